This design comes from an exercise in tuning for small area on the open sky130 flow, not from production work.
Only simulation tests tie the RTL to the original design; equivalence was not proved.
Runs are listed by start time; runs that overlapped did not see each other's results, and the first one shown may already differ from the original design.
The series may have gaps, and a smaller design here may also do less where the tests do not look.
No activity file was given, so power comes from the tool's default toggle rates. No driver is modelled on the clock port, so clocking that relies on it looks cheaper here than on a real chip.

==> design.v <==
`default_nettype none
package sd_bus_pkg;
  localparam int CMD_FRAME_BITS    = 48;     
  localparam int RESP_PAYLOAD_BITS = 47;     
  localparam int CMD_PAD_CLKS      = 4;      
  localparam int SECTOR_WORDS      = 64;     
  localparam int WORD_BITS         = 64;
  localparam int SECTOR_NIBBLES    = 1024;   
  localparam int DATA_TAIL_CLKS    = 21;     
  typedef logic [5:0] buf_addr_t;            
endpackage
`default_nettype wire
`default_nettype none
package sd_cmd_pkg;
  localparam logic [5:0] CMD_GO_IDLE     = 6'd0;
  localparam logic [5:0] CMD_SEND_IF_COND = 6'd8;
  localparam logic [5:0] CMD_APP         = 6'd55;   
  localparam logic [5:0] ACMD_OP_COND    = 6'd41;
  localparam logic [5:0] CMD_SEND_RCA    = 6'd3;
  localparam logic [5:0] CMD_SELECT      = 6'd7;
  localparam logic [5:0] ACMD_BUS_WIDTH  = 6'd6;
  localparam logic [5:0] CMD_READ_MULTI  = 6'd18;
  localparam logic [5:0] CMD_STOP        = 6'd12;
  localparam logic [7:0]  CHECK_PATTERN = 8'hAA;
  localparam logic [31:0] ARG_IF_COND   = {20'h0, 4'h1, CHECK_PATTERN};   
  localparam logic [31:0] ARG_OP_COND   = 32'h4010_0000;   
  localparam logic [31:0] ARG_BUS4      = 32'h0000_0002;   
  localparam int OCR_READY_BIT = 39;   
  localparam int RCA_MSB       = 39;   
  typedef enum logic [3:0] {
    SEQ_IDLE,
    SEQ_CMD0,
    SEQ_CMD8,
    SEQ_APP41,
    SEQ_ACMD41,
    SEQ_CMD3,
    SEQ_CMD7,
    SEQ_APP6,
    SEQ_ACMD6,
    SEQ_READY,    
    SEQ_CMD18,
    SEQ_DATA,
    SEQ_CMD12
  } seq_state_t;
endpackage
`default_nettype wire
`timescale 1ns/100ps
`default_nettype none
module sd_clock_gen #(
  parameter int unsigned CLK_DIV_SLOW = 125,   
  parameter int unsigned CLK_DIV_FAST = 2
) (
  input  wire  clk_100mhz,
  input  wire  reset_ah,
  input  wire  run_i,
  input  wire  fast_i,
  output logic sdclk_o,
  output logic rise_o,
  output logic fall_o
);
  localparam int CNT_W = $clog2(CLK_DIV_SLOW + 1);
  logic [CNT_W-1:0] cnt_q;
  logic [CNT_W-1:0] half_m1;
  logic             tick;
  assign half_m1 = fast_i ? CNT_W'(CLK_DIV_FAST - 1) : CNT_W'(CLK_DIV_SLOW - 1);
  assign tick    = (run_i || sdclk_o) && (cnt_q >= half_m1);   
  assign rise_o  = tick && !sdclk_o;
  assign fall_o  = tick && sdclk_o;
  always_ff @(posedge clk_100mhz) begin
    if (reset_ah) begin
      cnt_q    <= '0;
      sdclk_o  <= 1'b0;
    end else if (tick) begin
      cnt_q    <= '0;
      sdclk_o  <= !sdclk_o;
    end else if (run_i || sdclk_o) begin
      cnt_q    <= cnt_q + 1'b1;
    end else begin
      cnt_q    <= '0;   
    end
  end
endmodule
`default_nettype wire
`timescale 1ns/100ps
`default_nettype none
module sd_cmd_engine (
  input  wire         clk_100mhz,
  input  wire         reset_ah,
  input  wire         cmd_start_i,
  input  wire         data_start_i,
  input  wire  [5:0]  cmd_index_i,
  input  wire  [31:0] cmd_arg_i,
  input  wire         no_resp_i,
  input  wire         rise_i,
  input  wire         fall_i,
  input  wire         cmd_i,
  input  wire         dat0_i,
  output logic        busy_o,
  output logic        cmd_o,
  output logic        cmd_oe_o,
  output logic        done_o,
  output logic        ok_o,
  output logic        resp_shift_o,   
  output logic        chk_ok_o,     
  output logic        nib_en_o,
  output logic        wr_en_o,
  output logic [5:0]  pend_idx_o,     
  output logic        sector_done_o
);
  typedef enum logic [2:0] {E_IDLE, E_TX, E_WAIT, E_RESP, R_WAIT, R_DATA, R_TAIL} eng_state_t;
  eng_state_t  state_q;
  logic [15:0] cnt_q;
  logic [6:0]  crc_q;
  logic [63:0] frame_lut;   
  logic        fb;
  function automatic logic [6:0] crc7_step(input logic [6:0] crc, input logic din);
    logic fbk;
    fbk = crc[6] ^ din;
    crc7_step = {crc[5:0], fbk} ^ {3'b000, fbk, 3'b000};
  endfunction
  always_comb begin
    logic [39:0] frame;
    frame     = {2'b01, cmd_index_i, cmd_arg_i};
    frame_lut = '0;
    for (int c = 4; c < 44; c++) frame_lut[c] = frame[43 - c];
  end
  assign fb = frame_lut[cnt_q[5:0]];
  assign busy_o        = (state_q != E_IDLE);
  assign nib_en_o      = (state_q == R_DATA) && rise_i;
  assign wr_en_o       = nib_en_o && (cnt_q[3:0] == 4'hF);
  assign pend_idx_o    = (cnt_q[9:4] - 6'd1) | {6{state_q == R_TAIL}};
  assign resp_shift_o  = (state_q == E_RESP) && rise_i && (cnt_q[5:0] < 6'd23);
  always_ff @(posedge clk_100mhz) begin
    if (reset_ah) begin
      state_q       <= E_IDLE;
      cmd_oe_o      <= 1'b0;
      done_o        <= 1'b0;
      sector_done_o <= 1'b0;
    end else begin
      done_o        <= 1'b0;
      sector_done_o <= nib_en_o && (cnt_q[9:0] == 10'd1023);
      case (state_q)
        E_IDLE: begin
          cnt_q <= '0;
          crc_q <= '0;
          if (cmd_start_i) state_q <= E_TX;
          else if (data_start_i) state_q <= R_WAIT;
        end
        E_TX: begin
          if (fall_i) begin
            cnt_q <= cnt_q + 1'b1;
            if (cnt_q[5:0] == 6'd52) begin
              cmd_oe_o <= 1'b0;
              cnt_q    <= '0;
              if (no_resp_i) begin
                state_q <= E_IDLE;
                done_o  <= 1'b1;
                ok_o    <= 1'b1;
              end else begin
                state_q <= E_WAIT;
              end
            end else if (cnt_q[5:0] >= 6'd4) begin
              cmd_oe_o <= 1'b1;
              if (cnt_q[5:0] < 6'd44) begin
                cmd_o <= fb;
                crc_q <= crc7_step(crc_q, fb);
              end else if (cnt_q[5:0] < 6'd51) begin
                cmd_o <= crc_q[6];
                crc_q <= {crc_q[5:0], 1'b0};
              end else begin
                cmd_o <= 1'b1;
              end
            end
          end
        end
        E_WAIT: begin
          if (rise_i) begin
            cnt_q <= cnt_q + 1'b1;
            if (!cmd_i) begin
              state_q <= E_RESP;
              cnt_q   <= '0;
            end else if (cnt_q[5:0] == 6'd63) begin
              state_q <= E_IDLE;
              done_o  <= 1'b1;
              ok_o    <= 1'b0;
            end
          end
        end
        E_RESP: begin
          if (rise_i) begin
            cnt_q <= cnt_q + 1'b1;
            if (cnt_q[5:0] == 6'd46) begin
              state_q <= E_IDLE;
              done_o  <= 1'b1;
              ok_o    <= 1'b1;
            end
          end
        end
        R_WAIT: begin
          if (rise_i) begin
            cnt_q <= cnt_q + 1'b1;
            if (!dat0_i) begin
              state_q <= R_DATA;
              cnt_q   <= '0;
            end else if (cnt_q == 16'd49999) begin
              state_q <= E_IDLE;
              done_o  <= 1'b1;
              ok_o    <= 1'b0;
            end
          end
        end
        R_DATA: begin
          if (rise_i) begin
            cnt_q <= cnt_q + 1'b1;
            if (cnt_q[9:0] == 10'd1023) begin
              state_q <= R_TAIL;
              cnt_q   <= '0;
            end
          end
        end
        default: begin   
          if (fall_i) begin
            cnt_q <= cnt_q + 1'b1;
            if (cnt_q[4:0] == 5'd20) begin
              state_q <= E_IDLE;
              done_o  <= 1'b1;
              ok_o    <= 1'b1;
            end
          end
        end
      endcase
    end
  end
  always_ff @(posedge clk_100mhz) begin
    if (state_q == E_RESP && rise_i) begin
      if (cnt_q[5:0] >= 6'd31 && cnt_q[5:0] < 6'd39) begin
        chk_ok_o <= ((cnt_q[5:0] == 6'd31) | chk_ok_o) & (cmd_i == cnt_q[0]);
      end
    end
  end
endmodule
`default_nettype wire
`timescale 1ns/100ps
`default_nettype none
module sd_card_sequencer (
  input  wire         clk_100mhz,
  input  wire         reset_ah,
  input  wire         start_i,
  input  wire  [19:0] sector_pos_i,
  input  wire  [19:0] sector_count_i,
  input  wire         done_i,       
  input  wire         ok_i,         
  input  wire         chk_ok_i,     
  input  wire         resp_bit_i,   
  input  wire         resp_shift_i,
  output logic        cmd_start_o,
  output logic        data_start_o,
  output logic [5:0]  cmd_index_o,
  output logic [31:0] cmd_arg_o,
  output logic        no_resp_o,
  output logic        fast_o,
  output logic        init_done_o,
  output logic        run_done_o
);
  localparam logic [3:0] S_IDLE   = 4'd0;
  localparam logic [3:0] S_CMD0   = 4'd1;
  localparam logic [3:0] S_CMD8   = 4'd2;
  localparam logic [3:0] S_APP41  = 4'd3;
  localparam logic [3:0] S_ACMD41 = 4'd4;
  localparam logic [3:0] S_CMD3   = 4'd5;
  localparam logic [3:0] S_CMD7   = 4'd6;
  localparam logic [3:0] S_APP6   = 4'd7;
  localparam logic [3:0] S_READY  = 4'd8;
  localparam logic [3:0] S_CMD18  = 4'd9;
  localparam logic [3:0] S_DATA   = 4'd10;
  localparam logic [3:0] S_CMD12  = 4'd11;
  localparam logic [3:0] S_ACMD6  = 4'd12;
  logic [3:0]  state_q;
  logic [3:0]  nxt_state;
  logic        pend_q;
  logic [19:0] cur_q;     
  logic [19:0] rem_q;     
  assign init_done_o = state_q[3] & ~state_q[2];
  assign fast_o      = state_q[3] | (state_q == S_APP6);
  assign no_resp_o   = (state_q == S_CMD0);
  logic rs_en;   
  assign rs_en       = ~state_q[3] & ~(state_q[2] & state_q[1]);
  always_comb begin
    cmd_index_o = 6'd0;
    cmd_arg_o   = '0;
    nxt_state   = state_q;
    case (state_q)
      S_CMD0: nxt_state = S_CMD8;
      S_CMD8: begin
        cmd_index_o = 6'd8;
        cmd_arg_o   = 32'h0000_01AA;
        if (ok_i && chk_ok_i) nxt_state = S_APP41;
      end
      S_APP41: begin
        cmd_index_o = 6'd55;
        if (ok_i) nxt_state = S_ACMD41;
      end
      S_ACMD41: begin
        cmd_index_o = 6'd41;
        cmd_arg_o   = 32'h4010_0000;
        nxt_state   = (ok_i && cur_q[15]) ? S_CMD3 : S_APP41;
      end
      S_CMD3: begin
        cmd_index_o = 6'd3;
        if (ok_i) nxt_state = S_CMD7;
      end
      S_CMD7: begin
        cmd_index_o = 6'd7;
        cmd_arg_o   = {cur_q[15:0], 16'h0};
        if (ok_i) nxt_state = S_APP6;
      end
      S_APP6: begin
        cmd_index_o = 6'd55;
        cmd_arg_o   = {cur_q[15:0], 16'h0};
        if (ok_i) nxt_state = S_ACMD6;
      end
      S_ACMD6: begin
        cmd_index_o = 6'd6;
        cmd_arg_o   = 32'h0000_0002;
        nxt_state   = ok_i ? S_READY : S_APP6;
      end
      S_CMD18: begin
        cmd_index_o = 6'd18;
        cmd_arg_o   = {12'h0, cur_q};
        if (ok_i) nxt_state = S_DATA;
      end
      S_CMD12: begin
        cmd_index_o = 6'd12;
        if (ok_i) nxt_state = S_READY;
      end
      default: nxt_state = state_q;
    endcase
  end
  always_ff @(posedge clk_100mhz) begin
    if (rs_en && resp_shift_i) cur_q[15:0] <= {cur_q[14:0], resp_bit_i};
    if (reset_ah) begin
      state_q      <= S_IDLE;
      pend_q       <= 1'b0;
      cmd_start_o  <= 1'b0;
      data_start_o <= 1'b0;
      run_done_o   <= 1'b0;
    end else begin
      cmd_start_o  <= 1'b0;
      data_start_o <= 1'b0;
      run_done_o   <= 1'b0;
      case (state_q)
        S_IDLE: begin
          if (start_i) state_q <= S_CMD0;
        end
        S_READY: begin
          if (start_i && sector_count_i != '0) begin
            cur_q   <= sector_pos_i;
            rem_q   <= sector_count_i;
            state_q <= S_CMD18;
          end
        end
        S_DATA: begin
          if (!pend_q) begin
            data_start_o <= 1'b1;
            pend_q       <= 1'b1;
          end else if (done_i) begin
            pend_q <= 1'b0;
            if (!ok_i) begin
              state_q <= S_CMD18;
            end else begin
              cur_q <= cur_q + 20'd1;
              if (rem_q == 20'd1) state_q <= S_CMD12;
              else rem_q <= rem_q - 20'd1;
            end
          end
        end
        default: begin
          if (!pend_q) begin
            cmd_start_o <= 1'b1;
            pend_q      <= 1'b1;
            if (state_q == S_CMD12) begin
              run_done_o <= rem_q[0];   
              rem_q[0]   <= 1'b0;
            end
          end else if (done_i) begin
            pend_q  <= 1'b0;
            state_q <= nxt_state;
          end
        end
      endcase
    end
  end
endmodule
`default_nettype wire
`timescale 1ns/100ps
`default_nettype none
module sd_sector_rx (
  input  wire         clk_100mhz,
  input  wire         reset_ah,
  input  wire         nib_en_i,     
  input  wire         wr_en_i,      
  input  wire  [5:0]  pend_idx_i,   
  input  wire  [3:0]  dat_i,
  input  wire  [5:0]  buf_addr_i,
  output logic [63:0] buf_data_o
);
  logic [59:0]   nib_q;      
  logic [63:0]   pend_q;     
  logic          pv_q;
  logic [5:0]    ph_q;
  logic [4095:0] ring_q;     
  logic [5:0]    slot_q;     
  logic          from_pend_q;
  logic          flush;
  logic [63:0]   word;
  logic [63:0]   onehot;
  always_comb begin
    for (int n = 0; n < 15; n++) begin
      word[8*(n/2) + ((n % 2 == 1) ? 0 : 4) +: 4] = nib_q[4*(14-n) +: 4];
    end
    word[59:56] = dat_i;
  end
  assign flush = pv_q && (pend_idx_i == ~ph_q);
  always_ff @(posedge clk_100mhz) begin
    if (reset_ah) begin
      pv_q <= 1'b0;
      ph_q <= '0;
    end else begin
      ph_q <= ph_q + 1'b1;
      if (wr_en_i) pv_q <= 1'b1;
      else if (flush) pv_q <= 1'b0;
    end
  end
  always_ff @(posedge clk_100mhz) begin
    if (nib_en_i) nib_q <= {nib_q[55:0], dat_i};
    if (wr_en_i) pend_q <= word;
    ring_q      <= {ring_q[4031:0], flush ? pend_q : ring_q[4095:4032]};
    slot_q      <= buf_addr_i + ph_q + 6'd1;
    from_pend_q <= pv_q && (pend_idx_i == buf_addr_i) && !wr_en_i;
  end
  logic [7:0] hi, lo;
  always_comb begin
    for (int k = 0; k < 8; k++) begin
      hi[k] = (slot_q[5:3] == 3'(k)) && !from_pend_q;
      lo[k] = (slot_q[2:0] == 3'(k));
    end
    onehot = '0;
    buf_data_o = {64{from_pend_q}} & pend_q;
    for (int h = 0; h < 8; h++) begin
      logic [63:0] g;
      g = '0;
      for (int l = 0; l < 8; l++) g = g | ({64{lo[l]}} & ring_q[64*(8*h+l) +: 64]);
      buf_data_o = buf_data_o | ({64{hi[h]}} & g);
    end
  end
endmodule
`default_nettype wire
`timescale 1ns/100ps
`default_nettype none
module sdio_burst_reader #(
  parameter int unsigned CLK_DIV_SLOW = 125,    
  parameter int unsigned CLK_DIV_FAST = 2       
) (
  input  wire         clk_100mhz,
  input  wire         reset_ah,
  input  wire         start_i,
  input  wire  [19:0] sector_pos_i,
  input  wire  [19:0] sector_count_i,
  input  wire  sd_bus_pkg::buf_addr_t buf_addr_i,
  output logic [sd_bus_pkg::WORD_BITS-1:0] buf_data_o,
  output logic        init_done_o,
  output logic        sector_done_o,
  output logic        run_done_o,
  output logic        sdclk_o,
  output logic        cmd_o,
  output logic        cmd_oe_o,
  input  wire         cmd_i,
  input  wire  [3:0]  dat_i
);
  logic        cmd_start;
  logic        data_start;
  logic [5:0]  cmd_index;
  logic [31:0] cmd_arg;
  logic        no_resp;
  logic        done;
  logic        ok;
  logic        resp_shift;
  logic        chk_ok;
  logic        fast;
  logic        rise;
  logic        fall;
  logic        busy;
  logic        nib_en;
  logic        wr_en;
  logic [5:0]  pend_idx;
  sd_card_sequencer seq0 (
    .clk_100mhz, .reset_ah, .start_i, .sector_pos_i, .sector_count_i,
    .done_i(done), .ok_i(ok), .chk_ok_i(chk_ok), .resp_bit_i(cmd_i), .resp_shift_i(resp_shift),
    .cmd_start_o(cmd_start), .data_start_o(data_start),
    .cmd_index_o(cmd_index), .cmd_arg_o(cmd_arg), .no_resp_o(no_resp),
    .fast_o(fast), .init_done_o, .run_done_o
  );
  sd_clock_gen #(.CLK_DIV_SLOW(CLK_DIV_SLOW), .CLK_DIV_FAST(CLK_DIV_FAST)) clk0 (
    .clk_100mhz, .reset_ah, .run_i(busy), .fast_i(fast),
    .sdclk_o, .rise_o(rise), .fall_o(fall)
  );
  sd_cmd_engine eng0 (
    .clk_100mhz, .reset_ah, .cmd_start_i(cmd_start), .data_start_i(data_start),
    .cmd_index_i(cmd_index), .cmd_arg_i(cmd_arg), .no_resp_i(no_resp),
    .rise_i(rise), .fall_i(fall), .cmd_i, .dat0_i(dat_i[0]),
    .busy_o(busy), .cmd_o, .cmd_oe_o, .done_o(done), .ok_o(ok),
    .resp_shift_o(resp_shift), .chk_ok_o(chk_ok), .nib_en_o(nib_en), .wr_en_o(wr_en), .pend_idx_o(pend_idx),
    .sector_done_o
  );
  sd_sector_rx buf0 (
    .clk_100mhz, .reset_ah, .nib_en_i(nib_en), .wr_en_i(wr_en), .pend_idx_i(pend_idx),
    .dat_i, .buf_addr_i, .buf_data_o
  );
endmodule
`default_nettype wire
==> flow/run.sh <==
#!/bin/bash
# Standard layout (standard.sh) with three changes:
#  - the sector buffer's read multiplexer in the synthesised netlist is re-mapped by
#    flow/rdmux.py (registers untouched; checked equivalent with yosys before use);
#  - clock tree: clkbuf_16 leaf clusters of up to 25 sinks, no dummy loads;
#  - port buffers are buf_1 cells.
# Each tool's output goes to a log of its own in this folder.
set -euo pipefail
RES=orfs/results/${FLOW_PLATFORM}/sdio_burst_reader/base
LIB=${FLOW_HOME}/platforms/${FLOW_PLATFORM}/lib/sky130_fd_sc_hd__tt_025C_1v80.lib
KNOBS=(
  "CTS_ARGS=-sink_clustering_enable -repair_clock_nets -dont_use_dummy_load -sink_clustering_size 25 -sink_clustering_max_diameter 80 -buf_list sky130_fd_sc_hd__clkbuf_16"
  "BUFFER_PORTS_ARGS=-buffer_cell sky130_fd_sc_hd__buf_1"
)

bash standard.sh "${KNOBS[@]}" synth > run_synth.log 2>&1
cp $RES/1_2_yosys.v $RES/1_2_yosys.std.v
if python3 flow/rdmux.py $RES/1_2_yosys.std.v $RES/1_2_yosys.mux.v > run_rdmux.log 2>&1 \
  && sed -e "s|@LIB@|$LIB|" -e "s|@STD@|$RES/1_2_yosys.std.v|" -e "s|@MUX@|$RES/1_2_yosys.mux.v|" \
       flow/eq.ys > run_eq.ys \
  && yosys -q run_eq.ys -l run_eq.log > /dev/null 2>&1; then
  echo "read multiplexer re-mapped" >> run_rdmux.log
  cp $RES/1_2_yosys.mux.v $RES/1_2_yosys.v
  rm -f $RES/1_synth.odb $RES/1_synth.sdc
else
  echo "re-mapping failed, keeping the standard netlist" >> run_rdmux.log
fi
bash standard.sh "${KNOBS[@]}" finish > run_layout.log 2>&1
==> flow/eq.ys <==
read_liberty -ignore_miss_func @LIB@
read_verilog @STD@
rename sdio_burst_reader gold
read_verilog @MUX@
rename sdio_burst_reader gate
flatten
proc
equiv_make gold gate equiv
hierarchy -top equiv
equiv_simple
equiv_status -assert
==> flow/rdmux.py <==
#!/usr/bin/env python3
"""Re-map the sector buffer's read multiplexer in the standard synthesis netlist.

The read port is buf_data_o = OR over slots k of (slot_q == k & !from_pend_q) & ring_q[64k+j],
plus from_pend_q & pend_q[j]. ABC maps it with a mix of cells; here the whole fan-in cone of
buf_data_o (up to the registers) is replaced by a one-hot decoder and, per output bit, 22
and-or-invert cells (a222oi) reduced by a nand/nor tree. Registers are left untouched.

usage: rdmux.py IN.v OUT.v
"""
import re
import sys

OUT_PINS = {"Z", "Q", "Y", "COUT_N", "Q_N", "GCLK", "COUT", "X", "HI", "LO", "SUM"}
SC = "sky130_fd_sc_hd__"


def main(src, dst):
    text = open(src).read()
    m = re.search(r"^module sdio_burst_reader\(.*?\);\n", text, re.M | re.S)
    start = m.end()
    end = text.rindex("endmodule")
    body = text[start:end]
    # split body into declarations and instances
    inst_re = re.compile(r"^  (\S+) (\\\S+ |\S+) \((.*?)\n  \);\n", re.M | re.S)
    insts = []
    for im in inst_re.finditer(body):
        ctype, name, conns = im.group(1), im.group(2), im.group(3)
        pins = {}
        for pm in re.finditer(r"\.(\w+)\(((?:\\\S+ )|[^()]*?)\)", conns):
            pins[pm.group(1)] = pm.group(2).strip()
        insts.append(dict(type=ctype, name=name, pins=pins, span=(im.start(), im.end())))
    other = inst_re.sub("", body)
    if re.search(r"^\s*assign", other, re.M):
        raise SystemExit("netlist has assign statements")
    drv = {}
    loads = {}
    for i, c in enumerate(insts):
        for p, n in c["pins"].items():
            if p in OUT_PINS:
                drv[n] = i
            else:
                loads.setdefault(n, []).append(i)

    def is_seq(c):
        return c["type"].startswith(SC + "df") or c["type"].startswith(SC + "edf")

    outs = [f"buf_data_o[{j}]" for j in range(64)]
    cone = set()
    stack = [drv[n] for n in outs]
    while stack:
        i = stack.pop()
        if i in cone or is_seq(insts[i]):
            continue
        cone.add(i)
        for p, n in insts[i]["pins"].items():
            if p not in OUT_PINS and n in drv:
                stack.append(drv[n])
    # cells of the cone that something outside it still needs
    needed = set()
    stack = []
    for i, c in enumerate(insts):
        if i in cone:
            continue
        for p, n in c["pins"].items():
            if p not in OUT_PINS and n in drv and drv[n] in cone:
                stack.append(drv[n])
    while stack:
        i = stack.pop()
        if i in needed:
            continue
        needed.add(i)
        for p, n in insts[i]["pins"].items():
            if p not in OUT_PINS and n in drv and drv[n] in cone:
                stack.append(drv[n])
    delete = cone - needed

    # register outputs the new multiplexer reads, found by register name
    def q_of(reg):
        for c in insts:
            if c["name"].startswith("\\" + reg + "$_") and is_seq(c):
                return c["pins"]["Q"]
        raise SystemExit("register not found: " + reg)

    qnet = {}
    for c in insts:
        if is_seq(c):
            nm = c["name"].split("$_")[0].lstrip("\\")
            qnet[nm] = c["pins"]["Q"]

    def reg(nm):
        if nm not in qnet:
            raise SystemExit("register not found: " + nm)
        return qnet[nm]

    ring = [reg(f"buf0.ring_q[{i}]") for i in range(4096)]
    pend = [reg(f"buf0.pend_q[{j}]") for j in range(64)]
    slot = [reg(f"buf0.slot_q[{k}]") for k in range(6)]
    fp = reg("buf0.from_pend_q")

    new = []
    wires = []
    cnt = [0]

    def w(prefix):
        cnt[0] += 1
        nm = f"rdmux_{prefix}_{cnt[0]}"
        wires.append(nm)
        return nm

    def cell(ctype, pins):
        cnt[0] += 1
        conns = ",\n".join(f"    .{p}({n} )" if n.startswith("\\") else f"    .{p}({n})"
                           for p, n in pins.items())
        new.append(f"  {SC}{ctype} rdmux_c{cnt[0]} (\n{conns}\n  );\n")

    # decoder: sel[k] = (slot == k) & !fp, sel[64] = fp
    slot_n = []
    for k in range(6):
        y = w("sn")
        cell("inv_1", {"A": slot[k], "Y": y})
        slot_n.append(y)
    fp_n = w("fpn")
    cell("inv_1", {"A": fp, "Y": fp_n})

    def lit(b, v):
        return slot[b] if v else slot_n[b]

    hn = []
    for h in range(8):
        y = w("hn")
        cell("nand3_1", {"A": lit(5, h >> 2 & 1), "B": lit(4, h >> 1 & 1), "C": lit(3, h & 1), "Y": y})
        hn.append(y)
    ln = []
    for l in range(8):
        y = w("ln")
        cell("nand4_1", {"A": lit(2, l >> 2 & 1), "B": lit(1, l >> 1 & 1), "C": lit(0, l & 1), "D": fp_n, "Y": y})
        ln.append(y)
    sel = []
    for k in range(64):
        y = w("sel")
        cell("nor2_1", {"A": hn[k >> 3], "B": ln[k & 7], "Y": y})
        sel.append(y)
    sel.append(fp)

    for j in range(64):
        data = [ring[64 * k + j] for k in range(64)] + [pend[j]]
        pairs = list(zip(sel, data))
        g = []
        for t in range(0, 65, 3):
            grp = pairs[t:t + 3]
            y = w("g")
            if len(grp) == 3:
                cell("a222oi_1", {"A1": grp[0][0], "A2": grp[0][1], "B1": grp[1][0], "B2": grp[1][1],
                                  "C1": grp[2][0], "C2": grp[2][1], "Y": y})
            else:
                cell("a22oi_1", {"A1": grp[0][0], "A2": grp[0][1], "B1": grp[1][0], "B2": grp[1][1], "Y": y})
            g.append(y)
        # 22 active-low group outputs -> 6 active-high
        h = []
        for t in range(0, 20, 4):
            y = w("h")
            cell("nand4_1", {"A": g[t], "B": g[t + 1], "C": g[t + 2], "D": g[t + 3], "Y": y})
            h.append(y)
        y = w("h")
        cell("nand2_1", {"A": g[20], "B": g[21], "Y": y})
        h.append(y)
        n0 = w("n")
        cell("nor3_1", {"A": h[0], "B": h[1], "C": h[2], "Y": n0})
        n1 = w("n")
        cell("nor3_1", {"A": h[3], "B": h[4], "C": h[5], "Y": n1})
        cell("nand2_1", {"A": n0, "B": n1, "Y": f"buf_data_o[{j}]"})

    # rebuild the body
    keep_text = []
    pos = 0
    for i, c in enumerate(insts):
        s, e = c["span"]
        keep_text.append(body[pos:s])
        if i not in delete:
            keep_text.append(body[s:e])
        pos = e
    keep_text.append(body[pos:])
    newbody = "".join(keep_text)
    decl = "".join(f"  wire {x};\n" for x in wires)
    out = text[:start] + decl + newbody + "".join(new) + text[end:]
    open(dst, "w").write(out)
    print(f"rdmux: cone {len(cone)} cells, kept {len(needed)}, deleted {len(delete)}, added {len(new)}",
          file=sys.stderr)


if __name__ == "__main__":
    main(sys.argv[1], sys.argv[2])
==> standard.sh <==
#!/bin/bash
# synth_recipe.tcl (not shown) runs the flow's synth.tcl, then flattens the netlist and writes it again
# the make line also repeats each setting of config.mk as NAME=value (left out here)
make -C /OpenROAD-flow-scripts/flow DESIGN_CONFIG=/design/flow/config.mk WORK_HOME=/design/flow/orfs CLKGATE_MAP_FILE= SYNTH_SCRIPT=/design/flow/synth_recipe.tcl "${@:-finish}"
==> config.mk <==
export PLATFORM = sky130hd
export DESIGN_NAME = sdio_burst_reader
export DESIGN_NICKNAME = sdio_burst_reader
export VERILOG_FILES = /design/flow/design.v
export SDC_FILE = /design/flow/constraint.sdc
export NUM_CORES = 4
export LEC_CHECK = 0
export CAP_MARGIN = 20
export CORE_MARGIN = 2
export CORE_UTILIZATION = 65
export SLEW_MARGIN = 20
==> constraint.sdc <==
create_clock -name core_clock -period 10.0 [get_ports {clk_100mhz}]
set_input_delay 2.0000 -clock core_clock [delete_from_list [all_inputs] [get_ports {clk_100mhz}]]
set_output_delay 2.0000 -clock core_clock [all_outputs]
set_load 0.01 [all_outputs]
==> flow_summary.toml, run 1 <==
[pwr]
powerDensity_nw_per_um2 = 222
p_int_uw = 21000
pwr-share-seq_pct = 65.3
p_sw_share_pct = 21.4
power_leakage_uw = 0.0439
power_switching_uw = 5730
ir_drop_mv = 0.196
pwr-share-comb_pct = 3.3
clkPwrFrac_pct = 31.4

[global_route]
grt_pass1_vias = 67562
overflow = 0
grt_max_degree = 60
grt_use_total_pct = 35.3
grt_pass1_wl_um = 457000
antenna_found_initial = 9

[drt]
drtPass1Iterations = 14
post-route-drc-count = 0
final_antenna_net_count = 0
wl_per_cell_um = 32.2
via_count = 69343
wirelength_um = 316000
avgViaCountPerCell = 7.06
drt_iter0_drc = 13735

[clock_network]
cts_hold_buf = 0
h-tree-depth = 4
cts_setup_buffers = 0
cts_inserted_buffers = 193
cts_tree = "built"
cts_num_sinks = 4322
clock_latency_ps = 880
ctsLongestPathBuffers = 3
post_cts_resized = 0
cts_root_buf = "clkbuf_16"
path_clk_slew_ps = 90

[sta]
finalCriticalPeriod_ps = 7590
worstMarginPinSlew_ps = 1290
setup_violations = 0
slew-limit-headroom_pct = 14.2
slew_viol_final = 0
fin_skew_ps = 98.5
min_period_over_period_pct = 75.9
fmax_mhz = 132
worst_slack_ps = 2410
rsz0062_at_grt = "no"
tns_ps = 0
hold_viol = 0

[critical_path]
reg2reg_slack_ps = 5180
critPathTopFamily = "simple AND/OR/NAND/NOR gates"
start_kind = "flip-flop"
path_buf_inv = 4
r2r-start = "seq0.state_q[2]$_SDFFE_PP0P_"
crit_fanout = 35
criticalPathCategory = "reg -> out"
path_cells = "inv_1 > nand4_1 > nor2_4 > buf_4 > buf_4 > a222oi_1 > nand4_1 > nor3_1 > nand2_1 > buf_1"
reg2reg_depth = 10
reg2reg_to = "buf0.pend_q[10]$_DFFE_PP_"
slowest_delay_ps = 1010
cp_data_arrival_time_ps = 5590
slowest_stage = "nor2_4"
required_ps = 8000
cp-end-kind = "primary output"

[finish]
drive_above_1_share_pct = 6.21
fin_cells = 9817
syn2layout_area_growth_pct = 8.38
fill_cells = 11519
nets = 7679

[synthesis]
avgSynthCellArea_sq_um = 15.4
syn_inst = 7220
synth_fp_nets = 7300
synth_warnings = 4
synthesis.area_sq_um = 111000

[die]
start_util_pct = 65.5
die_area_sq_um = 174000
io_pins = 124
core_area_sq_um = 170000
rows = 151
die_w_um = 417
die_h_um = 417

[outcome]
status = "timing/DRC/antenna clean"

[placement]
place.gp.congestion = 0.856
dp_cells = 9621
io_buffers = 123
pre_cts_slack_ps = 3530
hpwlAfterDp_um = 185000

[job]
drv_cap = 0

[min_path]
hold_path_end = "buf0.ring_q[1259]$_DFF_P_"
hold_class = "reg -> reg"
hp-start = "buf0.ring_q[1195]$_DFF_P_"
holdPathStages = 0
==> state kept, by name (all words and copies together), names as in the netlist, 3 cells and up <==
| register | flops |
|---|---|
| buf0.ring_q | 4096 |
| buf0.pend_q | 64 |
| buf0.nib_q | 60 |
| seq0.cur_q | 20 |
| seq0.rem_q | 20 |
| eng0.cnt_q | 16 |
| clk0.cnt_q | 7 |
| eng0.crc_q | 7 |
| buf0.ph_q | 6 |
| buf0.slot_q | 6 |
| seq0.state_q | 4 |
| eng0.state_q | 3 |
==> worst max-delay path by stage <==
stage	cells after the start	slack [ps]	endpoint	start
floorplan	7	3970	buf_data_o[0]	buf0.from_pend_q$_DFF_P_
global placement	10	3590	buf_data_o[31]	buf0.from_pend_q$_DFF_P_
detailed placement	10	3530	buf_data_o[31]	buf0.from_pend_q$_DFF_P_
CTS	10	2590	buf_data_o[31]	buf0.from_pend_q$_DFF_P_
global route	9	2500	buf_data_o[62]	buf0.from_pend_q$_DFF_P_
finish	10	2410	buf_data_o[31]	buf0.from_pend_q$_DFF_P_
==> power groups by stage <==
stage | clock, uW | combinational (uW) | sequential, uW
after floorplan | 0 | 495 | 17800
after global placement | 0 | 833 | 17900
after detailed placement | 0 | 844 | 17900
after CTS | 8460 | 847 | 17500
after global routing | 9060 | 906 | 17500
final | 8410 | 874 | 17500
==> through the flow <==
stage	hold WS [ps]	instance area (sq um)	total power, uW	util (%)
2_1_floorplan	330	111000	18300	-
3_3_place_gp	333	115000	18700	68.1
3_5_place_dp	334	116000	18700	68.1
4_1_cts	322	120000	26800	71.0
5_1_grt	329	120000	27500	71.0
6_report	318	120000	26800	71.0
==> per-layer routing <==
metal  vias up  track usage (%)  part of all wire [%]
li1      29779                -                     -
met1     34757             49.9                    40
met2      4124             54.9                    45
met3       681             6.76                    11
met4         2             12.4                   3.8
met5         -                0                0.0041
==> final cells by class <==
cell class / count / area, sq um / share of cell area [%]
clock buffer: 193 / 4830 / 4.01
sequential: 4322 / 88300 / 73.3
timing repair buffer: 248 / 1480 / 1.23
inverter: 31 / 118 / 0.0977
multi-input combinational: 2803 / 22900 / 19.1
antenna: 2 / 5.00 / 0.00416
tap: 2218 / 2780 / 2.30
==> layout by cell type (no fill, tap or decap), drive strengths merged, types with 43 or more instances in the layout <==
cell type	n
dfxtp	4148
a222oi	1344
nand4	341
buf	248
nand2	215
clkbuf	193
edfxtp	174
nor2	158
nor3	148
mux2	73
a22oi	69
o21ai	62
a21oi	43
==> worst register-to-register path: cells and delay by family, from the launching register on <==
kind	cells	cell delay [ps]
buffers and inverters	1	890
adder cells (fa/ha/maj)	1	220
AND/OR/NAND/NOR	5	1500
flip-flops	1	870
AO/OA/AOI/OAI	3	910
==> run 2: changes to the inputs <==
--- a/flow/run.sh
+++ b/flow/run.sh
@@ -4,3 +4,3 @@
 #    flow/rdmux.py (registers untouched; checked equivalent with yosys before use);
-#  - clock tree: clkbuf_16 leaf clusters of up to 25 sinks, no dummy loads;
+#  - clock tree: clkbuf_16 leaf clusters of up to 28 sinks, no dummy loads;
 #  - port buffers are buf_1 cells.
@@ -11,3 +11,3 @@
 KNOBS=(
-  "CTS_ARGS=-sink_clustering_enable -repair_clock_nets -dont_use_dummy_load -sink_clustering_size 25 -sink_clustering_max_diameter 80 -buf_list sky130_fd_sc_hd__clkbuf_16"
+  "CTS_ARGS=-sink_clustering_enable -repair_clock_nets -dont_use_dummy_load -sink_clustering_size 28 -sink_clustering_max_diameter 100 -buf_list sky130_fd_sc_hd__clkbuf_16"
   "BUFFER_PORTS_ARGS=-buffer_cell sky130_fd_sc_hd__buf_1"
--- a/config.mk
+++ b/config.mk
@@ -9,3 +9,3 @@
 export CORE_MARGIN = 2
-export CORE_UTILIZATION = 65
+export CORE_UTILIZATION = 70
 export SLEW_MARGIN = 20
==> run 2 against run 1 <==
Utilization is 4.8 points higher. Global-route usage is 1.0 points higher. Maximum frequency is 3.5% higher. Sequential share of layout area is 0.38 points higher. Die area is 7.1% lower.
==> flow_summary.toml, run 2 <==
[outcome]
status = "timing/DRC/antenna clean"

[die]
core_area_sq_um = 158000
die_w_um = 402
die_h_um = 402
die_area_sq_um = 162000
rows = 146
start_util_pct = 70.3
io_pins = 124

[global_route]
grt_use_total_pct = 36.4
overflow = 0
antenna_found_initial = 14
grt_pass1_vias = 67215
grt_max_degree = 65
grt_pass1_wl_um = 442000

[clock_network]
ctsLongestPathBuffers = 3
cts_inserted_buffers = 172
cts_root_buf = "clkbuf_16"
cts_hold_buf = 0
cts_tree = "built"
clock_latency_ps = 840
cts_setup_buffers = 0
path_clk_slew_ps = 100
post_cts_resized = 0
cts_num_sinks = 4322
h-tree-depth = 4

[critical_path]
start_kind = "flip-flop"
cp-end-kind = "primary output"
cp_data_arrival_time_ps = 5330
crit_fanout = 30
reg2reg_slack_ps = 5560
criticalPathCategory = "reg -> out"
required_ps = 8000

[drt]
drt_iter0_drc = 13919
wl_per_cell_um = 31.4
avgViaCountPerCell = 7.13
drtPass1Iterations = 13
wirelength_um = 302000
final_antenna_net_count = 0
post-route-drc-count = 0
via_count = 68706

[finish]
largest_register_ffs = 4096
drive_above_1_share_pct = 5.83
top_register = "buf0.ring_q"
final_common_cell = "dfxtp_1"
nets = 7649
top_regs = "buf0.ring_q: 4096 flops, buf0.pend_q: 64 flops, buf0.nib_q: 60 flops"
fin_cells = 9641
layout_common_cells = "dfxtp_1, a222oi_1, nand4_1"
syn2layout_area_growth_pct = 7.81

[sta]
min_period_over_period_pct = 73.3
fin_skew_ps = 59.3
setup_violations = 0
rsz0062_at_grt = "no"
fmax_mhz = 136
finalCriticalPeriod_ps = 7330
hold_viol = 0
slew_viol_final = 0
slew-limit-headroom_pct = 16.2
tns_ps = 0
worstMarginPinSlew_ps = 1260

[placement]
place.gp.congestion = 0.859
dp_cells = 9466
io_buffers = 123
hpwlAfterDp_um = 172000

[synthesis]
avgSynthCellArea_sq_um = 15.4
synth_warnings = 4
synth_fp_nets = 7300
synthesis.area_sq_um = 111000
syn_inst = 7220

[pwr]
power_leakage_uw = 0.0437
powerDensity_nw_per_um2 = 219
ir_drop_mv = 0.205
finalPower_uw = 26300

[job]
drv_cap = 0

[min_path]
hold_class = "reg -> reg"
-- run 2: changes by cell type in the layout (fill, tap and decap cells not counted) --
cell	delta
a31oi_2	-1
buf_12	-2
buf_16	+9
buf_4	-16
clkbuf_16	-21
a31oi_1	+1
-- run 2: layout make-up --
| cell class | count | area, sq um |
|---|---|---|
| sequential | 4322 | 88300 |
| fill | 9827 | 38200 |
| multi-input combinational | 2803 | 22900 |
| clock buffer | 172 | 4300 |
| tap | 2072 | 2590 |
| timing repair buffer | 239 | 1570 |
| inverter | 31 | 118 |
| antenna | 2 | 5.00 |
-- run 2: through the flow --
step / cell area (sq um) / setup WS [ps] / hold slack [ps] / utilization (%)
after floorplan: 111000 / 3970 / 330 / -
after global placement: 115000 / 3690 / 331 / 72.9
after detailed placement: 115000 / 3670 / 334 / 73.1
after CTS: 120000 / 2810 / 302 / 75.8
after global routing: 120000 / 2620 / 324 / 75.8
final: 120000 / 2670 / 315 / 75.8
-- run 2: final timing paths --
kind                                             endpoint                    startpoint  depth (start not counted)
worst max-delay path                       buf_data_o[45]      buf0.from_pend_q$_DFF_P_                         10
worst min-delay path            buf0.ring_q[1933]$_DFF_P_     buf0.ring_q[1869]$_DFF_P_                          0
worst max register to register  buf0.pend_q[14]$_DFFE_PP_  seq0.state_q[2]$_SDFFE_PP0P_                         11
worst min register to register  buf0.ring_q[1933]$_DFF_P_     buf0.ring_q[1869]$_DFF_P_                          0
-- run 2: worst max-delay path, stage by stage (launching register included) --
cell      delay (ps)
dfxtp_4          480
inv_1            230
nand4_1          750
nor2_4           830
buf_4            760
buf_4            620
a222oi_1         190
nand4_1          160
nor3_1            70
nand2_1          240
buf_1            200
-- run 2: where the power goes --
| part | switching, uW | internal [uW] | total [uW] |
|---|---|---|---|
| clock | 4850 | 3100 | 7950 |
| combinational | 640 | 220 | 859 |
| sequential | 114 | 17400 | 17500 |
-- run 2: metal layers --
metal	part of all wire, %	wire [um]	vias to the layer above	global-route usage (%)
met5	0.012	35	-	0
met4	4.5	13600	6	14.8
met3	12	35900	642	7.61
met2	43	131000	4245	54.3
met1	40	122000	34136	52.2
li1	-	-	29677	-
==> run 3: changes to the inputs <==
--- a/config.mk
+++ b/config.mk
@@ -7,5 +7,5 @@
 export LEC_CHECK = 0
-export CAP_MARGIN = 20
+export CAP_MARGIN = 5
 export CORE_MARGIN = 2
 export CORE_UTILIZATION = 70
-export SLEW_MARGIN = 20
+export SLEW_MARGIN = 5
==> run 3 against run 2 <==
Largest power group unchanged. Flip-flop and latch count did not move. Critical path type unchanged. Global-route usage fell by 0.11 points. Synthesized area did not move. Highest routed layer unchanged.
==> flow_summary.toml, run 3 <==
[pwr]
finalPower_uw = 26300
ir_drop_mv = 0.207
powerDensity_nw_per_um2 = 220
power_leakage_uw = 0.0435

[sta]
tns_ps = 0
min_period_over_period_pct = 74.1
finalCriticalPeriod_ps = 7410
setup_violations = 0
rsz0062_at_grt = "no"
fin_skew_ps = 61.4
worstMarginPinSlew_ps = 1410
slew_viol_final = 0
fmax_mhz = 135
hold_viol = 0
slew-limit-headroom_pct = 5.75

[synthesis]
synth_warnings = 4
synthesis.area_sq_um = 111000
syn_inst = 7220
synth_fp_nets = 7300
avgSynthCellArea_sq_um = 15.4

[drt]
wl_per_cell_um = 31.3
via_count = 68646
final_antenna_net_count = 0
wirelength_um = 301000
drt_iter0_drc = 13871
avgViaCountPerCell = 7.13
post-route-drc-count = 0
drtPass1Iterations = 13

[critical_path]
criticalPathCategory = "reg -> out"
reg2reg_depth = 11
crit_path_end = "buf_data_o[45]"
cp_data_arrival_time_ps = 5410
required_ps = 8000
cp-end-kind = "primary output"
reg2reg_to = "buf0.pend_q[20]$_DFFE_PP_"
crit_fanout = 35
worstSetupStartpoint = "buf0.from_pend_q$_DFF_P_"
r2r-start = "seq0.state_q[2]$_SDFFE_PP0P_"
start_kind = "flip-flop"
reg2reg_slack_ps = 5580

[placement]
place.gp.congestion = 0.859
io_buffers = 123
hpwlAfterDp_um = 170000

[clock_network]
cts_hold_buf = 0
h-tree-depth = 4
path_clk_slew_ps = 100
cts_inserted_buffers = 172
cts_setup_buffers = 0
ctsLongestPathBuffers = 3
cts_tree = "built"
cts_num_sinks = 4322
clock_latency_ps = 840
cts_root_buf = "clkbuf_16"
post_cts_resized = 0

[die]
rows = 146
die_h_um = 402
die_area_sq_um = 162000
start_util_pct = 70.3
core_area_sq_um = 158000
io_pins = 124
die_w_um = 402

[finish]
drive_above_1_share_pct = 5.65
nets = 7637
largest_register_ffs = 4096
layout_common_cells = "dfxtp_1, a222oi_1, nand4_1"
top_regs = "buf0.ring_q: 4096 flops, buf0.pend_q: 64 flops, buf0.nib_q: 60 flops"
syn2layout_area_growth_pct = 7.51
final_common_cell = "dfxtp_1"
top_register = "buf0.ring_q"

[min_path]
hp-start = "buf0.ring_q[3977]$_DFF_P_"
hold_class = "reg -> reg"
holdPathStages = 0

[global_route]
grt_pass1_wl_um = 441000
grt_use_total_pct = 36.2
overflow = 0
grt_max_degree = 65
grt_pass1_vias = 67072
antenna_found_initial = 15

[outcome]
status = "timing/DRC/antenna clean"

[job]
drv_cap = 0
run 3: worst min path at each step:
| stage | endpoint | slack [ps] |
|---|---|---|
| 6_report | buf0.ring_q[4041]$_DFF_P_ | 310 |
| 3_3_place_gp | buf0.ring_q[473]$_DFF_P_ | 330 |
| 4_1_cts | buf0.ring_q[1287]$_DFF_P_ | 310 |
| 5_1_grt | buf0.ring_q[1216]$_DFF_P_ | 320 |
| 2_1_floorplan | buf0.ring_q[100]$_DFF_P_ | 330 |
| 3_5_place_dp | buf0.ring_q[2759]$_DFF_P_ | 330 |
run 3: critical path, cell delays in order, from the launching register on:
cell and delay (ps):
dfxtp_4 480, inv_1 230, nand4_1 740, nor2_4 1370, buf_4 820, a222oi_1 240
nand4_1 160, nor3_1 70, nand2_1 230, buf_1 210
run 3: metrics by stage:
stage | hold WS [ps] | worst slack (ps) | utilization, % | std cells | cell area, sq um
3_3_place_gp | 331 | 3690 | 72.9 | 9455 | 115000
6_report | 313 | 2590 | 75.6 | 9631 | 119000
2_1_floorplan | 330 | 3970 | - | 7220 | 111000
3_5_place_dp | 334 | 3550 | 72.9 | 9455 | 115000
5_1_grt | 321 | 2570 | 75.6 | 9628 | 119000
4_1_cts | 309 | 2660 | 75.6 | 9627 | 119000
run 3: layout make-up:
cell class | instances | area, sq um
Sequential cell | 4322 | 88300
Fill cell | 9906 | 38500
Multi-Input combinational cell | 2803 | 22900
Clock buffer | 172 | 4300
Tap cell | 2072 | 2590
Timing Repair Buffer | 227 | 1240
Inverter | 31 | 118
Antenna cell | 4 | 10.0
run 3: report_power, final:
| part | internal, uW | total (uW) | switching (uW) |
|---|---|---|---|
| combinational | 212 | 849 | 637 |
| clock | 3100 | 7930 | 4830 |
| sequential | 17400 | 17500 | 114 |
| total | 20700 | 26300 | 5580 |
run 3: routing by layer:
metal / GRT usage [%] / vias up / routed length [um] / share of wire [%]
met5: 0 / - / 7 / 0.0023
met4: 15.4 / 2 / 13100 / 4.3
met3: 7.26 / 604 / 34900 / 12
met2: 53.7 / 4193 / 130000 / 43
met1: 52.4 / 34209 / 123000 / 41
li1: - / 29638 / - / -
==> run 4: changes to the inputs <==
--- a/config.mk
+++ b/config.mk
@@ -7,5 +7,5 @@
 export LEC_CHECK = 0
-export CAP_MARGIN = 5
+export CAP_MARGIN = 0
 export CORE_MARGIN = 2
 export CORE_UTILIZATION = 70
-export SLEW_MARGIN = 5
+export SLEW_MARGIN = 0
==> run 4 against run 3 <==
Still clean on timing, DRC and antenna. Sequential share of layout area stayed put. Final area stayed put. Utilization stayed put. Sequential power hardly changed. Global-route usage stayed put. Clock skew stayed put. Die area stayed put. Via count stayed put. Worst hold slack stayed put. Non-clock buffer count stayed put. Critical endpoint unchanged. Highest routed layer unchanged.
==> flow_summary.toml, run 4 <==
[min_path]
hold_class = "reg -> reg"
holdPathStages = 0

[die]
core_area_sq_um = 158000
die_h_um = 402
die_area_sq_um = 162000
io_pins = 124
start_util_pct = 70.3
die_w_um = 402
rows = 146

[global_route]
grt_pass1_vias = 67072
grt_pass1_wl_um = 441000
overflow = 0
grt_use_met3_pct = 7.26
grt_use_met2_pct = 53.7
grt_max_degree = 65
met1_usage_pct = 52.4
grt_use_total_pct = 36.2
busiest_layer = "met2"
antenna_found_initial = 15

[clock_network]
post_cts_resized = 0
cts_root_buf = "clkbuf_16"
ctsLongestPathBuffers = 3
cts_inserted_buffers = 172
cts_setup_buffers = 0
h-tree-depth = 4
cts_tree = "built"
cts_hold_buf = 0
clock_latency_ps = 840
cts_num_sinks = 4322
path_clk_slew_ps = 100

[drt]
drt_iter0_drc = 13871
final_antenna_net_count = 0
avgViaCountPerCell = 7.13
wl_per_cell_um = 31.3
post-route-drc-count = 0
via_count = 68646
wirelength_um = 301000
drtPass1Iterations = 13

[pwr]
p_sw_share_pct = 21.3
pwr-share-seq_pct = 66.6
clkPwrFrac_pct = 30.2
pwr-share-comb_pct = 3.2
power_switching_uw = 5580
power_leakage_uw = 0.0435
powerDensity_nw_per_um2 = 220
ir_drop_mv = 0.207
p_int_uw = 20700

[sta]
fmax_mhz = 135
min_period_over_period_pct = 74.1
worstMarginPinSlew_ps = 1410
fin_skew_ps = 61.4
setup_violations = 0
finalCriticalPeriod_ps = 7410
hold_viol = 0
slew-limit-headroom_pct = 5.75
slew_viol_final = 0
tns_ps = 0
whs_ps = 313
rsz0062_at_grt = "no"

[critical_path]
crit_top_cell = "nand4_1"
reg2reg_depth = 11
slowest_delay_ps = 1370
required_ps = 8000
path_cells = "inv_1 > nand4_1 > nor2_4 > buf_4 > a222oi_1 > nand4_1 > nor3_1 > nand2_1 > buf_1"
cp_data_arrival_time_ps = 5410
cp-end-kind = "primary output"
reg2reg_slack_ps = 5580
crit_fanout = 35
slowest_stage = "nor2_4"
start_kind = "flip-flop"
criticalPathCategory = "reg -> out"

[finish]
layout_common_cells = "dfxtp_1, a222oi_1, nand4_1"
final_common_cell = "dfxtp_1"
largest_register_ffs = 4096
syn2layout_area_growth_pct = 7.51
top_register = "buf0.ring_q"
nets = 7637
fin_cells = 9631
utilization_pct = 75.6
fin_area_sq_um = 119000
top_regs = "buf0.ring_q: 4096 flops, buf0.pend_q: 64 flops, buf0.nib_q: 60 flops"
fill_cells = 9906
drive_above_1_share_pct = 5.65

[placement]
dp_cells = 9455
placed_area_sq_um = 115000
place.gp.congestion = 0.859
io_buffers = 123
hpwlAfterDp_um = 170000

[synthesis]
synth_fp_nets = 7300
synthesis.area_sq_um = 111000
syn_inst = 7220
synth_warnings = 4
avgSynthCellArea_sq_um = 15.4

[outcome]
status = "timing/DRC/antenna clean"

[job]
drv_cap = 0
## run 4: layout make-up
class / instances / area [sq um] / share of cell area (%)
repair buffers: 227 / 1240 / 1.04
inverters: 31 / 118 / 0.0984
flip-flops and latches: 4322 / 88300 / 73.9
well taps: 2072 / 2590 / 2.17
clock buffers: 172 / 4300 / 3.60
multi-input cells: 2803 / 22900 / 19.2
diodes: 4 / 10.0 / 0.00838
## run 4: per-stage QoR
step | setup WS, ps | power (uW)
2_1_floorplan | 3970 | 18300
6_report | 2590 | 26300
3_5_place_dp | 3550 | 18700
3_3_place_gp | 3690 | 18700
4_1_cts | 2660 | 26300
5_1_grt | 2570 | 26900
## run 4: final timing paths
check,startpoint,end
worst min register to register,buf0.ring_q[3977]$_DFF_P_,buf0.ring_q[4041]$_DFF_P_
worst min-delay path,buf0.ring_q[3977]$_DFF_P_,buf0.ring_q[4041]$_DFF_P_
worst max register to register,seq0.state_q[2]$_SDFFE_PP0P_,buf0.pend_q[20]$_DFFE_PP_
worst max-delay path,buf0.from_pend_q$_DFF_P_,buf_data_o[45]
## run 4: power by group through the flow
stage                     clock network (uW)  logic, uW  registers, uW
after CTS                               7960        820          17500
after global routing                    8530        882          17500
after global placement                     0        803          17900
after floorplan                            0        495          17800
final                                   7930        849          17500
after detailed placement                   0        818          17900
## run 4: metal layers
layer / vias up / share of wire [%]
met1: 34209 / 41
met3: 604 / 12
met5: - / 0.0023
met2: 4193 / 43
met4: 2 / 4.3
li1: 29638 / -
## run 4: worst max-delay path: cells and delay by family, from the launching register on
family | cells | cell delay, ps
flops | 1 | 480
simple gates | 5 | 2570
compound gates | 1 | 240
buf+inv | 3 | 1260
==> run 5: changes to the inputs <==
--- a/flow/run.sh
+++ b/flow/run.sh
@@ -4,3 +4,3 @@
 #    flow/rdmux.py (registers untouched; checked equivalent with yosys before use);
-#  - clock tree: clkbuf_16 leaf clusters of up to 28 sinks, no dummy loads;
+#  - clock tree: clkbuf_16 leaf clusters of up to 30 sinks, no dummy loads;
 #  - port buffers are buf_1 cells.
@@ -11,3 +11,3 @@
 KNOBS=(
-  "CTS_ARGS=-sink_clustering_enable -repair_clock_nets -dont_use_dummy_load -sink_clustering_size 28 -sink_clustering_max_diameter 100 -buf_list sky130_fd_sc_hd__clkbuf_16"
+  "CTS_ARGS=-sink_clustering_enable -repair_clock_nets -dont_use_dummy_load -sink_clustering_size 30 -sink_clustering_max_diameter 100 -buf_list sky130_fd_sc_hd__clkbuf_16"
   "BUFFER_PORTS_ARGS=-buffer_cell sky130_fd_sc_hd__buf_1"
--- a/config.mk
+++ b/config.mk
@@ -7,5 +7,5 @@
 export LEC_CHECK = 0
-export CAP_MARGIN = 0
+export CAP_MARGIN = 5
 export CORE_MARGIN = 2
 export CORE_UTILIZATION = 70
-export SLEW_MARGIN = 0
+export SLEW_MARGIN = 5
==> run 5 against run 4 <==
Maximum frequency fell by 0.42%. Synthesized area did not move. Still clean. Largest power group unchanged. Clock skew fell by 9.6 ps. Global-route usage barely moved. Flip-flop and latch count did not move. Register-to-register slack got worse by 70 ps.
==> flow_summary.toml, run 5 <==
[outcome]
status = "timing/DRC/antenna clean"

[finish]
drive_above_1_share_pct = 5.53
fin_cells = 9624
regArea_sq_um = 88300
final_common_cell = "dfxtp_1"
nets = 7627
utilization_pct = 75.5
top_register = "buf0.ring_q"
layout_common_cells = "dfxtp_1, a222oi_1, nand4_1"
top_regs = "buf0.ring_q: 4096 flops, buf0.pend_q: 64 flops, buf0.nib_q: 60 flops"
largest_register_ffs = 4096
fill_cells = 9931
syn2layout_area_growth_pct = 7.30
multi_input_area_sq_um = 22900

[critical_path]
cp_data_arrival_time_ps = 5440
crit_fanout = 35
required_ps = 8000
cp-end-kind = "primary output"
reg2reg_slack_ps = 5510
start_kind = "flip-flop"
criticalPathCategory = "reg -> out"

[global_route]
antenna_found_initial = 14
grt_max_degree = 65
grt_pass1_vias = 66866
grt_pass1_wl_um = 441000
overflow = 0
grt_use_total_pct = 36.3

[synthesis]
syn_inst = 7220
synth_warnings = 4
synth_fp_nets = 7300
avgSynthCellArea_sq_um = 15.4
synthesis.area_sq_um = 111000

[pwr]
power_switching_uw = 5550
p_int_uw = 20500
pwr-share-seq_pct = 67.1
power_leakage_uw = 0.0434
clkPwrFrac_pct = 29.7
p_sw_share_pct = 21.3
pwr-share-comb_pct = 3.3
ir_drop_mv = 0.210
powerDensity_nw_per_um2 = 219

[sta]
worstMarginPinSlew_ps = 1430
whs_ps = 313
min_period_over_period_pct = 74.4
slew-limit-headroom_pct = 4.19
hold_viol = 0
fmax_mhz = 134
rsz0062_at_grt = "no"
fin_skew_ps = 51.8
slew_viol_final = 0
tns_ps = 0
finalCriticalPeriod_ps = 7440
setup_violations = 0

[drt]
wl_per_cell_um = 31.3
drtPass1Iterations = 10
dr_wl_met2_um = 130000
drt-met1-wl_um = 123000
wirelength_um = 301000
dr_wl_met3_um = 35300
highest_layer = "met5"
via_count = 68744
drt_iter0_drc = 14099
post-route-drc-count = 0
avgViaCountPerCell = 7.14
final_antenna_net_count = 0

[min_path]
hold_class = "reg -> reg"

[clock_network]
cts_num_sinks = 4322
post_cts_resized = 0
path_clk_slew_ps = 110
cts_tree = "built"
cts_hold_buf = 0
cts_inserted_buffers = 162
cts_root_buf = "clkbuf_16"
cts_setup_buffers = 0
ctsLongestPathBuffers = 3
clock_latency_ps = 830
h-tree-depth = 4

[job]
drv_cap = 0

[placement]
place.gp.congestion = 0.859
io_buffers = 123
hpwlAfterDp_um = 170000
dp_cells = 9455

[die]
start_util_pct = 70.3
core_area_sq_um = 158000
die_h_um = 402
rows = 146
die_w_um = 402
io_pins = 124
die_area_sq_um = 162000
==> run 5: path summary, 6_finish.rpt <==
kind                                      from                         to  cells past startpoint
hold / removal       buf0.ring_q[2748]$_DFF_P_  buf0.ring_q[2812]$_DFF_P_                      0
hold reg to reg      buf0.ring_q[2748]$_DFF_P_  buf0.ring_q[2812]$_DFF_P_                      0
setup reg to reg  seq0.state_q[2]$_SDFFE_PP0P_  buf0.pend_q[15]$_DFFE_PP_                     11
setup / recovery      buf0.from_pend_q$_DFF_P_             buf_data_o[45]                      9
==> run 5: power by group through the flow <==
stage | sequential (uW) | clock, uW | combinational (uW)
global placement | 17900 | 0 | 803
floorplan | 17800 | 0 | 495
finish | 17500 | 7730 | 852
detailed placement | 17900 | 0 | 818
CTS | 17500 | 7750 | 822
global route | 17500 | 8330 | 884
==> run 5: worst max-delay path: stages, from the launching register on <==
cell and delay [ps]:
dfxtp_4 480, inv_1 230, nand4_1 750, nor2_4 1370, buf_4 830, a222oi_1 240, nand4_1 150, nor3_1 70
nand2_1 230, buf_1 210
==> run 5: layout make-up <==
cell class	instances	share of cell area, %
Clock buffer	162	3.40
Timing Repair Buffer	227	1.04
Sequential cell	4322	74.0
Multi-Input combinational cell	2803	19.2
Antenna cell	7	0.0147
Tap cell	2072	2.17
Inverter	31	0.0986
==> run 5: metal layers <==
metal,up-vias,GRT usage [%]
li1,29636,-
met1,34302,52.4
met2,4218,53.8
met3,582,7.26
met4,6,15.1
met5,-,0
==> run 5: per-stage QoR <==
step           power (uW)  cell area [sq um]  worst slack (ps)
2_1_floorplan       18300             111000              3970
3_3_place_gp        18700             115000              3690
3_5_place_dp        18700             115000              3550
4_1_cts             26100             119000              2640
5_1_grt             26700             119000              2580
6_report            26100             119000              2560
==> run 6: changes to the inputs <==
--- a/flow/run.sh
+++ b/flow/run.sh
@@ -4,3 +4,3 @@
 #    flow/rdmux.py (registers untouched; checked equivalent with yosys before use);
-#  - clock tree: clkbuf_16 leaf clusters of up to 30 sinks, no dummy loads;
+#  - clock tree: clkbuf_16 leaf clusters of up to 32 sinks, no dummy loads;
 #  - port buffers are buf_1 cells.
@@ -11,3 +11,3 @@
 KNOBS=(
-  "CTS_ARGS=-sink_clustering_enable -repair_clock_nets -dont_use_dummy_load -sink_clustering_size 30 -sink_clustering_max_diameter 100 -buf_list sky130_fd_sc_hd__clkbuf_16"
+  "CTS_ARGS=-sink_clustering_enable -repair_clock_nets -dont_use_dummy_load -sink_clustering_size 32 -sink_clustering_max_diameter 100 -buf_list sky130_fd_sc_hd__clkbuf_16"
   "BUFFER_PORTS_ARGS=-buffer_cell sky130_fd_sc_hd__buf_1"
==> run 6 against run 5 <==
Clock power is 2% lower. Wire length shrank 0.32%. Register-to-register slack improved by 50 ps. Setup slack lost 59 ps. Sequential share of layout area up 0.14 points. Critical path type unchanged. Largest power group unchanged. Highest routed layer unchanged.
==> flow_summary.toml, run 6 <==
[critical_path]
cp-end-kind = "primary output"
cp_data_arrival_time_ps = 5500
slowest_stage = "nor2_4"
criticalPathCategory = "reg -> out"
path_buf_inv = 3
start_kind = "flip-flop"
required_ps = 8000
critPathTopFamily = "simple AND/OR/NAND/NOR gates"
path_cells = "inv_1 > nand4_1 > nor2_4 > buf_4 > a222oi_1 > nand4_1 > nor3_1 > nand2_1 > buf_1"
slowest_delay_ps = 1420
crit_fanout = 35
crit_top_cell = "nand4_1"

[clock_network]
cts_num_sinks = 4322
post_cts_resized = 0
cts_hold_buf = 0
cts_tree = "built"
cts_inserted_buffers = 153
ctsLongestPathBuffers = 3
cts_root_buf = "clkbuf_16"
path_clk_slew_ps = 110
h-tree-depth = 4
cts_setup_buffers = 0
clock_latency_ps = 840

[sta]
whs_ps = 332
rsz0062_at_grt = "no"
slew_viol_final = 0
tns_ps = 0
fin_skew_ps = 53.5
finalCriticalPeriod_ps = 7500
worstMarginPinSlew_ps = 1450
fmax_mhz = 133
slew-limit-headroom_pct = 2.78
min_period_over_period_pct = 75.0
setup_violations = 0
hold_viol = 0

[drt]
drtPass1Iterations = 14
wirelength_um = 300000
drt_iter0_drc = 13833
via_count = 68548
highest_layer = "met5"
wl_per_cell_um = 31.2
post-route-drc-count = 0
final_antenna_net_count = 0
dr_wl_met3_um = 35400
dr_wl_met2_um = 129000
avgViaCountPerCell = 7.13
drt-met1-wl_um = 122000

[global_route]
grt_use_total_pct = 36.2
overflow = 0
grt_pass1_wl_um = 440000
antenna_found_initial = 16
grt_max_degree = 65
grt_pass1_vias = 66842

[pwr]
power_leakage_uw = 0.0433
powerDensity_nw_per_um2 = 217
ir_drop_mv = 0.216
clkPwrFrac_pct = 29.1
finalPower_uw = 25900
power_switching_uw = 5510
p_int_uw = 20400
pwr-share-seq_pct = 67.6
p_sw_share_pct = 21.3
pwr-share-comb_pct = 3.3

[synthesis]
syn_inst = 7220
synth_fp_nets = 7300
avgSynthCellArea_sq_um = 15.4
synthesis.area_sq_um = 111000
synth_warnings = 4

[finish]
top_regs = "buf0.ring_q: 4096 flops, buf0.pend_q: 64 flops, buf0.nib_q: 60 flops"
utilization_pct = 75.3
drive_above_1_share_pct = 5.41
final_common_cell = "dfxtp_1"
nets = 7618
syn2layout_area_growth_pct = 7.09
largest_register_ffs = 4096
top_register = "buf0.ring_q"
layout_common_cells = "dfxtp_1, a222oi_1, nand4_1"
fill_cells = 9961

[placement]
place.gp.congestion = 0.859
io_buffers = 123
hpwlAfterDp_um = 170000

[die]
core_area_sq_um = 158000
start_util_pct = 70.3
die_h_um = 402
die_w_um = 402
io_pins = 124
die_area_sq_um = 162000
rows = 146

[outcome]
status = "timing/DRC/antenna clean"

[min_path]
hold_class = "reg -> reg"

[job]
drv_cap = 0
-- run 6: stage by stage --
stage | worst slack [ps] | area [sq um] | cells
finish | 2500 | 119000 | 9612
global route | 2510 | 119000 | 9609
CTS | 2650 | 119000 | 9608
detailed placement | 3550 | 115000 | 9455
global placement | 3690 | 115000 | 9455
floorplan | 3970 | 111000 | 7220
-- run 6: worst reg2reg max path, stage by stage (launching register included) --
cell and delay (ps):
dfxtp_1 890, nand2_1 270, o21bai_1 460, ha_1 250, a21o_1 140, o21bai_1 150
o211a_1 230, nand3_1 210, nor2_4 180, buf_4 490, buf_4 780
-- run 6: power groups by stage --
stage	registers (uW)	logic (uW)	clock network (uW)
5_1_grt	17500	884	8140
2_1_floorplan	17800	495	0
4_1_cts	17500	822	7560
6_report	17500	851	7540
3_3_place_gp	17900	803	0
3_5_place_dp	17900	818	0
-- run 6: cell type report --
| cell class | count | area, sq um | area share (%) |
|---|---|---|---|
| well taps | 2072 | 2590 | 2.18 |
| clock buffers | 153 | 3830 | 3.22 |
| inverters | 31 | 118 | 0.0988 |
| diodes | 4 | 10.0 | 0.00841 |
| multi-input cells | 2803 | 22900 | 19.3 |
| flip-flops and latches | 4322 | 88300 | 74.2 |
| repair buffers | 227 | 1240 | 1.04 |
-- run 6: worst paths after layout --
path	from	end	slack, ps	cells past startpoint
setup / recovery	buf0.from_pend_q$_DFF_P_	buf_data_o[45]	2500	9
hold / removal	buf0.ring_q[3516]$_DFF_P_	buf0.ring_q[3580]$_DFF_P_	330	0
setup reg to reg	seq0.state_q[2]$_SDFFE_PP0P_	buf0.pend_q[14]$_DFFE_PP_	5560	10
hold reg to reg	buf0.ring_q[3516]$_DFF_P_	buf0.ring_q[3580]$_DFF_P_	330	0
-- run 6: routing by layer --
layer	track usage (%)	vias to the layer above
li1	-	29630
met1	52.2	34220
met2	53.6	4090
met3	7.62	600
met4	15.2	8
met5	0	-
==> run 7: changes to the inputs <==
--- a/flow/run.sh
+++ b/flow/run.sh
@@ -4,3 +4,3 @@
 #    flow/rdmux.py (registers untouched; checked equivalent with yosys before use);
-#  - clock tree: clkbuf_16 leaf clusters of up to 32 sinks, no dummy loads;
+#  - clock tree: clkbuf_16 leaf clusters of up to 30 sinks, no dummy loads;
 #  - port buffers are buf_1 cells.
@@ -11,3 +11,3 @@
 KNOBS=(
-  "CTS_ARGS=-sink_clustering_enable -repair_clock_nets -dont_use_dummy_load -sink_clustering_size 32 -sink_clustering_max_diameter 100 -buf_list sky130_fd_sc_hd__clkbuf_16"
+  "CTS_ARGS=-sink_clustering_enable -repair_clock_nets -dont_use_dummy_load -sink_clustering_size 30 -sink_clustering_max_diameter 100 -buf_list sky130_fd_sc_hd__clkbuf_16"
   "BUFFER_PORTS_ARGS=-buffer_cell sky130_fd_sc_hd__buf_1"
--- a/config.mk
+++ b/config.mk
@@ -9,3 +9,3 @@
 export CORE_MARGIN = 2
-export CORE_UTILIZATION = 70
+export CORE_UTILIZATION = 75
 export SLEW_MARGIN = 5
==> run 7 against run 6 <==
Still clean on timing, DRC and antenna. Wire length grew 3.8%. Via count grew 2.7%. Die area shrank 6.6%. Clock-buffer cell count grew 9. Clock skew grew 11 ps. Maximum frequency is essentially flat. Worst hold slack lost 24 ps. Sequential power is essentially flat.
==> flow_summary.toml, run 7 <==
[outcome]
status = "timing/DRC/antenna clean"

[sta]
fin_skew_ps = 64.5
hold_viol = 0
slew-limit-headroom_pct = 4.18
min_period_over_period_pct = 75.0
worst_slack_ps = 2500
fmax_mhz = 133
tns_ps = 0
slew_viol_final = 0
worstMarginPinSlew_ps = 1430
finalCriticalPeriod_ps = 7500
rsz0062_at_grt = "no"
setup_violations = 0

[die]
die_area_sq_um = 151000
core_area_sq_um = 147000
start_util_pct = 75.3
die_w_um = 389
die_h_um = 389
io_pins = 124
rows = 141

[global_route]
grt_max_degree = 65
antenna_found_initial = 13
grt_pass1_vias = 69412
overflow = 0
grt_use_total_pct = 40.3
grt_pass1_wl_um = 455000

[pwr]
p_sw_share_pct = 21.3
pwr-share-seq_pct = 67.1
clkPwrFrac_pct = 29.6
pwr-share-comb_pct = 3.3
power_switching_uw = 5540
finalPower_uw = 26100
powerDensity_nw_per_um2 = 218
ir_drop_mv = 0.181
power_leakage_uw = 0.0435
p_int_uw = 20500

[synthesis]
synth_warnings = 4
synth_fp_nets = 7300
syn_inst = 7220
synthesis.area_sq_um = 111000
avgSynthCellArea_sq_um = 15.4

[finish]
fill_cells = 8197
nets = 7640
drive_above_1_share_pct = 5.69
utilization_pct = 80.9
final_common_cell = "dfxtp_1"
top_register = "buf0.ring_q"
layout_common_cells = "dfxtp_1, a222oi_1, nand4_1"
syn2layout_area_growth_pct = 7.32
top_regs = "buf0.ring_q: 4096 flops, buf0.pend_q: 64 flops, buf0.nib_q: 60 flops"
largest_register_ffs = 4096

[drt]
via_count = 70412
wirelength_um = 312000
avgViaCountPerCell = 7.42
post-route-drc-count = 0
drtPass1Iterations = 13
wl_per_cell_um = 32.8
drt_iter0_drc = 14378
final_antenna_net_count = 0

[critical_path]
required_ps = 8000
cp-end-kind = "primary output"
start_kind = "flip-flop"
crit_fanout = 42
criticalPathCategory = "reg -> out"
cp_data_arrival_time_ps = 5500

[clock_network]
path_clk_slew_ps = 110
cts_num_sinks = 4322
ctsLongestPathBuffers = 3
post_cts_resized = 0
cts_tree = "built"
clock_latency_ps = 840
h-tree-depth = 4
cts_setup_buffers = 0
cts_root_buf = "clkbuf_16"
cts_hold_buf = 0
cts_inserted_buffers = 162

[min_path]
hold_class = "reg -> reg"

[placement]
pre_cts_slack_ps = 3640
place.gp.congestion = 0.870
hpwlAfterDp_um = 179000
io_buffers = 123

[job]
drv_cap = 0
run 7: per-layer routing:
layer | up-vias | global-route usage (%) | part of all wire [%]
li1 | 29669 | - | -
met1 | 34719 | 55.4 | 38
met2 | 5039 | 60.7 | 44
met3 | 977 | 9.43 | 13
met4 | 8 | 20.0 | 5.7
met5 | - | 0 | 0.016
run 7: path summary, 6_finish.rpt:
path         depth (start not counted)                          from                        end  slack [ps]
max                                  9      buf0.from_pend_q$_DFF_P_             buf_data_o[24]        2500
min                                  0      buf0.ring_q[120]$_DFF_P_   buf0.ring_q[184]$_DFF_P_         310
max reg2reg                         10  seq0.state_q[2]$_SDFFE_PP0P_  buf0.pend_q[11]$_DFFE_PP_        5210
min reg2reg                          0      buf0.ring_q[120]$_DFF_P_   buf0.ring_q[184]$_DFF_P_         310
run 7: stage by stage:
stage,std cells,area [sq um],hold WS [ps]
floorplan,7220,111000,330
detailed placement,9326,115000,335
global placement,9326,115000,331
finish,9494,119000,307
CTS,9488,119000,317
global route,9488,119000,320
run 7: area by class of cell:
class                      count  area, sq um  share of cell area [%]
antenna                        6         15.0                  0.0126
clock buffer                 162         4050                    3.40
inverter                      31          118                  0.0986
multi-input combinational   2803        22900                    19.2
sequential                  4322        88300                    74.0
tap                         1930         2410                    2.02
timing repair buffer         240         1450                    1.22
run 7: power by group through the flow:
stage          clock, uW  combinational (uW)  sequential, uW
2_1_floorplan          0                 495           17800
6_report            7710                 864           17500
3_5_place_dp           0                 824           17900
3_3_place_gp           0                 810           17900
5_1_grt             8290                 886           17500
4_1_cts             7700                 829           17500
run 7: worst max-delay path: stages (launching register included):
cell and delay, ps:
dfxtp_4 500, inv_1 240, nand4_1 750, nor2_4 1170, buf_4 870, a222oi_1 260
nand4_1 320, nor3_1 190, nand2_1 110, buf_1 150

afterwards: timing with drivers on the ports:
How much do the figures lean on ideal ports? The routed layouts below were timed once more, with nothing changed but the port constraints. Step 1 (the two cells are an assumption about what drives the block):
set clk [get_ports {clk_100mhz}]
set_driving_cell -lib_cell sky130_fd_sc_hd__clkbuf_16 $clk
set_driving_cell -lib_cell sky130_fd_sc_hd__buf_2 [delete_from_list [all_inputs] $clk]
Step 2 adds t to the input delays and takes it off the output delays; t is the mean of the earliest and latest rising clock arrival at the registers after step 1. Input paths then give back, and output paths get back, about the clock's delay inside the block. a / b / c = ideal ports / drivers / drivers and shift; a / b = the first two.
run	shift t [ns]	setup WS [ns]	worst setup path after step 2	worst data-port slew with drivers (ns)	cell pins on the clock port's net
run 1	0.913	2.411 / 2.324 / 3.237	register to output	0.05	1
run 2	0.903	2.669 / 2.580 / 3.483	register to output	0.10	1
run 3	0.904	2.592 / 2.501 / 3.405	register to output	0.11	1
run 4	0.904	2.592 / 2.501 / 3.405	register to output	0.11	1
run 5	0.886	2.561 / 2.477 / 3.363	register to output	0.10	1
run 6	0.907	2.502 / 2.411 / 3.318	register to output	0.11	1
run 7	0.881	2.498 / 2.418 / 3.299	register to output	0.08	1
After both steps setup and hold are still met in every run listed.
